From an optimization exercise on the open Yosys and OpenROAD flow, aimed at a short achievable clock period and few clock cycles per item; shortcuts taken in it are not production practice. In this exercise RTL edits were held to simulation tests only and were not proved equivalent to the original. Runs are listed by start time; runs that overlapped did not see each other's results, and the first one shown may already differ from the original design. The series may have gaps, and a smaller design here may also do less where the tests do not look. Power figures rest on the tool's default switching activity, not on a simulated workload.

==> design.v <==
package cpu_pkg;
    localparam int DATA_BITS = 32;
    typedef logic [DATA_BITS-1:0] data_t;
    localparam int MEM_ADDR_BITS = 18;
    localparam int INST_BYTES = 4;
    localparam logic [6:0] OPCODE_JAL = 7'b1101111;
    typedef struct packed {
        logic [24:0] fields;
        logic [6:0]  opcode;
    } base_fmt_t;
    typedef struct packed {
        logic       imm20;
        logic [9:0] imm10_1;
        logic       imm11;
        logic [7:0] imm19_12;
        logic [4:0] rd;
        logic [6:0] opcode;
    } j_fmt_t;
    typedef union packed {
        base_fmt_t base_fmt;
        j_fmt_t    j_fmt;
    } inst_u;
endpackage
`timescale 1ns/1ns
module mem_ctrl (
    input  logic           clk_in,
    input  logic           rst,
    input  logic           rdy,
    input  logic [7:0]     mem_din,
    output cpu_pkg::data_t mem_a,
    input  logic           bus_req,
    input  cpu_pkg::data_t bus_addr,
    output logic           bus_ok,
    output cpu_pkg::data_t bus_word
);
    logic        busy;
    logic [2:0]  cnt;
    logic [23:0] low_bytes;
    logic        capture;
    assign capture = busy && (cnt != 3'd0) && (cnt != cpu_pkg::INST_BYTES);
    assign bus_ok   = busy && (cnt == cpu_pkg::INST_BYTES);
    assign bus_word = {mem_din, low_bytes};
    always_ff @(posedge clk_in) begin
        if (rst) begin
            busy  <= 1'b0;
            cnt   <= 3'd0;
            mem_a <= '0;
        end else if (rdy) begin
            if (!busy) begin
                if (bus_req) begin
                    busy  <= 1'b1;
                    cnt   <= 3'd0;
                    mem_a <= cpu_pkg::data_t'(bus_addr[cpu_pkg::MEM_ADDR_BITS-1:0]);
                end
            end else begin
                cnt <= cnt + 3'd1;
                if (cnt < cpu_pkg::INST_BYTES - 1) begin
                    mem_a[1:0] <= mem_a[1:0] + 2'd1;
                end
                if (cnt == cpu_pkg::INST_BYTES) begin
                    busy <= 1'b0;
                end
            end
        end
    end
    always_ff @(posedge clk_in) begin
        if (rdy && capture) begin
            low_bytes <= {mem_din, low_bytes[23:8]};
        end
    end
endmodule
`timescale 1ns/1ns
module icache #(
    parameter int ICACHE_INDEX_BITS = 6
) (
    input  logic           clk_in,
    input  logic           rst,
    input  logic           rdy,
    input  cpu_pkg::data_t lookup_addr,
    input  logic           fill_en,
    input  cpu_pkg::data_t fill_addr,
    input  cpu_pkg::data_t fill_word,
    output logic           hit,
    output cpu_pkg::data_t hit_word
);
    localparam int LINES    = 1 << ICACHE_INDEX_BITS;
    localparam int OFF_BITS = $clog2(cpu_pkg::INST_BYTES);
    localparam int TAG_BITS = cpu_pkg::DATA_BITS - ICACHE_INDEX_BITS - OFF_BITS;
    logic [LINES-1:0]    valid;
    logic [TAG_BITS-1:0] tags [LINES];
    cpu_pkg::data_t               words [LINES];
    logic [ICACHE_INDEX_BITS-1:0] rd_idx;
    logic [TAG_BITS-1:0]          rd_tag;
    logic [ICACHE_INDEX_BITS-1:0] wr_idx;
    logic [TAG_BITS-1:0]          wr_tag;
    assign rd_idx = lookup_addr[OFF_BITS +: ICACHE_INDEX_BITS];
    assign rd_tag = lookup_addr[cpu_pkg::DATA_BITS-1 -: TAG_BITS];
    assign wr_idx = fill_addr[OFF_BITS +: ICACHE_INDEX_BITS];
    assign wr_tag = fill_addr[cpu_pkg::DATA_BITS-1 -: TAG_BITS];
    assign hit      = valid[rd_idx] && (tags[rd_idx] == rd_tag);
    assign hit_word = words[rd_idx];
    always_ff @(posedge clk_in) begin
        if (rst) begin
            valid <= '0;
        end else if (rdy && fill_en) begin
            valid[wr_idx] <= 1'b1;
        end
    end
    always_ff @(posedge clk_in) begin
        if (rdy && fill_en) begin
            tags[wr_idx]  <= wr_tag;
            words[wr_idx] <= fill_word;
        end
    end
endmodule
`timescale 1ns/1ns
module fetch_unit (
    input  logic           clk_in,
    input  logic           rst,
    input  logic           rdy,
    output cpu_pkg::data_t cache_lookup_addr,
    output logic           cache_fill_en,
    output cpu_pkg::data_t cache_fill_addr,
    output cpu_pkg::data_t cache_fill_word,
    input  logic           cache_hit,
    input  cpu_pkg::data_t cache_hit_word,
    output logic           mem_req,
    output cpu_pkg::data_t mem_addr,
    input  logic           mem_ok,
    input  cpu_pkg::data_t mem_word,
    output logic           queue_push,
    output cpu_pkg::data_t queue_push_pc,
    output cpu_pkg::data_t queue_push_word,
    input  logic           queue_full
);
    cpu_pkg::data_t pc;
    logic  mem_wait;
    cpu_pkg::inst_u cur_inst;
    logic  avail;
    logic  take;
    cpu_pkg::data_t jal_off;
    cpu_pkg::data_t next_pc;
    assign cur_inst = mem_wait ? mem_word : cache_hit_word;
    assign avail    = mem_wait ? mem_ok : cache_hit;
    assign take     = avail && !queue_full;
    assign jal_off = {{11{cur_inst.j_fmt.imm20}},
                      cur_inst.j_fmt.imm20,
                      cur_inst.j_fmt.imm19_12,
                      cur_inst.j_fmt.imm11,
                      cur_inst.j_fmt.imm10_1,
                      1'b0};
    assign next_pc = (cur_inst.base_fmt.opcode == cpu_pkg::OPCODE_JAL) ? pc + jal_off : pc + cpu_pkg::INST_BYTES;
    assign cache_lookup_addr = pc;
    assign cache_fill_en     = mem_wait && mem_ok;
    assign cache_fill_addr   = pc;
    assign cache_fill_word   = mem_word;
    assign mem_req  = mem_wait;
    assign mem_addr = pc;
    assign queue_push      = take;
    assign queue_push_pc   = pc;
    assign queue_push_word = cur_inst;
    always_ff @(posedge clk_in) begin
        if (rst) begin
            pc       <= '0;
            mem_wait <= 1'b0;
        end else if (rdy) begin
            if (take) begin
                pc <= next_pc;
            end
            if (mem_wait) begin
                if (mem_ok) begin
                    mem_wait <= 1'b0;
                end
            end else if (!cache_hit && !queue_full) begin
                mem_wait <= 1'b1;
            end
        end
    end
endmodule
`timescale 1ns/1ns
module inst_queue #(
    parameter int QUEUE_DEPTH = 4
) (
    input  logic           clk_in,
    input  logic           rst,
    input  logic           rdy,
    input  logic           in_push,
    input  cpu_pkg::data_t in_push_pc,
    input  cpu_pkg::data_t in_push_word,
    output logic           in_full,
    output logic           ins_valid,
    output cpu_pkg::data_t ins_pc,
    output cpu_pkg::data_t ins_word,
    input  logic           ins_ready
);
    localparam int PTR_BITS = $clog2(QUEUE_DEPTH);
    cpu_pkg::data_t pc_mem [QUEUE_DEPTH];
    cpu_pkg::data_t word_mem [QUEUE_DEPTH];
    logic [PTR_BITS-1:0] rd_ptr;
    logic [PTR_BITS-1:0] wr_ptr;
    logic [PTR_BITS:0]   count;
    logic                do_push;
    logic                do_pop;
    assign in_full   = (count == QUEUE_DEPTH);
    assign ins_valid = (count != '0);
    assign ins_pc    = pc_mem[rd_ptr];
    assign ins_word  = word_mem[rd_ptr];
    assign do_push = in_push && !in_full;
    assign do_pop  = ins_valid && ins_ready;
    always_ff @(posedge clk_in) begin
        if (rst) begin
            rd_ptr <= '0;
            wr_ptr <= '0;
            count  <= '0;
        end else if (rdy) begin
            if (do_push) begin
                wr_ptr <= wr_ptr + 1'b1;
            end
            if (do_pop) begin
                rd_ptr <= rd_ptr + 1'b1;
            end
            case ({do_push, do_pop})
                2'b10:   count <= count + 1'b1;
                2'b01:   count <= count - 1'b1;
                default: count <= count;
            endcase
        end
    end
    always_ff @(posedge clk_in) begin
        if (rdy && do_push) begin
            pc_mem[wr_ptr]   <= in_push_pc;
            word_mem[wr_ptr] <= in_push_word;
        end
    end
endmodule
`timescale 1ns/1ns
module cpu #(
    parameter int ICACHE_INDEX_BITS = 6,
    parameter int QUEUE_DEPTH       = 4
) (
    input  logic           clk_in,
    input  logic           rst,
    input  logic           rdy,
    input  logic [7:0]     mem_din,
    output logic [7:0]     mem_dout,
    output cpu_pkg::data_t mem_a,
    output logic           mem_wr,
    output logic           ins_valid,
    output cpu_pkg::data_t ins_pc,
    output cpu_pkg::data_t ins_word,
    input  logic           ins_ready
);
    logic  mem_bus_req;
    cpu_pkg::data_t mem_bus_addr;
    logic  mem_bus_ok;
    cpu_pkg::data_t mem_bus_word;
    cpu_pkg::data_t cache_lookup_addr;
    logic  cache_hit;
    cpu_pkg::data_t cache_hit_word;
    logic  cache_fill_en;
    cpu_pkg::data_t cache_fill_addr;
    cpu_pkg::data_t cache_fill_word;
    logic  queue_push;
    cpu_pkg::data_t queue_push_pc;
    cpu_pkg::data_t queue_push_word;
    logic  queue_full;
    assign mem_dout = 8'd0;
    assign mem_wr   = 1'b0;
    mem_ctrl u_mem_ctrl (
        .clk_in   (clk_in),
        .rst      (rst),
        .rdy      (rdy),
        .mem_din  (mem_din),
        .mem_a    (mem_a),
        .bus_req  (mem_bus_req),
        .bus_addr (mem_bus_addr),
        .bus_ok   (mem_bus_ok),
        .bus_word (mem_bus_word)
    );
    icache #(
        .ICACHE_INDEX_BITS (ICACHE_INDEX_BITS)
    ) u_icache (
        .clk_in      (clk_in),
        .rst         (rst),
        .rdy         (rdy),
        .lookup_addr (cache_lookup_addr),
        .fill_en     (cache_fill_en),
        .fill_addr   (cache_fill_addr),
        .fill_word   (cache_fill_word),
        .hit         (cache_hit),
        .hit_word    (cache_hit_word)
    );
    fetch_unit u_fetch_unit (
        .clk_in            (clk_in),
        .rst               (rst),
        .rdy               (rdy),
        .cache_lookup_addr (cache_lookup_addr),
        .cache_fill_en     (cache_fill_en),
        .cache_fill_addr   (cache_fill_addr),
        .cache_fill_word   (cache_fill_word),
        .cache_hit         (cache_hit),
        .cache_hit_word    (cache_hit_word),
        .mem_req           (mem_bus_req),
        .mem_addr          (mem_bus_addr),
        .mem_ok            (mem_bus_ok),
        .mem_word          (mem_bus_word),
        .queue_push        (queue_push),
        .queue_push_pc     (queue_push_pc),
        .queue_push_word   (queue_push_word),
        .queue_full        (queue_full)
    );
    inst_queue #(
        .QUEUE_DEPTH (QUEUE_DEPTH)
    ) u_inst_queue (
        .clk_in       (clk_in),
        .rst          (rst),
        .rdy          (rdy),
        .in_push      (queue_push),
        .in_push_pc   (queue_push_pc),
        .in_push_word (queue_push_word),
        .in_full      (queue_full),
        .ins_valid    (ins_valid),
        .ins_pc       (ins_pc),
        .ins_word     (ins_word),
        .ins_ready    (ins_ready)
    );
endmodule
==> run.sh <==
#!/bin/bash
# synth_recipe.tcl (not shown) runs the flow's synth.tcl, then flattens the netlist and writes it again
# the make line also repeats each setting of config.mk as NAME=value (left out here)
make -C /OpenROAD-flow-scripts/flow DESIGN_CONFIG=/design/flow/config.mk WORK_HOME=/design/flow/orfs CLKGATE_MAP_FILE= SYNTH_SCRIPT=/design/flow/synth_recipe.tcl finish
==> config.mk <==
export PLATFORM = sky130hd
export DESIGN_NAME = cpu
export DESIGN_NICKNAME = cpu
export VERILOG_FILES = /design/flow/design.v
export SDC_FILE = /design/flow/constraint.sdc
export NUM_CORES = 4
export LEC_CHECK = 0
export CAP_MARGIN = 20
export CORE_MARGIN = 2
export CORE_UTILIZATION = 40
export SLEW_MARGIN = 20
==> constraint.sdc <==
create_clock -name core_clock -period 9.0 [get_ports {clk_in}]
set_input_delay 1.8000 -clock core_clock [delete_from_list [all_inputs] [get_ports {clk_in}]]
set_output_delay 1.8000 -clock core_clock [all_outputs]
set_load 0.01 [all_outputs]
==> results of run 1 <==
worst max path at each step:
stage,cells past startpoint,end,slack (ns)
floorplan,30,u_fetch_unit.pc[31],1.67
finish,18,u_fetch_unit.pc[31],1.36
global route,18,u_fetch_unit.pc[31],1.01
global placement,20,u_fetch_unit.pc[31],1.51
detailed placement,20,u_fetch_unit.pc[31],1.55
CTS,20,u_fetch_unit.pc[31],1.52
per-stage QoR:
| step | worst slack [ns] | instances |
|---|---|---|
| floorplan | 1.67 | 7361 |
| global route | 1.01 | 13200 |
| CTS | 1.52 | 13200 |
| finish | 1.36 | 13300 |
| detailed placement | 1.55 | 12500 |
| global placement | 1.51 | 12500 |
registers in the layout (all words and copies together) (netlist names), named ones only:
name,cells
u_fetch_unit.mem_wait,1
u_mem_ctrl.busy,1
u_inst_queue.wr_ptr,2
u_icache.words,2048
u_inst_queue.pc_mem,124
u_mem_ctrl.low_bytes,24
u_inst_queue.count,3
u_icache.valid,64
u_mem_ctrl.cnt,3
u_inst_queue.rd_ptr,2
u_mem_ctrl.mem_a,18
u_inst_queue.word_mem,128
u_fetch_unit.pc,31
u_icache.tags,1536
cell usage after synthesis, types with 11 or more instances:
cell	instances	share of area [%]
and3_1	25	0.10
mux4_2	1017	15
nor2_1	263	0.63
o211ai_1	19	0.092
a221oi_1	16	0.090
edfxtp_1	3860	74
o21ai_0	62	0.20
and2_1	25	0.10
mux2_2	23	0.17
nand4_1	28	0.11
a31oi_1	18	0.072
clkbuf_1	206	0.50
xor2_1	21	0.12
nor2b_1	42	0.17
buf_6	14	0.10
a32oi_1	16	0.090
o22ai_1	35	0.14
o32ai_1	17	0.096
nand2_1	275	0.66
xnor2_1	30	0.17
buf_1	56	0.13
a22oi_1	92	0.44
buf_2	77	0.25
a21o_1	17	0.082
o31ai_1	11	0.053
dfxtp_1	133	1.7
buf_4	71	0.34
o221ai_1	11	0.062
a221oi_2	12	0.12
ha_1	42	0.34
nand3_1	77	0.25
nand2b_1	35	0.14
a21oi_1	177	0.57
inv_1	32	0.077
a22o_1	16	0.090
mux2i_1	225	1.4
nor4_1	11	0.044
a211oi_1	21	0.10
nor3_1	36	0.12
layer usage:
metal,GRT usage [%],up-vias
met5,0,-
met4,8.80,2
met3,4.53,896
met2,38.2,5188
met1,33.3,44500
li1,-,31500
placed cells by master, fill, tap and decap left out, types with 92 or more instances in the layout:
cell type,netlist,layout
edfxtp_1,3860,3860
mux4_2,1017,1017
clkbuf_16,0,407
nand2_1,275,275
mux2i_1,225,225
buf_4,71,219
nor2_1,263,199
a21oi_1,177,177
dfxtp_1,133,99
clkinv_1,4,93
a22oi_1,92,92
area by class of cell:
class,count,share of cell area [%]
Multi-Input combinational cell,2903,20.0
Antenna cell,7,0.00984
Timing Repair Buffer,380,2.22
Tap cell,5197,3.65
Sequential cell,3993,66.7
Clock buffer,492,5.93
Clock inverter,245,1.38
Inverter,37,0.0837
cells by family after synthesis:
family / share of synthesized area, %
multiplexers: 16.3
other: 0.00241
AO/OA/AOI/OAI: 2.85
AND/OR/NAND/NOR: 2.65
XOR/XNOR: 0.287
flip-flops: 76.1
adder cells (fa/ha/maj): 0.363
buffers and inverters: 1.44
worst reg2reg max path: stages, from the launching register on:
cell	delay, ns
dfxtp_4	0.90
buf_12	0.45
mux4_2	0.68
mux4_2	0.53
mux4_2	0.50
nand2_1	0.08
nand2_1	0.34
ha_1	0.50
a21oi_1	0.20
o211ai_1	0.14
and3b_1	0.20
o31ai_1	0.77
a211oi_1	0.23
a2111oi_0	0.69
nor2_1	0.20
a221o_1	0.33
o31a_1	0.25
a211oi_2	0.16
mux2_1	0.35
==> summary.txt, run 1 <==
Drt
  • DRT met1 WL: 187000 um
  • DR DRC count: 0
  • Routed wl met2: 230000 um
  • DR iter-0 viols: 13300
  • Uppermost layer routed: met5
  • Post-route ant nets: 0
  • Drt via density: 6.20
  • Final wirelength: 486000 um
  • Vias: 82200
  • DR pass1 iterations: 6
  • Met3 routed WL: 49000 um
  • Wire per inst: 36.7 um

Synth
  • Ys flop type: edfxtp_1
  • Ys async rst share: 0%
  • Syn Std Cell Area: 156000 sq um
  • Synth Instances: 7338
  • Yosys cell types: 86
  • Register area share after synthesis: 76.1%
  • Flops & latches, synth: 3993
  • Ys Warns: 4
  • Avg Synthesized Cell Area: 21.2 sq um
  • EDFF count, synth: 3860

Cells and area
  • Area growth from synthesis to layout: 14.2%
  • Final Core Density: 45.8%
  • Area of the multi-input gates: 35700 sq um
  • Seq. cell area: 119000 sq um
  • Final nets: 7769
  • Fillers: 32200
  • Share of cells above drive strength 1: 25.5%
  • Final instance area: 178000 sq um

CTS
  • TritonCTS Buffers: 398
  • Post-CTS setup buffer count: 0
  • CTS tree: built
  • Post-CTS Resized: 0
  • Clock Path Buffers: 4
  • Cts hold-fix bufs: 0
  • Root Driver: clkbuf_16
  • H-tree depth: 5
  • Clock Latency Late Sink: 0.99 ns
  • Clock sink count: 3993
  • Clock-pin slew on the worst setup and hold paths: 0.06 ns

Critical path
  • Endpoint type of the worst setup path: flop
  • Most used cell along the critical path: mux4_2
  • Setup Crit Path Kind: reg2reg
  • Cell chain of the critical path: buf_12 > mux4_2 > mux4_2 > mux4_2 > nand2_1 > nand2_1 > ha_1 > a21oi_1 > o211ai_1 > and3b_1 > o31ai_1 > a211oi_1 > a2111oi_0 > nor2_1 > a221o_1 > o31a_1 > a211oi_2 > mux2_1
  • R2R depth: 18
  • CP required: 9.84 ns
  • CP startpoint kind: flop
  • Slowest stage delay, CP: 0.90 ns
  • Reg-to-reg slack, setup: 1.36 ns
  • Worst path buffer plus inverter count: 1
  • Arrival @ worst endpoint: 8.48 ns
  • Crit path max fanout: 46
  • CP delay by family, top: compound AO/OA/AOI/OAI gates
  • Worst r2r dst: u_fetch_unit.pc[31]
  • Critical Path Slowest Stage Cell: dfxtp_4

Timing
  • Final Critical Period: 7.64 ns
  • Final Hold Fails: 0
  • Hold Slack: 0.457 ns
  • Final worst path period share: 84.9%
  • Clock Skew: 0.0757 ns
  • RSZ-0062 raised after global routing: no
  • Worst-Margin Slew: 1.24 ns
  • FMAX: 131 MHz
  • Fin Setup TNS: 0 ns
  • Endpoints failing setup: 0
  • Slew Limit Fails: 0
  • Relative max-transition margin: 17.6%

Floorplan
  • Die area: 395000 sq um
  • Initial Util: 40.1%
  • Core area: 389000 sq um
  • Placement row count: 229
  • Chip Height: 628 um
  • Ports: 118
  • Die W: 628 um

Global route
  • Initial antenna violation count: 15
  • Largest net degree at the start of global routing: 96
  • Vias in the first global route: 80300
  • Grt total ovfl: 0
  • First-pass GRT wire length: 664000 um
  • GRT Total Usage: 24.1%

Place
  • Cell area after placement: 165000 sq um
  • DP HPWL: 260000 um
  • Gpl congestion: 0.896
  • IO buf count: 93

Flow run
  • Max cap viols: 0

Min path
  • Hold EP: u_mem_ctrl.mem_a[5]
  • Worst Hold Depth: 2
  • Worst min-delay path category: reg2reg
  • HP Start: u_mem_ctrl.mem_a[5]

Status
  • Status: finished clean
Testbench counts, summed over its fixed seeds: cycles 129,602, items 32,000.
Power of run 1 is not shown: the default activity estimate is doubtful for this run.
==> inputs of run 2 (changes only) <==
==> design.v (replaced) <==
package cpu_pkg;
    localparam int DATA_BITS = 32;
    typedef logic [DATA_BITS-1:0] data_t;
    typedef logic [DATA_BITS-3:0] wpc_t;
    localparam int MEM_ADDR_BITS = 18;
    localparam int INST_BYTES = 4;
    localparam logic [6:0] OPCODE_JAL = 7'b1101111;
    localparam int LOOP_ENTRIES = 128;
endpackage
`timescale 1ns/1ns
module mem_ctrl (
    input  logic           clk_in,
    input  logic           rst,
    input  logic           rdy,
    input  logic [7:0]     mem_din,
    output cpu_pkg::data_t mem_a,
    input  logic           run,         
    input  logic           room,        
    output logic           in_flight,   
    output logic           w_valid,
    output cpu_pkg::wpc_t  w_pc,
    output cpu_pkg::data_t w_word,
    output logic           w_jal,
    output cpu_pkg::wpc_t  w_tgt
);
    cpu_pkg::wpc_t apc;
    logic [1:0]    ab;
    logic          dv;
    logic [1:0]    db;
    cpu_pkg::wpc_t dpc;
    logic [7:0]    b1, b2, b3;
    cpu_pkg::wpc_t tgt;
    logic          done;
    logic          is_jal;
    logic          issue;
    logic [cpu_pkg::MEM_ADDR_BITS-1:0] ma;
    cpu_pkg::wpc_t apc_n;
    logic [1:0]    ab_n;
    assign mem_a = cpu_pkg::data_t'(ma);
    assign in_flight = dv;
    assign tgt    = dpc + {{12{b3[7]}}, b2[3:0], b1[7:4], b2[4], b3[6:0], b2[7:6]};
    assign done   = dv && (db == 2'd0);
    assign is_jal = (mem_din[6:0] == cpu_pkg::OPCODE_JAL);
    assign issue  = run && ((ab != 2'd1) || room);
    always_comb begin
        apc_n = apc;
        ab_n  = ab;
        if (rdy && run) begin
            if (done && is_jal) begin
                apc_n = tgt;
                ab_n  = 2'd1;
            end else if (issue) begin
                ab_n = ab + 2'd1;
                if (ab == 2'd0) begin
                    apc_n = apc + 1'b1;
                end
            end
        end
    end
    always_ff @(posedge clk_in) begin
        if (rst) begin
            apc     <= '0;
            ab      <= 2'd1;
            ma      <= 18'd1;
            dv      <= 1'b0;
            w_valid <= 1'b0;
        end else begin
            w_valid <= rdy && run && done;
            apc     <= apc_n;
            ab      <= ab_n;
            ma      <= {apc_n[cpu_pkg::MEM_ADDR_BITS-3:0], ab_n};
            if (rdy && run) begin
                dv <= !(done && is_jal) && issue;
            end
        end
    end
    always_ff @(posedge clk_in) begin
        if (rdy && run) begin
            db  <= ab;
            dpc <= apc;
            if (dv) begin
                case (db)
                    2'd1: b1 <= mem_din;
                    2'd2: b2 <= mem_din;
                    2'd3: b3 <= mem_din;
                    default: ;
                endcase
            end
        end
    end
    always_ff @(posedge clk_in) begin
        if (rdy && run && done) begin
            w_pc   <= dpc;
            w_word <= {b3, b2, b1, mem_din};
            w_jal  <= is_jal;
            w_tgt  <= tgt;
        end
    end
endmodule
`timescale 1ns/1ns
module icache #(
    parameter int N = cpu_pkg::LOOP_ENTRIES,
    parameter int G = 16                    
) (
    input  logic           clk_in,
    input  logic           rst,
    input  logic           wr,          
    input  cpu_pkg::data_t wr_word,
    input  logic           closes,      
    input  logic           rot,         
    output logic           can_close,   
    output logic           restart,     
    output cpu_pkg::data_t head,
    output cpu_pkg::data_t head_nx      
);
    localparam int NG = N / G;
    cpu_pkg::data_t words [N];
    cpu_pkg::data_t grp   [NG];         
    cpu_pkg::data_t grp_nx [NG];
    cpu_pkg::data_t grp_or;
    logic [N-1:0]   tap;                
    logic [1:0]     cnt;                
    logic           shift;
    logic           grp_ld;
    logic           head_ld;
    assign shift     = wr || rot;
    assign can_close = cnt[1];
    assign restart   = (cnt == 2'd0) || (cnt[1] && tap[N-1] && !closes);
    assign grp_ld    = (wr && ((cnt == 2'd1) || closes)) || rot;
    assign head_ld   = (wr && closes) || rot;
    always_comb begin
        for (int g = 0; g < NG; g++) begin
            grp_nx[g] = '0;
            for (int j = 0; j < G; j++) begin
                grp_nx[g] = grp_nx[g] | (words[g*G+j] & {cpu_pkg::DATA_BITS{tap[g*G+j]}});
            end
        end
        grp_or = '0;
        for (int g = 0; g < NG; g++) begin
            grp_or = grp_or | grp[g];
        end
    end
    assign head_nx = head_ld ? grp_or : head;
    always_ff @(posedge clk_in) begin
        if (rst) begin
            cnt <= 2'd0;
            tap <= N'(1);
        end else if (wr && !closes) begin
            if (restart) begin
                cnt <= 2'd1;
                tap <= N'(1);
            end else if (cnt == 2'd1) begin
                cnt <= 2'd2;
            end else begin
                tap <= {tap[N-2:0], 1'b0};
            end
        end
    end
    always_ff @(posedge clk_in) begin
        head <= head_nx;
        if (grp_ld) begin
            for (int g = 0; g < NG; g++) begin
                grp[g] <= grp_nx[g];
            end
        end
        if (shift) begin
            words[0] <= rot ? head : wr_word;
            for (int i = 1; i < N; i++) begin
                words[i] <= words[i-1];
            end
        end
    end
endmodule
`timescale 1ns/1ns
module fetch_unit (
    input  logic           clk_in,
    input  logic           rst,
    output logic           run,
    input  logic           w_valid,
    input  cpu_pkg::wpc_t  w_pc,
    input  cpu_pkg::data_t w_word,
    input  logic           w_jal,
    input  cpu_pkg::wpc_t  w_tgt,
    output logic           lb_wr,
    output logic           lb_rot,
    output logic           lb_closes,
    input  logic           lb_can_close,
    input  logic           lb_restart,
    input  cpu_pkg::data_t lb_head,
    input  cpu_pkg::data_t lb_head_nx,
    output logic           push,
    output cpu_pkg::wpc_t  push_pc,
    output cpu_pkg::data_t push_word,
    input  logic           room_next    
);
    logic          replay;
    logic          rot_q;
    cpu_pkg::wpc_t start_pc;            
    cpu_pkg::wpc_t rpc;                 
    logic          closes;
    logic          nx_jal;
    cpu_pkg::wpc_t nx_inc;
    cpu_pkg::wpc_t head_inc;            
    assign run    = !replay;
    assign lb_wr  = w_valid && !replay;
    assign lb_rot = rot_q;
    assign closes    = w_valid && !replay && w_jal && lb_can_close && (w_tgt == start_pc);
    assign lb_closes = closes;
    assign nx_jal = (lb_head_nx[6:0] == cpu_pkg::OPCODE_JAL);
    assign nx_inc = nx_jal ? {{12{lb_head_nx[31]}}, lb_head_nx[19:12], lb_head_nx[20], lb_head_nx[30:22]}
                           : cpu_pkg::wpc_t'(1);
    assign push      = replay ? rot_q : w_valid;
    assign push_pc   = replay ? rpc : w_pc;
    assign push_word = replay ? lb_head : w_word;
    always_ff @(posedge clk_in) begin
        if (rst) begin
            replay <= 1'b0;
            rot_q  <= 1'b0;
        end else begin
            if (closes) begin
                replay <= 1'b1;
            end
            rot_q <= (replay || closes) && room_next;
        end
    end
    always_ff @(posedge clk_in) begin
        head_inc <= nx_inc;
        if (lb_wr && lb_restart) begin
            start_pc <= w_pc;
        end
        if (closes) begin
            rpc <= w_tgt;
        end else if (rot_q) begin
            rpc <= rpc + head_inc;
        end
    end
endmodule
`timescale 1ns/1ns
module inst_queue (
    input  logic           clk_in,
    input  logic           rst,
    input  logic           rdy,
    input  logic           in_push,
    input  cpu_pkg::wpc_t  in_push_pc,
    input  cpu_pkg::data_t in_push_word,
    output logic           room_next,   
    output logic [1:0]     held,        
    output logic           ins_valid,
    output cpu_pkg::data_t ins_pc,
    output cpu_pkg::data_t ins_word,
    input  logic           ins_ready
);
    logic          o_v;
    cpu_pkg::wpc_t o_pc;
    cpu_pkg::data_t o_word;
    cpu_pkg::wpc_t h_pc;
    cpu_pkg::data_t h_word;
    cpu_pkg::wpc_t n_pc;
    cpu_pkg::data_t n_word;
    logic          k_v;
    cpu_pkg::wpc_t k_pc;
    cpu_pkg::data_t k_word;
    logic          pop;
    logic          load_o;
    assign ins_valid = o_v;
    assign ins_pc    = {o_pc, 2'b00};
    assign ins_word  = o_word;
    assign pop    = rdy && ins_ready && o_v;
    assign load_o = pop || !o_v;
    assign room_next = !(o_v && (k_v || in_push) && !pop) && !(k_v && in_push);
    assign held      = {1'b0, o_v} + {1'b0, k_v};
    always_ff @(posedge clk_in) begin
        if (rst) begin
            o_v <= 1'b0;
            k_v <= 1'b0;
        end else begin
            if (load_o) begin
                o_v <= k_v || in_push;
                k_v <= k_v && in_push;
            end else begin
                k_v <= k_v || in_push;
            end
        end
    end
    assign n_pc   = k_v ? k_pc : in_push_pc;
    assign n_word = k_v ? k_word : in_push_word;
    always_ff @(posedge clk_in) begin
        o_pc   <= load_o ? n_pc : h_pc;
        o_word <= load_o ? n_word : h_word;
        h_pc   <= load_o ? n_pc : o_pc;
        h_word <= load_o ? n_word : o_word;
        if (load_o ? k_v : !k_v) begin
            k_pc   <= in_push_pc;
            k_word <= in_push_word;
        end
    end
endmodule
`timescale 1ns/1ns
module cpu (
    input  logic           clk_in,
    input  logic           rst,
    input  logic           rdy,
    input  logic [7:0]     mem_din,
    output logic [7:0]     mem_dout,
    output cpu_pkg::data_t mem_a,
    output logic           mem_wr,
    output logic           ins_valid,
    output cpu_pkg::data_t ins_pc,
    output cpu_pkg::data_t ins_word,
    input  logic           ins_ready
);
    logic           run;
    logic           room;
    logic           in_flight;
    logic           w_valid;
    cpu_pkg::wpc_t  w_pc;
    cpu_pkg::data_t w_word;
    logic           w_jal;
    cpu_pkg::wpc_t  w_tgt;
    logic           lb_wr;
    logic           lb_rot;
    logic           lb_closes;
    logic           lb_can_close;
    logic           lb_restart;
    cpu_pkg::data_t lb_head;
    cpu_pkg::data_t lb_head_nx;
    logic           push;
    cpu_pkg::wpc_t  push_pc;
    cpu_pkg::data_t push_word;
    logic           room_next;
    logic [1:0]     held;
    assign mem_dout = 8'd0;
    assign mem_wr   = 1'b0;
    assign room = ({1'b0, held} + {2'b0, w_valid} + {2'b0, in_flight}) <= 3'd1;
    mem_ctrl u_mem_ctrl (
        .clk_in    (clk_in),
        .rst       (rst),
        .rdy       (rdy),
        .mem_din   (mem_din),
        .mem_a     (mem_a),
        .run       (run),
        .room      (room),
        .in_flight (in_flight),
        .w_valid   (w_valid),
        .w_pc      (w_pc),
        .w_word    (w_word),
        .w_jal     (w_jal),
        .w_tgt     (w_tgt)
    );
    icache u_icache (
        .clk_in  (clk_in),
        .rst     (rst),
        .wr      (lb_wr),
        .wr_word (w_word),
        .closes  (lb_closes),
        .rot     (lb_rot),
        .can_close (lb_can_close),
        .restart (lb_restart),
        .head    (lb_head),
        .head_nx (lb_head_nx)
    );
    fetch_unit u_fetch_unit (
        .clk_in     (clk_in),
        .rst        (rst),
        .run        (run),
        .w_valid    (w_valid),
        .w_pc       (w_pc),
        .w_word     (w_word),
        .w_jal      (w_jal),
        .w_tgt      (w_tgt),
        .lb_wr      (lb_wr),
        .lb_rot     (lb_rot),
        .lb_closes  (lb_closes),
        .lb_can_close (lb_can_close),
        .lb_restart (lb_restart),
        .lb_head    (lb_head),
        .lb_head_nx (lb_head_nx),
        .push       (push),
        .push_pc    (push_pc),
        .push_word  (push_word),
        .room_next  (room_next)
    );
    inst_queue u_inst_queue (
        .clk_in       (clk_in),
        .rst          (rst),
        .rdy          (rdy),
        .in_push      (push),
        .in_push_pc   (push_pc),
        .in_push_word (push_word),
        .room_next    (room_next),
        .held         (held),
        .ins_valid    (ins_valid),
        .ins_pc       (ins_pc),
        .ins_word     (ins_word),
        .ins_ready    (ins_ready)
    );
endmodule
==> flow/run.sh (new file) <==
#!/bin/bash
set -uo pipefail
bash standard.sh SETUP_SLACK_MARGIN=6.2 finish > flow_make.log 2>&1
status=$?
cp -f orfs/logs/sky130hd/cpu/base/*.log . 2>/dev/null || true
exit $status
==> standard.sh (new file) <==
#!/bin/bash
# synth_recipe.tcl (not shown) runs the flow's synth.tcl, then flattens the netlist and writes it again
# the make line also repeats each setting of config.mk as NAME=value (left out here)
make -C /OpenROAD-flow-scripts/flow DESIGN_CONFIG=/design/flow/config.mk WORK_HOME=/design/flow/orfs CLKGATE_MAP_FILE= SYNTH_SCRIPT=/design/flow/synth_recipe.tcl "${@:-finish}"
--- a/config.mk
+++ b/config.mk
@@ -6,6 +6,9 @@
 export NUM_CORES = 4
 export LEC_CHECK = 0
+export ABC_CLOCK_PERIOD_IN_PS = 2500
 export CAP_MARGIN = 20
 export CORE_MARGIN = 2
 export CORE_UTILIZATION = 40
+export PLACE_DENSITY = 0.42
+export SETUP_SLACK_MARGIN = 5
 export SLEW_MARGIN = 20
removed: run.sh
==> summary.txt, run 2 <==
Status
  • Status: finished clean

Cells and area
  • Fillers: 37600
  • Area growth from synthesis to layout: 16.5%
  • Largest reg by FF count: u_icache.words
  • Most common cell after layout, fill and taps aside: edfxtp_1
  • Most frequent cells in the layout: 4629 x edfxtp_1, 1027 x a221oi_1, 1025 x a22o_1, 586 x clkbuf_16, 339 x nand2_1
  • Final nets: 10100
  • Largest register FFs: 4096
  • Largest regs: u_icache.words x4096, u_icache.grp x256, u_icache.tap x128
  • Share of cells above drive strength 1: 16.3%

Critical path
  • Crit path max fanout: 2
  • Cell chain of the critical path: buf_6
  • R2R Path Start: u_mem_ctrl.b2[6]
  • Worst path buffer plus inverter count: 1
  • Endpoint type of the worst setup path: output port
  • CP startpoint: u_inst_queue.o_word[9]
  • CP delay by family, top: flip-flops
  • Arrival @ worst endpoint: 1.69 ns
  • Critical Path Slowest Stage Cell: dfxtp_4
  • Setup Crit Path Kind: reg2out
  • Slowest stage delay, CP: 0.47 ns
  • CP startpoint kind: flop
  • CP required: 7.20 ns

Synth
  • Post-synthesis adder-cell area fraction: 0.461%
  • Ys flop type: edfxtp_1
  • Avg Synthesized Cell Area: 18.6 sq um
  • Yosys top cell area share: 77.8%
  • Yosys cell types: 82
  • Multiplexer share of the synthesized area: 0.683%
  • Flops & latches, synth: 4966
  • Register area share after synthesis: 81.6%
  • Compound-Gate Fraction of Synth Area: 12.0%
  • Count leader, synth: edfxtp_1
  • Simple-Gate Fraction of Synth Area: 3.22%
  • Ys Warns: 7
  • EDFF count, synth: 4629
  • Syn Std Cell Area: 179000 sq um
  • Ys async rst share: 0%
  • Synth Instances: 9630
  • Top post-synthesis cells by area: edfxtp_1 78%, a221oi_1 5.0%, a22o_1 5.0%, dfxtp_1 3.8%, clkbuf_1 1.2%
  • Post-synth top cells: 4629 x edfxtp_1, 1029 x a221oi_1, 1025 x a22o_1
  • Largest family of logic cells by synthesized area: compound AO/OA/AOI/OAI gates
  • Leading area contributor after synthesis: edfxtp_1
  • XOR/XNOR Fraction of Synth Area: 0.411%

Drt
  • Wire per inst: 35.5 um
  • Drt via density: 6.13
  • DR DRC count: 0
  • DR pass1 iterations: 6
  • Post-route ant nets: 0
  • DR iter-0 viols: 11400
  • Vias: 100000
  • Final wirelength: 582000 um

Floorplan
  • Die W: 672 um
  • Ports: 118
  • Die area: 452000 sq um
  • Initial Util: 40.1%
  • Chip Height: 672 um
  • Core area: 445000 sq um
  • Placement row count: 245

Power
  • Peak VDD IR: 0.194 mV
  • Leakage: 65.9 nW
  • Power Density: 229 nW/um^2
  • Total power: 0.0476 W

Global route
  • Vias in the first global route: 98300
  • Largest net degree at the start of global routing: 201
  • Initial antenna violation count: 27
  • GRT Total Usage: 24.7%
  • Grt total ovfl: 0
  • First-pass GRT wire length: 794000 um

Timing
  • Worst-Margin Slew: 1.29 ns
  • RSZ-0062 raised after global routing: yes
  • Final Hold Fails: 0
  • Fin Setup TNS: 0 ns
  • Endpoints failing setup: 0
  • Final worst path period share: 38.7%
  • Relative max-transition margin: 14.3%
  • Clock Skew: 0.0451 ns
  • FMAX: 287 MHz
  • Final Critical Period: 3.49 ns
  • Slew Limit Fails: 0

CTS
  • Clock-pin slew on the worst setup and hold paths: 0.06 ns
  • Clock Path Buffers: 4
  • Root Driver: clkbuf_16
  • H-tree depth: 6
  • CTS tree: built
  • Clock Latency Late Sink: 1.04 ns
  • Cts hold-fix bufs: 0
  • Clock sink count: 4966
  • TritonCTS Buffers: 554

Flow run
  • Max cap viols: 0

Place
  • DP HPWL: 332000 um
  • IO buf count: 92
  • Gpl congestion: 0.825

Min path
  • HP Start: u_inst_queue.h_word[31]
  • Worst min-delay path category: reg2reg
run 2: cell count changes after synthesis, sizes merged, moves of 94 or more:
cell / delta
a21oi: -94
a221oi: +1002
a22o: +1009
buf: -137
clkbuf: +385
dfxtp: +204
edfxtp: +769
mux2i: -219
mux4: -1017
nand4: +255
run 2: timing repair:
| item | in CTS | in global routing |
|---|---|---|
| endpoints found under the setup margin | 4485 | 2112 |
| pin swaps | 59 | 67 |
| resized for setup | 798 | 113 |
| gates cloned | 34 | 17 |
| setup buffers | 98 | 31 |
run 2: cell families (layout without fill, tap and decap cells):
group,Yosys count,count (layout)
muxes,109,109
AOI/OAI and AO/OA,2553,2554
DFF,4966,4966
other,1,43
xor gates and xnor gates,83,83
and+or+nand+nor,1135,1144
adders and majority gates,64,64
buffers and inverters,719,1496
run 2: final timing paths:
path	to	slack [ns]	cells past startpoint
setup / recovery	ins_word[9]	5.51	1
hold / removal	u_inst_queue.o_word[31]	0.41	2
setup reg to reg	u_mem_ctrl.apc[28]	5.81	11
hold reg to reg	u_inst_queue.o_word[31]	0.41	2
run 2: where the power goes:
part           internal, W  switching (W)
Combinational     0.000150       0.000296
Sequential          0.0251       0.000141
Clock               0.0127        0.00924
Total               0.0379        0.00968
run 2: per-stage QoR:
step           cell area, sq um  utilization [%]  worst slack, ns  hold slack, ns  std cells
3_5_place_dp             187000             41.9             4.06           0.409      15200
5_1_grt                  208000             46.7             5.48           0.432      16400
3_3_place_gp             187000             41.9             4.05           0.407      15200
6_report                 208000             46.7             5.51           0.412      16400
2_1_floorplan            179000                -           -40.06           0.400       9654
4_1_cts                  207000             46.5             5.38           0.408      16300
run 2: per-layer routing:
layer  GRT usage (%)  up-vias  part of all wire [%]
met5               0        -                0.0038
met4            6.54        4                   2.8
met3            3.31      710                   5.9
met2            40.6     4160                    48
met1            34.6    54200                    43
li1                -    41300                     -
run 2: layout make-up:
| cell class | count | area [sq um] | share of cell area (%) |
|---|---|---|---|
| multi-input cells | 3979 | 31400 | 15.1 |
| well taps | 5928 | 7420 | 3.57 |
| diodes | 18 | 45.0 | 0.0217 |
| repair buffers | 464 | 5530 | 2.66 |
| clock buffers | 726 | 15100 | 7.25 |
| inverters | 42 | 176 | 0.0848 |
| flip-flops and latches | 4966 | 146000 | 70.3 |
| clock inverters | 264 | 2180 | 1.05 |
Testbench counts for the RTL of run 2, summed over its fixed seeds: cycles 37,673, items 32,000.
==> inputs of run 3 (changes only) <==
--- a/design.v
+++ b/design.v
@@ -37,4 +37,5 @@
     cpu_pkg::wpc_t apc_n;
     logic [1:0]    ab_n;
+    logic [cpu_pkg::MEM_ADDR_BITS-1:0] ma_n;
     assign mem_a = cpu_pkg::data_t'(ma);
     assign in_flight = dv;
@@ -58,4 +59,17 @@
         end
     end
+    always_comb begin
+        ma_n = ma;
+        if (rdy && run) begin
+            if (done && is_jal) begin
+                ma_n = {tgt[cpu_pkg::MEM_ADDR_BITS-3:0], 2'd1};
+            end else if (issue) begin
+                ma_n[1:0] = ma[1:0] + 2'd1;
+                if (ma[1:0] == 2'd0) begin
+                    ma_n[cpu_pkg::MEM_ADDR_BITS-1:2] = ma[cpu_pkg::MEM_ADDR_BITS-1:2] + 1'b1;
+                end
+            end
+        end
+    end
     always_ff @(posedge clk_in) begin
         if (rst) begin
@@ -69,5 +83,5 @@
             apc     <= apc_n;
             ab      <= ab_n;
-            ma      <= {apc_n[cpu_pkg::MEM_ADDR_BITS-3:0], ab_n};
+            ma      <= ma_n;
             if (rdy && run) begin
                 dv <= !(done && is_jal) && issue;
@@ -252,4 +266,5 @@
 );
     logic          o_v;
+    logic          out_v;               
     cpu_pkg::wpc_t o_pc;
     cpu_pkg::data_t o_word;
@@ -263,5 +278,5 @@
     logic          pop;
     logic          load_o;
-    assign ins_valid = o_v;
+    assign ins_valid = out_v;
     assign ins_pc    = {o_pc, 2'b00};
     assign ins_word  = o_word;
@@ -272,7 +287,9 @@
     always_ff @(posedge clk_in) begin
         if (rst) begin
-            o_v <= 1'b0;
-            k_v <= 1'b0;
+            o_v   <= 1'b0;
+            out_v <= 1'b0;
+            k_v   <= 1'b0;
         end else begin
+            out_v <= k_v || in_push || (o_v && !pop);
             if (load_o) begin
                 o_v <= k_v || in_push;
@@ -286,8 +303,15 @@
     assign n_word = k_v ? k_word : in_push_word;
     always_ff @(posedge clk_in) begin
-        o_pc   <= load_o ? n_pc : h_pc;
-        o_word <= load_o ? n_word : h_word;
-        h_pc   <= load_o ? n_pc : o_pc;
-        h_word <= load_o ? n_word : o_word;
+        if (load_o) begin
+            h_pc   <= n_pc;
+            h_word <= n_word;
+        end
+        if (rst) begin
+            o_pc   <= '0;
+            o_word <= '0;
+        end else begin
+            o_pc   <= load_o ? n_pc : h_pc;
+            o_word <= load_o ? n_word : h_word;
+        end
         if (load_o ? k_v : !k_v) begin
             k_pc   <= in_push_pc;
--- a/config.mk
+++ b/config.mk
@@ -10,4 +10,6 @@
 export CORE_MARGIN = 2
 export CORE_UTILIZATION = 40
+export CTS_CLUSTER_DIAMETER = 50
+export CTS_CLUSTER_SIZE = 20
 export PLACE_DENSITY = 0.42
 export SETUP_SLACK_MARGIN = 5
==> summary.txt, run 3 <==
Critical path
  • CP startpoint kind: flop
  • Setup Crit Path Kind: reg2out
  • Cell chain of the critical path: buf_6
  • Arrival @ worst endpoint: 1.52 ns
  • Worst path buffer plus inverter count: 1
  • CP delay by family, top: flip-flops
  • Endpoint type of the worst setup path: output port
  • CP required: 7.20 ns
  • Critical Path Slowest Stage Cell: dfxtp_4
  • Slowest stage delay, CP: 0.39 ns
  • Crit path max fanout: 3

Synth
  • Ys Warns: 7
  • Ys flop type: edfxtp_1
  • Ys async rst share: 0%
  • Flops & latches, synth: 4985
  • Yosys cell types: 71
  • Syn Std Cell Area: 179000 sq um
  • Top post-synthesis cells by area: edfxtp_1 78%, a221oi_1 5.0%, a22o_1 5.0%, dfxtp_1 4.0%, clkbuf_1 1.2%
  • Count leader, synth: edfxtp_1
  • Avg Synthesized Cell Area: 18.6 sq um
  • Yosys top cell area share: 77.6%
  • EDFF count, synth: 4629
  • Leading area contributor after synthesis: edfxtp_1
  • Post-synth top cells: 4629 x edfxtp_1, 1026 x a221oi_1, 1026 x a22o_1
  • Register area share after synthesis: 81.6%
  • Synth Instances: 9608

Timing
  • Hold Slack: 0.425 ns
  • Clock Skew: 0.0544 ns
  • Final worst setup slack: 5.68 ns
  • Worst-Margin Slew: 1.17 ns
  • Slew Limit Fails: 0
  • RSZ-0062 raised after global routing: yes
  • Final Critical Period: 3.32 ns
  • Fin Setup TNS: 0 ns
  • Endpoints failing setup: 0
  • FMAX: 301 MHz
  • Final worst path period share: 36.9%
  • Final Hold Fails: 0
  • Relative max-transition margin: 21.4%

Flow run
  • Max cap viols: 0

Drt
  • Post-route ant nets: 0
  • DR iter-0 viols: 11700
  • Vias: 101000
  • DR pass1 iterations: 6
  • Drt via density: 6.10
  • Final wirelength: 575000 um
  • Wire per inst: 34.7 um
  • DR DRC count: 0

Cells and area
  • Largest register FFs: 4096
  • Share of cells above drive strength 1: 20.3%
  • Final nets: 10200
  • Largest reg by FF count: u_icache.words
  • Most common cell after layout, fill and taps aside: edfxtp_1
  • Largest regs: u_icache.words x4096, u_icache.grp x256, u_icache.tap x128
  • Seq. cell area: 146000 sq um
  • Most frequent cells in the layout: 4629 x edfxtp_1, 1026 x a22o_1, 1024 x a221oi_1, 624 x clkbuf_16, 276 x nand4_1
  • Fillers: 36900
  • Area of the multi-input gates: 32300 sq um
  • Final instance area: 214000 sq um
  • Area growth from synthesis to layout: 19.2%

CTS
  • Cts hold-fix bufs: 0
  • Clock Path Buffers: 4
  • CTS tree: built
  • Root Driver: clkbuf_16
  • TritonCTS Buffers: 562
  • Clock Latency Late Sink: 1.05 ns
  • Clock sink count: 4985
  • H-tree depth: 6
  • Clock-pin slew on the worst setup and hold paths: 0.06 ns

Min path
  • Worst min-delay path category: reg2reg

Floorplan
  • Initial Util: 40.2%
  • Die W: 673 um
  • Die area: 453000 sq um
  • Chip Height: 673 um
  • Placement row count: 245
  • Core area: 445000 sq um
  • Ports: 118

Power
  • Leakage: 67.8 nW
  • Peak VDD IR: 0.197 mV
  • Power Density: 232 nW/um^2

Place
  • Cell area after placement: 187000 sq um
  • IO buf count: 92
  • DP HPWL: 324000 um
  • Gpl congestion: 0.808
  • Pre-CTS setup slack: 4.28 ns

Global route
  • Initial antenna violation count: 24
  • First-pass GRT wire length: 788000 um
  • Vias in the first global route: 99100
  • Grt total ovfl: 0
  • GRT Total Usage: 24.3%
  • Largest net degree at the start of global routing: 166

Status
  • Status: finished clean
run 3: cell count changes after synthesis, moves of 15 or more:
cell and delta:
a21oi_1 +17, o211ai_1 -64, a211oi_1 +17, nor2_1 +17
mux2i_1 +57, xnor2_1 -22, dfxtp_1 +19, nand2b_1 -61
nand2_1 -168, o21ai_0 +83, buf_4 -15, nor2b_1 +63
xor2_1 +23
run 3: area by class of cell:
cell class                      count  area share (%)
Antenna cell                       28          0.0328
Clock inverter                    380            1.91
Multi-Input combinational cell   3954            15.1
Clock buffer                      659            7.12
Timing Repair Buffer              581            3.70
Sequential cell                  4985            68.6
Tap cell                         5928            3.47
Inverter                           34          0.0621
run 3: cell families after synthesis:
kind of cell / share of synthesized area [%]
DFF: 81.6
AOI/OAI and AO/OA: 12.0
and+or+nand+nor: 2.95
buffers and inverters: 1.54
muxes: 0.994
xor gates and xnor gates: 0.406
adders and majority gates: 0.474
other: 0.00209
run 3: power breakdown:
part           total [W]  switching (W)  internal, W
combinational   0.000430       0.000277     0.000152
clock             0.0239         0.0101       0.0138
sequential        0.0253       0.000125       0.0252
run 3: worst reg2reg max path, delay by kind of cell, from the launching register on:
kind	cells	cell delay [ns]
buf+inv	7	1.05
simple gates	4	0.83
flops	1	0.42
compound gates	1	0.22
xor+xnor	1	0.21
run 3: what timing repair did:
item,4_1_cts,5_1_grt
setup buffers,120,45
cloned,72,37
resized for setup,770,310
hold endpoints to repair,0,0
endpoints found under the setup margin,4545,1558
pin swaps,57,63
run 3: final timing paths:
kind	start	to	slack [ns]	cells past startpoint
setup / recovery	u_mem_ctrl.ma[15]	mem_a[15]	5.68	1
hold / removal	u_icache.words[12][28]	u_icache.words[13][28]	0.42	0
setup reg to reg	u_fetch_unit.start_pc[17]	u_icache.grp[4][13]	5.99	13
hold reg to reg	u_icache.words[12][28]	u_icache.words[13][28]	0.42	0
run 3: through the flow:
stage,cells,power [W],utilization (%)
global placement,15200,0.0261,42.0
finish,16500,0.0496,47.9
detailed placement,15200,0.0261,42.0
global route,16500,0.0510,47.9
CTS,16400,0.0501,47.3
floorplan,9632,0.0262,-
run 3: layer usage:
layer	part of all wire, %	wire length [um]	track usage (%)
met2	48	278000	40.0
met3	5.6	32500	3.09
met4	2.9	16500	6.53
met1	43	247000	34.2
met5	0.0031	18	0
Testbench counts for the RTL of run 3, summed over its fixed seeds: cycles 37,673, items 32,000.
==> inputs of run 4 (changes only) <==
--- a/config.mk
+++ b/config.mk
@@ -9,8 +9,8 @@
 export CAP_MARGIN = 20
 export CORE_MARGIN = 2
-export CORE_UTILIZATION = 40
+export CORE_UTILIZATION = 55
 export CTS_CLUSTER_DIAMETER = 50
 export CTS_CLUSTER_SIZE = 20
-export PLACE_DENSITY = 0.42
+export PLACE_DENSITY = 0.55
 export SETUP_SLACK_MARGIN = 5
 export SLEW_MARGIN = 20
==> summary.txt, run 4 <==
Synth
  • Register area share after synthesis: 81.6%
  • Synth Instances: 9608
  • Ys async rst share: 0%
  • Ys flop type: edfxtp_1
  • Count leader, synth: edfxtp_1
  • EDFF count, synth: 4629
  • Ys Warns: 7
  • Flops & latches, synth: 4985
  • Post-synth top cells: 4629 x edfxtp_1, 1026 x a221oi_1, 1026 x a22o_1
  • Top post-synthesis cells by area: edfxtp_1 78%, a221oi_1 5.0%, a22o_1 5.0%, dfxtp_1 4.0%, clkbuf_1 1.2%
  • Syn Std Cell Area: 179000 sq um
  • Avg Synthesized Cell Area: 18.6 sq um
  • Yosys top cell area share: 77.6%
  • Leading area contributor after synthesis: edfxtp_1
  • Yosys cell types: 71

Timing
  • Final Critical Period: 3.26 ns
  • Slew Limit Fails: 0
  • Final Hold Fails: 0
  • Fin Setup TNS: 0 ns
  • FMAX: 307 MHz
  • Relative max-transition margin: 18.9%
  • Clock Skew: 0.0494 ns
  • Endpoints failing setup: 0
  • Worst-Margin Slew: 1.21 ns
  • RSZ-0062 raised after global routing: yes
  • Final worst path period share: 36.2%

Floorplan
  • Die W: 575 um
  • Core area: 324000 sq um
  • Die area: 330000 sq um
  • Ports: 118
  • Placement row count: 209
  • Chip Height: 575 um
  • Initial Util: 55.3%

Drt
  • Vias: 103000
  • Post-route ant nets: 0
  • Final wirelength: 542000 um
  • Drt via density: 6.97
  • DR pass1 iterations: 7
  • DR iter-0 viols: 14400
  • Wire per inst: 36.6 um
  • DR DRC count: 0

Power
  • Peak VDD IR: 0.209 mV
  • Switching pwr: 0.0106 W
  • Total power: 0.0472 W
  • Internal power: 0.0367 W
  • Sequential fraction of design power: 53.6%
  • Combinational share of power: 0.9%
  • Power Density: 225 nW/um^2
  • Clock share of power: 45.5%
  • Leakage: 66.7 nW
  • Switching part of the total: 22.4%

CTS
  • Clock Path Buffers: 4
  • Clock Latency Late Sink: 1.02 ns
  • Cts hold-fix bufs: 0
  • Clock-pin slew on the worst setup and hold paths: 0.08 ns
  • CTS tree: built
  • TritonCTS Buffers: 478
  • Root Driver: clkbuf_16
  • H-tree depth: 5
  • Clock sink count: 4985

Cells and area
  • Most common cell after layout, fill and taps aside: edfxtp_1
  • Largest reg by FF count: u_icache.words
  • Fillers: 22100
  • Largest regs: u_icache.words x4096, u_icache.grp x256, u_icache.tap x128
  • Area growth from synthesis to layout: 17.0%
  • Largest register FFs: 4096
  • Share of cells above drive strength 1: 19.3%
  • Final nets: 10100
  • Most frequent cells in the layout: 4629 x edfxtp_1, 1026 x a22o_1, 1024 x a221oi_1, 527 x clkbuf_16, 276 x nand4_1

Min path
  • Worst min-delay path category: reg2reg

Global route
  • Grt total ovfl: 0
  • Met2 usage: 48.2%
  • Most used routing layer: met2
  • Largest net degree at the start of global routing: 112
  • Vias in the first global route: 97000
  • M1 GR Usage: 46.1%
  • M3 GR Usage: 5.63%
  • Initial antenna violation count: 30
  • First-pass GRT wire length: 746000 um
  • GRT Total Usage: 31.7%

Critical path
  • Critical Path Slowest Stage Cell: dfxtp_4
  • Worst path buffer plus inverter count: 1
  • Setup Crit Path Kind: reg2out
  • CP required: 7.20 ns
  • CP startpoint kind: flop
  • Arrival @ worst endpoint: 1.46 ns
  • Slowest stage delay, CP: 0.36 ns
  • Cell chain of the critical path: buf_6
  • Endpoint type of the worst setup path: output port
  • CP delay by family, top: flip-flops
  • Crit path max fanout: 1

Flow run
  • Max cap viols: 0

Place
  • IO buf count: 92
  • DP HPWL: 313000 um
  • Gpl congestion: 0.873

Status
  • Status: finished clean
## run 4: cell count changes in the layout (fill, tap and decap cells not counted), moves of 25 or more
cell	previous run	this run
clkinv_1	46	7
clkinv_2	65	23
clkinv_8	18	64
inv_6	90	115
dfxtp_1	160	269
inv_8	25	86
dfxtp_2	168	74
clkbuf_16	624	527
clkbuf_1	53	15
## run 4: cell type report
class,count,area [sq um],share of cell area (%)
inverters,34,133,0.0633
diodes,10,25.0,0.0119
multi-input cells,3956,32400,15.5
well taps,4325,5410,2.58
repair buffers,592,8110,3.87
flip-flops and latches,4985,146000,69.8
clock inverters,407,4730,2.26
clock buffers,506,12300,5.88
## run 4: kinds of logic (layout without fill, tap and decap cells)
kind of cell    count (synthesis)  count (layout)  synth area share [%]
simple gates                 1001            1010                  2.95
buf+inv                       701            1539                  1.54
fa+ha+maj                      66              66                 0.474
xor+xnor                       83              84                 0.406
mux                           165             165                 0.994
flops                        4985            4985                  81.6
compound gates               2606            2606                  12.0
other cells                     1              35               0.00209
## run 4: path summary, 6_finish.rpt
path	from	end	slack (ns)	cells after the start
worst max-delay path	u_inst_queue.o_pc[0]	ins_pc[2]	5.74	1
worst max register to register	u_mem_ctrl.b2[6]	u_mem_ctrl.w_tgt[28]	5.89	13
worst min register to register	u_icache.words[107][30]	u_icache.words[108][30]	0.43	0
worst min-delay path	u_icache.words[107][30]	u_icache.words[108][30]	0.43	0
## run 4: power groups by stage
stage          clock [W]  sequential, W  combinational, W
6_report          0.0215         0.0253          0.000440
5_1_grt           0.0226         0.0253          0.000468
4_1_cts           0.0217         0.0253          0.000394
3_5_place_dp           0         0.0258          0.000333
3_3_place_gp           0         0.0258          0.000327
2_1_floorplan          0         0.0260          0.000205
## run 4: stage by stage
stage          setup slack, ns  cell area [sq um]  hold slack, ns  utilization, %  instances
4_1_cts                   5.66             207000           0.429            63.8      14700
3_3_place_gp              4.29             185000           0.429            57.1      13600
5_1_grt                   5.69             209000           0.435            64.6      14800
6_report                  5.74             209000           0.433            64.6      14800
2_1_floorplan           -41.09             179000           0.400               -       9632
3_5_place_dp              4.28             185000           0.411            57.1      13600
## run 4: what timing repair did
action                                  4_1_cts  5_1_grt
setup buffers                               104       51
cloned                                       78       49
endpoints found under the setup margin     4902     3216
pin swaps                                    60      111
gates resized for setup                     796      294
## run 4: metal layers
metal	up-vias	wire length [um]
met1	54600	219000
met3	881	52400
met4	20	22900
met2	6156	247000
met5	-	328
li1	41600	-
==> inputs of run 5 (changes only) <==
--- a/design.v
+++ b/design.v
@@ -35,8 +35,10 @@
     logic          issue;
     logic [cpu_pkg::MEM_ADDR_BITS-1:0] ma;
+    logic [cpu_pkg::MEM_ADDR_BITS-1:0] ma_port;    
     cpu_pkg::wpc_t apc_n;
     logic [1:0]    ab_n;
     logic [cpu_pkg::MEM_ADDR_BITS-1:0] ma_n;
-    assign mem_a = cpu_pkg::data_t'(ma);
+    logic          ma_chg;
+    assign mem_a = cpu_pkg::data_t'(ma_port);
     assign in_flight = dv;
     assign tgt    = dpc + {{12{b3[7]}}, b2[3:0], b1[7:4], b2[4], b3[6:0], b2[7:6]};
@@ -59,4 +61,5 @@
         end
     end
+    assign ma_chg = rdy && run && ((done && is_jal) || issue);
     always_comb begin
         ma_n = ma;
@@ -77,4 +80,5 @@
             ab      <= 2'd1;
             ma      <= 18'd1;
+            ma_port <= 18'd1;
             dv      <= 1'b0;
             w_valid <= 1'b0;
@@ -84,4 +88,5 @@
             ab      <= ab_n;
             ma      <= ma_n;
+            ma_port <= (ma_n & {cpu_pkg::MEM_ADDR_BITS{ma_chg}}) | (ma & {cpu_pkg::MEM_ADDR_BITS{!ma_chg}});
             if (rdy && run) begin
                 dv <= !(done && is_jal) && issue;
==> summary.txt, run 5 <==
Critical path
  • CP startpoint kind: flop
  • Critical Path End: ins_pc[2]
  • CP delay by family, top: flip-flops
  • Arrival @ worst endpoint: 1.52 ns
  • R2R Path Start: u_fetch_unit.start_pc[25]
  • Slowest stage delay, CP: 0.40 ns
  • Worst path buffer plus inverter count: 1
  • Cell chain of the critical path: buf_6
  • Worst path depth: 1
  • Reg-to-reg slack, setup: 5.95 ns
  • CP required: 7.20 ns
  • Setup Crit Path Kind: reg2out
  • CP startpoint: u_inst_queue.o_pc[0]
  • Worst r2r dst: u_icache.grp[1][31]
  • Critical Path Slowest Stage Cell: dfxtp_4
  • Crit path max fanout: 1
  • Endpoint type of the worst setup path: output port
  • R2R depth: 12

Drt
  • Wire per inst: 35.5 um
  • DR iter-0 viols: 14000
  • DR DRC count: 0
  • Drt via density: 6.86
  • DR pass1 iterations: 6
  • Post-route ant nets: 0
  • Vias: 102000
  • Final wirelength: 528000 um

Place
  • DP HPWL: 294000 um
  • Cell area after placement: 186000 sq um
  • IO buf count: 92
  • Gpl congestion: 0.865

Floorplan
  • Die W: 576 um
  • Die area: 331000 sq um
  • Core area: 325000 sq um
  • Placement row count: 209
  • Ports: 118
  • Initial Util: 55.3%
  • Chip Height: 576 um

Synth
  • Post-synth top cells: 4629 x edfxtp_1, 1028 x a221oi_1, 1027 x a22o_1
  • Synth Instances: 9680
  • EDFF count, synth: 4629
  • Count leader, synth: edfxtp_1
  • Compound-Gate Fraction of Synth Area: 12.0%
  • Largest family of logic cells by synthesized area: compound AO/OA/AOI/OAI gates
  • Ys flop type: edfxtp_1
  • Post-synthesis adder-cell area fraction: 0.472%
  • Multiplexer share of the synthesized area: 1.10%
  • XOR/XNOR Fraction of Synth Area: 0.361%
  • Register area share after synthesis: 81.5%
  • Ys async rst share: 0%
  • Syn Std Cell Area: 180000 sq um
  • Yosys cell types: 75
  • Yosys top cell area share: 77.3%
  • Leading area contributor after synthesis: edfxtp_1
  • Avg Synthesized Cell Area: 18.6 sq um
  • Simple-Gate Fraction of Synth Area: 2.98%
  • Ys Warns: 7
  • Flops & latches, synth: 5003
  • Top post-synthesis cells by area: edfxtp_1 77%, a221oi_1 5.0%, a22o_1 5.0%, dfxtp_1 4.2%, clkbuf_1 1.3%

Timing
  • Endpoints failing setup: 0
  • Worst-Margin Slew: 1.20 ns
  • Hold Slack: 0.427 ns
  • Final worst path period share: 36.9%
  • Clock Skew: 0.0420 ns
  • Relative max-transition margin: 20.2%
  • Fin Setup TNS: 0 ns
  • Slew Limit Fails: 0
  • Final Hold Fails: 0
  • FMAX: 301 MHz
  • Final Critical Period: 3.32 ns
  • RSZ-0062 raised after global routing: yes

Cells and area
  • Largest regs: u_icache.words x4096, u_icache.grp x256, u_icache.tap x128
  • Final instance area: 209000 sq um
  • Share of cells above drive strength 1: 18.3%
  • Largest reg by FF count: u_icache.words
  • Most frequent cells in the layout: 4629 x edfxtp_1, 1027 x a22o_1, 1026 x a221oi_1, 514 x clkbuf_16, 279 x dfxtp_1
  • Final Core Density: 64.5%
  • Area growth from synthesis to layout: 16.5%
  • Most common cell after layout, fill and taps aside: edfxtp_1
  • Final nets: 10200
  • Largest register FFs: 4096

Global route
  • Grt total ovfl: 0
  • Largest net degree at the start of global routing: 103
  • Vias in the first global route: 97800
  • Initial antenna violation count: 16
  • First-pass GRT wire length: 731000 um
  • GRT Total Usage: 30.7%

Min path
  • Worst min-delay path category: reg2reg

Power
  • Sequential fraction of design power: 53.8%
  • Total power: 0.0472 W
  • Switching part of the total: 21.6%
  • Switching pwr: 0.0102 W
  • Internal power: 0.0370 W
  • Combinational share of power: 0.9%
  • Leakage: 66.8 nW
  • Peak VDD IR: 0.223 mV
  • Power Density: 225 nW/um^2
  • Clock share of power: 45.2%

CTS
  • Root Driver: clkbuf_16
  • CTS tree: built
  • Clock-pin slew on the worst setup and hold paths: 0.08 ns
  • Clock Latency Late Sink: 1.01 ns
  • TritonCTS Buffers: 483
  • Clock sink count: 5003
  • Cts hold-fix bufs: 0
  • Clock Path Buffers: 4
  • H-tree depth: 5

Status
  • Status: finished clean

Flow run
  • Max cap viols: 0
==> run 5: cell types whose count changed in the layout (fill, tap and decap cells not counted), moves of 15 or more <==
| cell | before | now |
|---|---|---|
| inv_8 | 86 | 44 |
| nand2_1 | 172 | 190 |
| buf_6 | 88 | 117 |
| inv_6 | 115 | 98 |
| a22oi_1 | 9 | 61 |
| mux2_2 | 99 | 116 |
| a22oi_2 | 127 | 68 |
| clkinvlp_4 | 35 | 51 |
| clkinv_8 | 64 | 45 |
| clkbuf_1 | 15 | 31 |
| nor3b_2 | 16 | 1 |
| clkinv_2 | 23 | 38 |
==> run 5: cells by family (layout without fill, tap and decap cells) <==
| logic type | Yosys count | in the layout |
|---|---|---|
| xor+xnor | 74 | 74 |
| fa+ha+maj | 66 | 66 |
| mux | 183 | 183 |
| buf+inv | 710 | 1547 |
| other cells | 1 | 38 |
| flops | 5003 | 5003 |
| simple gates | 1023 | 1026 |
| compound gates | 2620 | 2621 |
==> run 5: worst reg2reg max path, stage by stage (launching register included) <==
cell,delay [ns]
edfxtp_1,0.41
xnor2_2,0.27
nand4_1,0.15
or4_4,0.48
nor4_4,0.20
buf_6,0.19
nor2_4,0.05
buf_12,0.14
a21boi_4,0.22
clkbuf_16,0.24
buf_12,0.14
buf_12,0.13
buf_16,0.16
==> run 5: how the worst min path moves through the flow <==
| stage | from | endpoint | slack, ns | depth (start not counted) |
|---|---|---|---|---|
| after floorplan | u_mem_ctrl.b1[2] | u_mem_ctrl.w_word[10] | 0.40 | 0 |
| after global placement | u_icache.words[4][27] | u_icache.words[5][27] | 0.43 | 0 |
| after detailed placement | u_mem_ctrl.b1[1] | u_mem_ctrl.w_word[9] | 0.41 | 0 |
| after CTS | u_icache.words[113][22] | u_icache.words[114][22] | 0.43 | 0 |
| after global routing | u_icache.words[103][22] | u_icache.words[104][22] | 0.43 | 0 |
| final | u_icache.words[98][3] | u_icache.words[99][3] | 0.43 | 0 |
==> run 5: power by group through the flow <==
stage	Sequential [W]	Clock (W)	Combinational (W)
global placement	0.0259	0	0.000342
global route	0.0254	0.0226	0.000469
detailed placement	0.0259	0	0.000347
floorplan	0.0261	0	0.000208
CTS	0.0254	0.0217	0.000414
finish	0.0254	0.0213	0.000441
==> run 5: cell type report <==
cell class                      instances  area (sq um)
Antenna cell                           13          32.5
Clock buffer                          537         12700
Clock inverter                        384          4300
Fill cell                           22500        115000
Inverter                               40           206
Tap cell                             4325          5410
Timing Repair inverter                  3          33.8
Timing Repair Buffer                  583          7880
Multi-Input combinational cell       3995         32200
Sequential cell                      5003        147000
==> run 5: per-layer routing <==
metal	up-vias	GRT usage (%)	part of all wire, %
li1	41800	-	-
met1	53800	44.2	41
met2	5634	47.9	47
met3	803	5.25	8.7
met4	6	10.8	4.1
met5	-	0	0.0068
==> run 5: what timing repair did <==
item	4_1_cts	5_1_grt
setup buffers	122	41
pin swaps	55	72
resized for setup	831	216
endpoints found under the setup margin	4094	2096
gates cloned	80	24
==> run 5: through the flow <==
stage / cells / setup WS (ns)
floorplan: 9704 / -41.07
global placement: 13700 / 3.38
detailed placement: 13700 / 3.42
CTS: 14800 / 5.61
global route: 14900 / 5.64
finish: 14900 / 5.68
Testbench counts for the RTL of run 5, summed over its fixed seeds: cycles 37,673, items 32,000.
==> inputs of run 6 (changes only) <==
--- a/config.mk
+++ b/config.mk
@@ -9,8 +9,8 @@
 export CAP_MARGIN = 20
 export CORE_MARGIN = 2
-export CORE_UTILIZATION = 55
+export CORE_UTILIZATION = 62
 export CTS_CLUSTER_DIAMETER = 50
 export CTS_CLUSTER_SIZE = 20
-export PLACE_DENSITY = 0.55
+export PLACE_DENSITY = 0.62
 export SETUP_SLACK_MARGIN = 5
 export SLEW_MARGIN = 20
==> summary.txt, run 6 <==
Critical path
  • Setup Crit Path Kind: reg2out
  • Slowest stage delay, CP: 0.41 ns
  • Arrival @ worst endpoint: 1.50 ns
  • CP required: 7.20 ns
  • Crit path max fanout: 1
  • Endpoint type of the worst setup path: output port
  • Worst path buffer plus inverter count: 1
  • CP startpoint kind: flop
  • Cell chain of the critical path: buf_6
  • Critical Path Slowest Stage Cell: dfxtp_4
  • CP delay by family, top: flip-flops

Global route
  • Grt total ovfl: 0
  • Initial antenna violation count: 22
  • Vias in the first global route: 97400
  • First-pass GRT wire length: 708000 um
  • Largest net degree at the start of global routing: 207
  • GRT Total Usage: 33.6%

Power
  • Power Density: 221 nW/um^2
  • Total power: 0.0460 W
  • Internal power: 0.0359 W
  • Switching pwr: 0.0101 W
  • Switching part of the total: 22.0%
  • Peak VDD IR: 0.223 mV
  • Combinational share of power: 1.0%
  • Leakage: 66.5 nW
  • Clock share of power: 43.8%
  • Sequential fraction of design power: 55.2%

CTS
  • Clock Path Buffers: 4
  • Root Driver: clkbuf_16
  • TritonCTS Buffers: 442
  • H-tree depth: 5
  • CTS tree: built
  • Clock sink count: 5003
  • Clock Latency Late Sink: 1.00 ns
  • Clock-pin slew on the worst setup and hold paths: 0.07 ns

Cells and area
  • Share of cells above drive strength 1: 18.4%
  • Final nets: 10200
  • Largest regs: u_icache.words x4096, u_icache.grp x256, u_icache.tap x128
  • Final Core Density: 72.3%
  • Most common cell after layout, fill and taps aside: edfxtp_1
  • Area growth from synthesis to layout: 15.9%
  • Fillers: 17400
  • Largest register FFs: 4096
  • Largest reg by FF count: u_icache.words
  • Final instance area: 208000 sq um
  • Most frequent cells in the layout: 4629 x edfxtp_1, 1027 x a22o_1, 1025 x a221oi_1, 467 x clkbuf_16, 288 x dfxtp_1

Floorplan
  • Die W: 542 um
  • Placement row count: 197
  • Initial Util: 62.4%
  • Ports: 118
  • Die area: 294000 sq um
  • Chip Height: 542 um
  • Core area: 288000 sq um

Synth
  • Ys async rst share: 0%
  • Post-synth top cells: 4629 x edfxtp_1, 1028 x a221oi_1, 1027 x a22o_1
  • Syn Std Cell Area: 180000 sq um
  • EDFF count, synth: 4629
  • Ys Warns: 7
  • Yosys top cell area share: 77.3%
  • Synth Instances: 9680
  • Leading area contributor after synthesis: edfxtp_1
  • Top post-synthesis cells by area: edfxtp_1 77%, a221oi_1 5.0%, a22o_1 5.0%, dfxtp_1 4.2%, clkbuf_1 1.3%
  • Register area share after synthesis: 81.5%
  • Flops & latches, synth: 5003
  • Ys flop type: edfxtp_1
  • Count leader, synth: edfxtp_1
  • Yosys cell types: 75
  • Avg Synthesized Cell Area: 18.6 sq um

Drt
  • Post-route ant nets: 0
  • DRT met1 WL: 196000 um
  • DR pass1 iterations: 6
  • DR DRC count: 0
  • DR iter-0 viols: 15300
  • Drt via density: 7.20
  • Final wirelength: 510000 um
  • Routed wl met2: 238000 um
  • Vias: 103000
  • Met3 routed WL: 51400 um
  • Uppermost layer routed: met5
  • Wire per inst: 35.7 um

Place
  • Gpl congestion: 0.889
  • DP HPWL: 289000 um
  • Pre-CTS setup slack: 3.37 ns
  • IO buf count: 92
  • Cell area after placement: 185000 sq um

Timing
  • Final Critical Period: 3.30 ns
  • Final worst path period share: 36.7%
  • Slew Limit Fails: 0
  • Worst-Margin Slew: 1.22 ns
  • Fin Setup TNS: 0 ns
  • Clock Skew: 0.0607 ns
  • Endpoints failing setup: 0
  • FMAX: 303 MHz
  • Relative max-transition margin: 17.7%
  • Final Hold Fails: 0
  • Final worst setup slack: 5.70 ns
  • RSZ-0062 raised after global routing: yes

Min path
  • Worst min-delay path category: reg2reg

Status
  • Status: finished clean

Flow run
  • Max cap viols: 0
run 6: changes by cell type in the layout (fill, tap and decap cells not counted), moves of 12 or more:
cell	delta
buf_12	+12
a22oi_1	-50
clkinvlp_4	-31
dfxtp_2	-14
bufinv_16	-12
clkinv_8	+18
inv_6	-13
a22oi_2	+50
clkbuf_16	-47
clkinv_4	-19
clkinv_2	-15
inv_8	+54
run 6: per-layer routing:
metal,up-vias,GRT usage (%)
li1,41800,-
met1,53400,48.2
met2,6631,51.9
met3,1005,6.01
met4,6,13.0
met5,-,0
run 6: power groups by stage:
| stage | Sequential (W) | Combinational (W) | Clock (W) |
|---|---|---|---|
| 2_1_floorplan | 0.0261 | 0.000208 | 0 |
| 5_1_grt | 0.0254 | 0.000479 | 0.0213 |
| 4_1_cts | 0.0254 | 0.000412 | 0.0204 |
| 3_3_place_gp | 0.0259 | 0.000337 | 0 |
| 3_5_place_dp | 0.0259 | 0.000344 | 0 |
| 6_report | 0.0254 | 0.000453 | 0.0202 |
run 6: logic make-up after synthesis:
logic type	Yosys count	synth area share [%]
multiplexers	183	1.10
AO/OA/AOI/OAI	2620	12.0
other	1	0.00209
XOR/XNOR	74	0.361
buffers and inverters	710	1.55
flip-flops	5003	81.5
adder cells (fa/ha/maj)	66	0.472
AND/OR/NAND/NOR	1023	2.98
run 6: path summary, 6_finish.rpt:
| kind | from | end | cells past startpoint | slack [ns] |
|---|---|---|---|---|
| max | u_inst_queue.o_pc[3] | ins_pc[5] | 1 | 5.70 |
| min | u_icache.words[13][20] | u_icache.words[14][20] | 0 | 0.41 |
| max reg2reg | u_mem_ctrl.w_valid | u_icache.grp[7][18] | 14 | 5.83 |
| min reg2reg | u_icache.words[13][20] | u_icache.words[14][20] | 0 | 0.41 |
run 6: cell type report:
class                      count  area (sq um)  share of cell area [%]
inverter                      40           186                  0.0895
multi-input combinational   3996         32500                    15.6
timing repair buffer         615          8340                    4.01
tap                         3781          4730                    2.27
antenna                       14          35.0                  0.0168
timing repair inverter         3          36.3                  0.0174
clock buffer                 476         11400                    5.47
clock inverter               361          4340                    2.09
sequential                  5003        147000                    70.4
run 6: timing repair:
action | CTS | global route
hold buffers | 0 | 0
pin swaps | 55 | 242
setup endpoints to repair | 4398 | 2642
setup buffers | 139 | 56
cloned | 88 | 23
resized for setup | 856 | 287
run 6: per-stage QoR:
stage               hold slack [ns]  instances
global route                  0.410      14300
finish                        0.414      14300
CTS                           0.399      14200
global placement              0.427      13100
detailed placement            0.418      13100
floorplan                     0.400       9704

## port drivers added, routing unchanged
Ports are ideal in the flow. The routed layouts listed here were re-timed in OpenROAD. Step 1 sets driving cells, clkbuf_16 on the clock port and buf_2 on the other inputs (assumed; they add their load-dependent delay and slew). Step 2 moves the port delays by t, midway between the first and last clock arrival at a register: inputs arrive t later, outputs are due t later. That takes back most of the time a late clock gives input paths. a / b / c = ideal / step 1 / step 2; a / b = the first two.
run | t, ns | setup WS [ns] | hold WS [ns] | worst register clock-pin slew, ns
run 1 | 1.052 | 1.359 / 1.359 / 1.359 | 0.457 / 0.457 / 0.457 | 0.07 / 0.07
run 2 | 1.127 | 5.514 / 5.404 / 5.155 | 0.412 / 0.412 / 0.412 | 0.06 / 0.06
run 3 | 1.130 | 5.680 / 5.572 / 5.113 | 0.425 / 0.425 / 0.425 | 0.08 / 0.08
run 4 | 1.099 | 5.743 / 5.639 / 5.201 | 0.433 / 0.433 / 0.433 | 0.09 / 0.09
run 5 | 1.097 | 5.681 / 5.575 / 5.076 | 0.427 / 0.427 / 0.427 | 0.08 / 0.08
run 6 | 1.071 | 5.699 / 5.595 / 5.147 | 0.414 / 0.414 / 0.414 | 0.09 / 0.09
After both steps every run listed still meets setup and hold. For run 5, which loses most, drivers alone change the setup slack by -0.106 ns; drivers and shift together by -0.605 ns.
